This design comes from an exercise in tuning for small area, a short achievable clock period and few clock cycles per item on the open sky130 flow, not from production work. In this exercise RTL edits were held to simulation tests only and were not proved equivalent to the original. Runs are listed by start time; runs that overlapped did not see each other's results, and the first one shown may already differ from the original design. The series may have gaps, and a smaller design here may also do less where the tests do not look. No activity file was given, so power comes from the tool's default toggle rates.

File: config.mk
export PLATFORM = sky130hd
export DESIGN_NAME = mul_div_unit
export DESIGN_NICKNAME = mul_div_unit
export VERILOG_FILES = /design/flow/design.v
export SDC_FILE = /design/flow/constraint.sdc
export NUM_CORES = 4
export LEC_CHECK = 0
export CAP_MARGIN = 20
export CORE_MARGIN = 2
export CORE_UTILIZATION = 40
export SLEW_MARGIN = 20
File: constraint.sdc
create_clock -name core_clock -period 10.0 [get_ports {i_clk}]
set_input_delay 2.0000 -clock core_clock [delete_from_list [all_inputs] [get_ports {i_clk}]]
set_output_delay 2.0000 -clock core_clock [all_outputs]
set_load 0.01 [all_outputs]
File: design.v
module mul_div_unit #(
    parameter int DATA_WIDTH    = 64,
    parameter int WORD_WIDTH    = 32,
    parameter int CONTROL_WIDTH = 4
) (
    input  logic                     i_clk,
    input  logic                     i_arst_n,
    input  logic                     i_valid,
    output logic                     o_ready,
    input  logic [CONTROL_WIDTH-1:0] i_op,
    input  logic [DATA_WIDTH-1:0]    i_src_1,
    input  logic [DATA_WIDTH-1:0]    i_src_2,
    input  logic                     i_flush,
    output logic                     o_valid,
    input  logic                     i_ready,
    output logic [DATA_WIDTH-1:0]    o_result,
    output logic                     o_busy
);
    localparam int DW = DATA_WIDTH;
    localparam int WW = WORD_WIDTH;
    localparam int CW = $clog2(DW);
    typedef enum logic [1:0] {IDLE, CALC, DONE} state_t;
    state_t          state;
    logic [CW-1:0]   count;
    logic            is_div, want_rem, want_high, word, negate;
    logic [2*DW-1:0] a_reg, acc;
    logic [DW-1:0]   b_reg;
    function automatic [DW-1:0] word_ext(input [DW-1:0] v, input w);
        word_ext = w ? {{(DW-WW){v[WW-1]}}, v[WW-1:0]} : v;
    endfunction
    logic d_mul, d_div, d_word, d_s1, d_s2, d_rem, d_high;
    always_comb begin
        d_mul = 1'b0; d_div = 1'b0; d_word = 1'b0;
        d_s1 = 1'b0; d_s2 = 1'b0; d_rem = 1'b0; d_high = 1'b0;
        case (32'(i_op))
            0:  d_mul = 1'b1;
            1:  begin d_mul = 1'b1; d_high = 1'b1; d_s1 = 1'b1; d_s2 = 1'b1; end
            2:  begin d_mul = 1'b1; d_high = 1'b1; d_s1 = 1'b1; end
            3:  begin d_mul = 1'b1; d_high = 1'b1; end
            4:  begin d_div = 1'b1; d_s1 = 1'b1; d_s2 = 1'b1; end
            5:  d_div = 1'b1;
            6:  begin d_div = 1'b1; d_rem = 1'b1; d_s1 = 1'b1; d_s2 = 1'b1; end
            7:  begin d_div = 1'b1; d_rem = 1'b1; end
            8:  begin d_mul = 1'b1; d_word = 1'b1; end
            9:  begin d_div = 1'b1; d_word = 1'b1; d_s1 = 1'b1; d_s2 = 1'b1; end
            10: begin d_div = 1'b1; d_word = 1'b1; end
            11: begin d_div = 1'b1; d_word = 1'b1; d_rem = 1'b1; d_s1 = 1'b1; d_s2 = 1'b1; end
            12: begin d_div = 1'b1; d_word = 1'b1; d_rem = 1'b1; end
            default: ;
        endcase
    end
    logic [DW-1:0] x1, x2, m1, m2, min_val;
    logic          sg1, sg2, div_zero, div_ovf;
    always_comb begin
        x1 = i_src_1;
        x2 = i_src_2;
        if (d_word) begin
            x1 = d_s1 ? word_ext(i_src_1, 1'b1) : {{(DW-WW){1'b0}}, i_src_1[WW-1:0]};
            x2 = d_s2 ? word_ext(i_src_2, 1'b1) : {{(DW-WW){1'b0}}, i_src_2[WW-1:0]};
        end
        sg1      = d_s1 & x1[DW-1];
        sg2      = d_s2 & x2[DW-1];
        m1       = sg1 ? -x1 : x1;
        m2       = sg2 ? -x2 : x2;
        min_val  = d_word ? ({DW{1'b1}} << (WW-1)) : ({DW{1'b1}} << (DW-1));
        div_zero = d_div & (x2 == '0);
        div_ovf  = d_div & d_s1 & d_s2 & (x1 == min_val) & (x2 == '1);
    end
    logic [2*DW-1:0] acc_nxt, a_nxt, prod;
    logic [DW-1:0]   b_nxt, quo_rem, raw, calc_result;
    logic [DW:0]     rs, diff;
    logic            ge;
    always_comb begin
        rs   = {acc[DW-1:0], a_reg[DW-1]};
        diff = rs - {1'b0, b_reg};
        ge   = (rs >= {1'b0, b_reg});
        if (is_div) begin
            acc_nxt = {{(DW-1){1'b0}}, (ge ? diff : rs)};
            a_nxt   = {a_reg[2*DW-2:0], ge};
            b_nxt   = b_reg;
        end else begin
            acc_nxt = b_reg[0] ? acc + a_reg : acc;
            a_nxt   = a_reg << 1;
            b_nxt   = b_reg >> 1;
        end
        prod    = negate ? -acc_nxt : acc_nxt;
        quo_rem = want_rem ? acc_nxt[DW-1:0] : a_nxt[DW-1:0];
        if (negate)
            quo_rem = -quo_rem;
        raw = is_div ? quo_rem : (want_high ? prod[2*DW-1:DW] : prod[DW-1:0]);
        calc_result = word_ext(raw, word);
    end
    always_ff @(posedge i_clk or negedge i_arst_n) begin
        if (!i_arst_n) begin
            state     <= IDLE;
            count     <= '0;
            o_result  <= '0;
            a_reg     <= '0;
            b_reg     <= '0;
            acc       <= '0;
            is_div    <= 1'b0;
            want_rem  <= 1'b0;
            want_high <= 1'b0;
            word      <= 1'b0;
            negate    <= 1'b0;
        end else if (i_flush) begin
            state <= IDLE;
        end else begin
            case (state)
                IDLE: if (i_valid) begin
                    is_div    <= d_div;
                    want_rem  <= d_rem;
                    want_high <= d_high;
                    word      <= d_word;
                    negate    <= d_rem ? sg1 : (sg1 ^ sg2);
                    count     <= d_word ? CW'(WW-1) : CW'(DW-1);
                    a_reg     <= {{DW{1'b0}}, ((d_div && d_word) ? (m1 << (DW-WW)) : m1)};
                    b_reg     <= m2;
                    acc       <= '0;
                    if (!(d_mul || d_div)) begin
                        o_result <= '0;
                        state    <= DONE;
                    end else if (div_zero) begin
                        o_result <= d_rem ? word_ext(i_src_1, d_word) : '1;
                        state    <= DONE;
                    end else if (div_ovf) begin
                        o_result <= d_rem ? '0 : word_ext(i_src_1, d_word);
                        state    <= DONE;
                    end else begin
                        state <= CALC;
                    end
                end
                CALC: begin
                    a_reg <= a_nxt;
                    b_reg <= b_nxt;
                    acc   <= acc_nxt;
                    if (count == '0) begin
                        o_result <= calc_result;
                        state    <= DONE;
                    end else begin
                        count <= count - 1'b1;
                    end
                end
                DONE: if (i_ready) state <= IDLE;
                default: state <= IDLE;
            endcase
        end
    end
    assign o_ready = (state == IDLE);
    assign o_valid = (state == DONE);
    assign o_busy  = (state != IDLE);
endmodule
File: run.sh
#!/bin/bash
# synth_recipe.tcl (not shown) runs the flow's synth.tcl, then flattens the netlist and writes it again
# the make line also repeats each setting of config.mk as NAME=value (left out here)
make -C /OpenROAD-flow-scripts/flow DESIGN_CONFIG=/design/flow/config.mk WORK_HOME=/design/flow/orfs CLKGATE_MAP_FILE= SYNTH_SCRIPT=/design/flow/synth_recipe.tcl finish
==> impl_metrics.yaml, run 1 <==
power_and_ir_drop:
  pwr-share-comb: 0.695
  seqPwrFrac: 0.177
  swShare: 0.604
  ir_drop_v: 0.000178
  intPower_w: 0.00623
  power_density_mw_per_mm2: 295
  p_total_w: 0.0157
  clkPwrFrac: 0.128
  leakagePower_nw: 20.8
  power_switching_w: 0.00949
sta:
  slew_headroom: 0.142
  finalSetupTns_ns: 0
  fin_skew_ns: 0.0470
  post-route-period-util: 0.851
  rsz0062_at_grt: "false"
  finalSetupViolCount: 0
  min_period_ns: 8.51
  worst_pin_slew_ns: 1.28
  final_hold_viol_count: 0
  fmax_mhz: 118
  timing.final.max_slew_violations: 0
  holdWs_ns: 0.472
synthesis:
  synth_area_per_cell_um2: 7.05
  synth_mux_area_frac: 0.0184
  ys_seq_area_frac: 0.207
  synthAdderAreaFrac: 0.0532
  postSynthCellCount: 6809
  synth_nets: 7149
  synth_comb_area_leader: "compound AO/OA/AOI/OAI gates"
  synth-seq-cells: 397
  synth_area_mm2: 0.0480
  synth-edff-count: 0
  yosysWarningCount: 1
  yosys.area.top_type: "dfrtp_1"
  async_flop_share: 1.00
  ys_types: 123
  synthXorXnorAreaFrac: 0.0611
  synthTopCellsByArea: "dfrtp_1 21%, a21oi_1 7.4%, nand2_1 6.7%"
  synthSimpleGateAreaFrac: 0.271
  ys.flop_type: "dfrtp_1"
  synth_top_area_frac: 0.207
  synth_compound_area_frac: 0.336
global_route:
  grtUsageTotal: 0.472
  grt_overflow: 0
  antenna_found_initial: 21
  grt_pass1_vias: 53803
  grt_max_degree: 170
  grt_pass1_wl_um: 415000
drt:
  postRouteAntennaNets: 0
  drt_wl_total_um: 302000
  viasPerCell: 7.13
  drt_iter0_markers: 10518
  drt_pass1_iterations: 6
  wl_per_cell_um: 35.9
  drc_errors: 0
  dr_total_vias: 59956
layout:
  multi_input_area_mm2: 0.0357
  final_cells: 8412
  final_nets: 7089
  fill_cells: 12422
  regArea_mm2: 0.00995
  areaGrowthSynthToFinish_pct: 11.1
  drive_above_1_share: 0.0646
  final_core_util: 0.446
clock_network:
  post-cts-setup-buffers: 0
  h-tree-depth: 2
  cts_resized: 0
  cts_hold_buffers: 0
  clkSinkCount: 397
  path_clk_slew_ns: 0.06
  insertion_delay_ns: 0.71
  cts_buffers: 52
  max-clock-path-buffers: 3
  cts_tree: "built"
  root_buffer: "clkbuf_16"
place:
  hpwlAfterDp_um: 241000
  place_congestion: 1.14
  portBuffers: 203
  dp.cells: 8306
floorplan:
  fp.dieArea_mm2: 0.123
  core_mm2: 0.119
  dieWidth_um: 350
  initial_utilization: 0.402
  die_height_um: 350
  row_count: 127
  io_pins: 204
worst_setup_path:
  required_ns: 10.52
  critPathKind: "flop to flop"
  crit_arrival_ns: 9.03
  critPathLaunch: "b_reg[50]$_DFFE_PN0P_"
  cp-end-kind: "flop"
  startpoint_type: "flop"
  reg2reg_from: "b_reg[50]$_DFFE_PN0P_"
  cp_max_fo: 40
min_path:
  worstHoldStart: "o_result[16]$_DFFE_PN0P_"
  hp-class: "flop to flop"
outcome:
  outcome: "timing/DRC/antenna clean"
job:
  maxCapViolCount: 0
stage by stage:
stage | worst slack (ns) | area (µm²)
finish | 1.49 | 53300
global route | 1.65 | 53300
CTS | 2.07 | 53300
detailed placement | 2.15 | 51500
global placement | 2.02 | 51500
floorplan | 4.11 | 48000
metal layers:
layer,track usage,up-vias,part of all wire
met5,0.00942,-,0.0015
met4,0.272,26,0.071
met3,0.172,938,0.14
met2,0.647,4453,0.39
met1,0.628,29030,0.40
li1,-,25509,-
cells in the mapped netlist, types with 25 or more instances:
master and instances:
o21ai_0 628, a221o_1 41, or2_2 40, a21oi_1 705
o31ai_1 87, nand4_1 220, xnor2_1 181, nand2_1 860
o22ai_1 38, and3_1 83, ha_1 201, and4_1 32
o211ai_1 54, and2_1 37, nand2b_1 56, nand3_1 204
a221oi_1 50, or4_1 26, mux2i_1 69, nor4_1 90
a22o_1 90, buf_2 62, nor2_1 612, dfrtp_1 397
nor3_1 184, inv_1 147, clkbuf_1 367, o21ai_1 25
or3_1 89, a21o_1 81, a211oi_1 100, o21a_1 76
o221ai_1 27, o41ai_1 27, a31oi_1 77, a22oi_1 30
buf_1 41, xor2_1 154
cells in the final DEF (no fill, tap or decap), drive strengths merged, types with 101 or more instances in the layout:
master	synthesis	final
a211oi	101	101
a21oi	711	711
buf	117	169
clkdlybuf4s50	0	202
dfrtp	397	397
ha	201	201
inv	148	149
nand2	861	861
nand3	208	208
nand4	221	221
nor2	612	612
nor3	186	186
o21ai	656	656
xnor2	181	181
xor2	154	154
worst paths after layout:
kind	endpoint	slack [ns]	cells past startpoint
worst max-delay path	o_result[16]$_DFFE_PN0P_	1.49	21
worst min-delay path	o_result[16]$_DFFE_PN0P_	0.47	2
worst max register to register	o_result[16]$_DFFE_PN0P_	1.49	21
worst min register to register	o_result[16]$_DFFE_PN0P_	0.47	2
max in group asynchronous	is_div$_DFFE_PN0P_	6.70	3
min in group asynchronous	acc[36]$_DFFE_PN0P_	1.22	1
power by group through the flow:
stage | logic, W | clock network [W] | registers (W)
6_report | 0.0109 | 0.00201 | 0.00279
5_1_grt | 0.0111 | 0.00207 | 0.00277
4_1_cts | 0.0102 | 0.00201 | 0.00272
3_5_place_dp | 0.0101 | 0 | 0.00274
3_3_place_gp | 0.0102 | 0 | 0.00274
2_1_floorplan | 0.00577 | 0 | 0.00235
cell families (layout without fill, tap and decap cells):
family / count (synthesis) / after routing
compound gates: 2484 / 2484
xor+xnor: 335 / 335
fa+ha+maj: 203 / 203
buf+inv: 635 / 619
flops: 397 / 397
mux: 85 / 85
other cells: 0 / 7
simple gates: 2670 / 2670
worst max-delay path: stages, from the launching register on:
cell     delay (ns)
dfrtp_1        0.38
inv_1          0.21
ha_1           0.63
nand4_1        0.27
nor3_1         0.52
nand3_1        0.34
o21ai_2        0.30
nor2_2         0.07
buf_4          0.31
a31oi_4        0.55
o21ai_1        0.21
buf_4          0.19
a21oi_1        0.58
nor4b_2        0.83
nand3_1        0.42
or3_1          0.53
nor3_1         0.38
a21oi_1        0.15
xor2_1         0.41
a21oi_1        0.20
o21ai_0        0.73
nand2_1        0.12
final cells by class:
type | instances | area share
Clock buffer | 73 | 0.0278
Timing Repair Buffer | 372 | 0.0627
Antenna cell | 7 | 0.000328
Tap cell | 1612 | 0.0378
Inverter | 149 | 0.0105
Multi-Input combinational cell | 5777 | 0.669
Sequential cell | 397 | 0.187
Clock inverter | 25 | 0.00502
Testbench counts, summed over its fixed seeds: cycles 166,496, items 3,200.
==> run 2: changes to the inputs <==
==> design.v (replaced) <==
module mul_div_unit #(
    parameter int DATA_WIDTH    = 64,
    parameter int WORD_WIDTH    = 32,
    parameter int CONTROL_WIDTH = 4
) (
    input  logic                     i_clk,
    input  logic                     i_arst_n,
    input  logic                     i_valid,
    output logic                     o_ready,
    input  logic [CONTROL_WIDTH-1:0] i_op,
    input  logic [DATA_WIDTH-1:0]    i_src_1,
    input  logic [DATA_WIDTH-1:0]    i_src_2,
    input  logic                     i_flush,
    output logic                     o_valid,
    input  logic                     i_ready,
    output logic [DATA_WIDTH-1:0]    o_result,
    output logic                     o_busy
);
    localparam logic [1:0] M_MUL = 2'd0, M_DIVP = 2'd1, M_DIV = 2'd2, M_PASS = 2'd3;
    function automatic [6:0] bitlen64(input logic [63:0] v);
        logic [63:0] val [0:6];
        logic [5:0]  pos [0:6][0:63];
        int          n;
        for (int i = 0; i < 64; i++) begin
            val[0][i]    = v[i];
            pos[0][i]    = 6'd0;
        end
        n = 64;
        for (int l = 1; l <= 6; l++) begin
            n = n / 2;
            for (int j = 0; j < 64; j++) begin
                if (j < n) begin
                    val[l][j] = val[l-1][2*j+1] | val[l-1][2*j];
                    pos[l][j] = val[l-1][2*j+1] ? (pos[l-1][2*j+1] | (6'd1 << (l-1)))
                                                : pos[l-1][2*j];
                end else begin
                    val[l][j] = 1'b0;
                    pos[l][j] = 6'd0;
                end
            end
        end
        bitlen64 = val[6][0] ? ({1'b0, pos[6][0]} + 7'd1) : 7'd0;
    endfunction
    function automatic [8:0] window(input logic [64:0] v, input logic [3:0] c);
        logic [72:0] e;
        e = {{7{v[64]}}, v, 1'b0};
        case (c)
            4'd0: window = e[8:0];
            4'd1: window = e[16:8];
            4'd2: window = e[24:16];
            4'd3: window = e[32:24];
            4'd4: window = e[40:32];
            4'd5: window = e[48:40];
            4'd6: window = e[56:48];
            4'd7: window = e[64:56];
            default: window = e[72:64];
        endcase
    endfunction
    function automatic [11:0] booth_dec(input logic [8:0] w);
        for (int t = 0; t < 4; t++) begin
            logic b0, b1, b2;
            b0 = w[2*t]; b1 = w[2*t+1]; b2 = w[2*t+2];
            booth_dec[3*t]   = b0 ^ b1;
            booth_dec[3*t+1] = (b2 & ~b1 & ~b0) | (~b2 & b1 & b0);
            booth_dec[3*t+2] = b2 & ~(b1 & b0);
        end
    endfunction
    function automatic [63:0] mul_init_lo(input logic [7:0] z);
        logic [63:0] s;
        s = 64'd0;
        for (int j = 2; j <= 9; j++)
            if (!z[j-2]) s = s | (64'd1 << (72 - 8*j));
        mul_init_lo = -s;
    endfunction
    function automatic [7:0] groups_ok(input logic [64:0] v);
        logic [63:0] f;
        f = v[63:0] ^ {64{v[64]}};
        for (int m = 1; m <= 8; m++)
            groups_ok[m-1] = ((f >> (8*m-1)) == 64'd0);
    endfunction
    function automatic [3:0] therm_to_count(input logic [7:0] z);
        therm_to_count = 4'd8;
        for (int m = 8; m >= 1; m--)
            if (z[m-1]) therm_to_count = 4'(m-1);
    endfunction
    logic d_mul, d_div, d_word, d_rem, d_high, d_s1, d_s2;
    always_comb begin
        d_mul = 1'b0; d_div = 1'b0; d_word = 1'b0; d_rem = 1'b0; d_high = 1'b0;
        d_s1 = 1'b0; d_s2 = 1'b0;
        case (i_op)
            4'd0:  begin d_mul = 1'b1; d_s1 = 1'b1; d_s2 = 1'b1; end
            4'd1:  begin d_mul = 1'b1; d_high = 1'b1; d_s1 = 1'b1; d_s2 = 1'b1; end
            4'd2:  begin d_mul = 1'b1; d_high = 1'b1; d_s1 = 1'b1; end
            4'd3:  begin d_mul = 1'b1; d_high = 1'b1; end
            4'd4:  begin d_div = 1'b1; d_s1 = 1'b1; d_s2 = 1'b1; end
            4'd5:  d_div = 1'b1;
            4'd6:  begin d_div = 1'b1; d_rem = 1'b1; d_s1 = 1'b1; d_s2 = 1'b1; end
            4'd7:  begin d_div = 1'b1; d_rem = 1'b1; end
            4'd8:  begin d_mul = 1'b1; d_word = 1'b1; d_s1 = 1'b1; d_s2 = 1'b1; end
            4'd9:  begin d_div = 1'b1; d_word = 1'b1; d_s1 = 1'b1; d_s2 = 1'b1; end
            4'd10: begin d_div = 1'b1; d_word = 1'b1; end
            4'd11: begin d_div = 1'b1; d_word = 1'b1; d_rem = 1'b1; d_s1 = 1'b1; d_s2 = 1'b1; end
            4'd12: begin d_div = 1'b1; d_word = 1'b1; d_rem = 1'b1; end
            default: ;
        endcase
    end
    logic [63:0] ea, eb;
    logic        sa, sb;
    always_comb begin
        ea = i_src_1;
        eb = i_src_2;
        if (d_word) begin
            ea = {{32{d_s1 & i_src_1[31]}}, i_src_1[31:0]};
            eb = {{32{d_s2 & i_src_2[31]}}, i_src_2[31:0]};
        end
        sa = d_s1 & ea[63];
        sb = d_s2 & eb[63];
    end
    logic [63:0] mag_a, mag_b, fa, fb, za, triv_val;
    logic [6:0]  la_up, lb_lo;
    logic        b_zero, lt0, lt1, d_triv;
    always_comb begin
        mag_a  = sa ? (~ea + 64'd1) : ea;
        mag_b  = sb ? (~eb + 64'd1) : eb;
        fa     = ea ^ {64{sa}};                           
        fb     = eb ^ {64{sb}};                           
        la_up  = bitlen64(fa) + {6'd0, sa};               
        lb_lo  = bitlen64(fb);                            
        for (int i = 0; i < 64; i++) za[i] = ((fa >> i) == 64'd0);
        lt0 = 1'b0;
        lt1 = 1'b0;
        for (int i = 0; i < 64; i++) begin
            lt0 = lt0 | (fb[i] & za[i]);
            if (i > 0) lt1 = lt1 | (fb[i] & za[i-1]);
        end
        b_zero = (eb == 64'd0);
        d_triv = !d_mul && (!d_div || b_zero || (sa ? lt1 : lt0));
        triv_val = d_rem ? ea : ((d_div && b_zero) ? '1 : '0);
    end
    logic [64:0] va, vb, mx, my;
    logic [7:0]  ga, gb;
    logic        swap;
    logic [3:0]  m_count;
    logic [8:0]  m_win;
    logic [63:0] m_init;
    logic        m_g1;
    always_comb begin
        va = {sa, ea};
        vb = {sb, eb};
        ga = groups_ok(va);
        gb = groups_ok(vb);
        swap = |(ga & ~gb);
        mx = swap ? vb : va;
        my = swap ? va : vb;
        m_count = swap ? therm_to_count(ga) : therm_to_count(gb);
        m_win   = swap ? window(va, therm_to_count(ga)) : window(vb, therm_to_count(gb));
        m_init  = swap ? mul_init_lo(ga) : mul_init_lo(gb);
        m_g1    = swap ? ga[0] : gb[0];
    end
    logic        busy;
    logic [1:0]  mode;
    logic [6:0]  count;
    logic [6:0]  lbr;
    logic        f_high, f_rem, f_neg, f_word, f_bz;
    logic [63:0] H, L;
    logic [66:0] X;
    logic [64:0] Y;
    logic [11:0] dsel;       
    logic [63:0] out_raw;
    logic        out_neg, out_word;
    logic [73:0] rows [0:3];
    logic [73:0] lw, kc, s0, c0, s1, c1, s2, c2, s3, c3;
    logic [73:0] msum;
    logic [54:0] up_inc;
    logic [63:0] mul_h, mul_l;
    always_comb begin
        lw = {1'b0, H[0], L, 8'd0};
        for (int t = 0; t < 4; t++) begin
            logic one, two, neg;
            logic [65:0] sel;
            one = dsel[3*t]; two = dsel[3*t+1]; neg = dsel[3*t+2];
            sel = one ? {X[64], X[64:0]} : (two ? {X[64:0], 1'b0} : 66'd0);
            sel = neg ? ~sel : sel;
            rows[t] = 74'({~sel[65], sel[64:0]}) << (2*t);
            lw[2*t] = neg;
        end
        kc = 74'd43 << 65;
        s0 = lw ^ rows[0] ^ kc;
        c0 = ((lw & rows[0]) | (lw & kc) | (rows[0] & kc)) << 1;
        s1 = rows[1] ^ rows[2] ^ rows[3];
        c1 = ((rows[1] & rows[2]) | (rows[1] & rows[3]) | (rows[2] & rows[3])) << 1;
        s2 = s0 ^ c0 ^ s1;
        c2 = ((s0 & c0) | (s0 & s1) | (c0 & s1)) << 1;
        s3 = s2 ^ c2 ^ c1;
        c3 = ((s2 & c2) | (s2 & c1) | (c2 & c1)) << 1;
        msum = s3 + c3;
        up_inc = H[55:1] + 55'd1;
        mul_h = {(msum[73] ? up_inc : H[55:1]), msum[72:64]};
        mul_l = msum[63:0];
    end
    logic [68:0] t1, t2a, t2b, ds, dc;
    logic [63:0] r2;
    logic        g1, g2a, g2b, q1, q2;
    always_comb begin
        t1  = {5'd0, H} - {2'b0, X};
        t2a = {5'd0, H} - {3'b0, X[66:1]};
        ds  = {5'd0, H} ^ ~{2'b0, X} ^ ~{3'b0, X[66:1]};
        dc  = (({5'd0, H} & ~{2'b0, X}) | ({5'd0, H} & ~{3'b0, X[66:1]}) |
               (~{2'b0, X} & ~{3'b0, X[66:1]})) << 1;
        t2b = ds + (dc | 69'd1) + 69'd1;
        g1  = ~t1[68];
        g2a = ~t2a[68];
        g2b = ~t2b[68];
        q1  = g1;
        q2  = g1 ? g2b : g2a;
        case ({q1, q2})
            2'b11:   r2 = t2b[63:0];
            2'b10:   r2 = t1[63:0];
            2'b01:   r2 = t2a[63:0];
            default: r2 = H;
        endcase
    end
    logic core_done, out_free, accept, out_load;
    assign core_done = busy && (mode == M_PASS || (mode != M_DIVP && count == 7'd0));
    logic [6:0] ds_est;
    assign ds_est = count - lbr;    
    assign out_free  = !o_valid || i_ready;
    assign o_ready   = !busy || (core_done && out_free);
    assign accept    = i_valid && o_ready && !i_flush;
    assign out_load  = out_free && (busy ? core_done : accept);
    logic [63:0] core_res;
    logic        core_neg;
    always_comb begin
        case (mode)
            M_MUL:   begin core_res = f_high ? mul_h : mul_l; core_neg = 1'b0; end
            M_PASS:  begin core_res = f_rem ? H : (f_bz ? '1 : '0); core_neg = f_rem & f_neg; end
            default: begin core_res = f_rem ? r2 : {L[61:0], q1, q2}; core_neg = f_neg; end
        endcase
    end
    always_ff @(posedge i_clk or negedge i_arst_n) begin
        if (!i_arst_n) begin
            busy    <= 1'b0;
            o_valid <= 1'b0;
        end else if (i_flush) begin
            busy    <= 1'b0;
            o_valid <= 1'b0;
        end else begin
            if (out_load)
                o_valid <= busy || d_triv;
            else if (i_ready)
                o_valid <= 1'b0;
            if (accept)
                busy <= busy || !d_triv || !out_free;
            else if (core_done && out_free)
                busy <= 1'b0;
        end
    end
    always_ff @(posedge i_clk) begin
        if (out_load) begin
            out_raw  <= busy ? core_res : triv_val;
            out_neg  <= busy && core_neg;
            out_word <= busy ? f_word : d_word;
        end
        if (accept) begin
            f_high <= d_high;
            f_rem  <= d_rem;
            f_neg  <= d_rem ? sa : (sa ^ sb);
            f_word <= d_word;
            f_bz   <= d_div && b_zero;
            lbr    <= lb_lo;
            Y      <= my;
            dsel   <= booth_dec(m_win);
            mode   <= d_triv ? M_PASS : (d_mul ? M_MUL : M_DIVP);
            if (d_mul) begin
                H     <= m_g1 ? 64'hFFFF_FFFF_FFFF_FFFF : 64'hFFFF_FFFF_FFFF_FFFE;
                L     <= m_init;
                X     <= {{2{mx[64]}}, mx};
                count <= {3'b000, m_count};
            end else begin
                H     <= mag_a;
                L     <= '0;
                X     <= {3'b000, mag_b};
                count <= la_up;
            end
        end else if (busy && !core_done) begin
            case (mode)
                M_MUL: begin
                    H     <= mul_h;
                    L     <= mul_l;
                    count <= count - 7'd1;
                    dsel  <= booth_dec(window(Y, count[3:0] - 4'd1));
                end
                M_DIVP: begin
                    mode  <= M_DIV;
                    X     <= X << (ds_est | 7'd1);
                    count <= {1'b0, ds_est[6:1]};
                end
                M_DIV: begin
                    H     <= r2;
                    L     <= {L[61:0], q1, q2};
                    X     <= X >> 2;
                    count <= count - 7'd1;
                end
                default: ;
            endcase
        end
    end
    logic [63:0] res_n;
    always_comb begin
        res_n    = out_neg ? (~out_raw + 64'd1) : out_raw;
        o_result = out_word ? {{32{res_n[31]}}, res_n[31:0]} : res_n;
    end
    assign o_busy = busy || o_valid;
endmodule
==> run 2 against run 1 <==
Non-clock buffer count rose by 155. Global-route usage rose by 0.91 points. Still clean. Clock-buffer cell count fell by 18. Flip-flop and latch count fell by 36.
==> impl_metrics.yaml, run 2 <==
worst_setup_path:
  path_buf_inv: 4
  crit_arrival_ns: 9.58
  cp_slowest_cell: "mux2i_1"
  cp_max_fo: 24
  crit_family: "simple AND/OR/NAND/NOR gates"
  reg2reg_from: "dsel[1]$_DFFE_PP_"
  critPathKind: "input port to flop"
  critPathLaunch: "i_op[1]"
  startpoint_type: "input port"
  required_ns: 10.44
  worstPathCellList: "clkdlybuf4s50_1 > nand2b_1 > and3_1 > buf_4 > o21ai_0 > or4_1 > a21oi_1 > nand4_1 > nor3_2 > buf_4 > nor3_2 > buf_4 > mux2i_1 > a211oi_1 > nand2b_1 > or3_1 > a31oi_1"
  cp-end-kind: "flop"
  cpPeakStageDelay_ns: 0.94
  crit_top_cell: "buf_4"
clock_network:
  cts_resized: 0
  post-cts-setup-buffers: 0
  cts_buffers: 49
  cts_tree: "built"
  max-clock-path-buffers: 3
  cts_hold_buffers: 0
  h-tree-depth: 2
  path_clk_slew_ns: 0.06
  clkSinkCount: 361
  root_buffer: "clkbuf_16"
  insertion_delay_ns: 0.73
synthesis:
  synth_compound_area_frac: 0.304
  synth_mux_area_frac: 0.0330
  synth-edff-count: 359
  synthTopCellsByArea: "edfxtp_1 16%, fa_1 7.8%, ha_1 7.0%"
  ys.flop_type: "edfxtp_1"
  yosysMostFrequentCell: "nand2_1"
  synthXorXnorAreaFrac: 0.0986
  synth_area_mm2: 0.0671
  postSynthCellCount: 8927
  async_flop_share: 0.00554
  ys_types: 100
  synth-seq-cells: 361
  yosys.area.top_type: "edfxtp_1"
  synth_top_area_frac: 0.161
  synthAdderAreaFrac: 0.148
  synth_nets: 9699
  yosysWarningCount: 1158
  synthSimpleGateAreaFrac: 0.183
  synth_comb_area_leader: "compound AO/OA/AOI/OAI gates"
  synth_common_cells: "872 x nand2_1, 813 x a21oi_1, 641 x nor2_1"
  ys_seq_area_frac: 0.162
  synth_area_per_cell_um2: 7.51
outcome:
  outcome: "timing/DRC/antenna clean"
sta:
  slew_headroom: 0.122
  finalSetupViolCount: 0
  finalSetupTns_ns: 0
  timing.final.max_slew_violations: 0
  final_hold_viol_count: 0
  rsz0062_at_grt: "false"
  min_period_ns: 9.14
  fin_skew_ns: 0.0702
  post-route-period-util: 0.914
  worst_pin_slew_ns: 1.28
  fmax_mhz: 109
floorplan:
  row_count: 150
  io_pins: 204
  die_height_um: 413
  fp.dieArea_mm2: 0.171
  core_mm2: 0.167
  initial_utilization: 0.402
  dieWidth_um: 413
global_route:
  grt_overflow: 0
  grt_pass1_vias: 72516
  grtUsageTotal: 0.481
  antenna_found_initial: 43
  grt_max_degree: 96
  grt_pass1_wl_um: 580000
drt:
  drt_iter0_markers: 14230
  drc_errors: 0
  postRouteAntennaNets: 0
  viasPerCell: 7.16
  drt_pass1_iterations: 15
  dr_total_vias: 79057
  drt_wl_total_um: 427000
  wl_per_cell_um: 38.7
layout:
  largest_reg_flops: 67
  top_register: "X"
  fill_cells: 17055
  areaGrowthSynthToFinish_pct: 9.76
  final_cell_mix: "867 x nand2_1, 810 x a21oi_1, 628 x nor2_1"
  drive_above_1_share: 0.0667
  final_common_cell: "nand2_1"
  final_nets: 9545
place:
  portBuffers: 203
  place_congestion: 1.18
  hpwlAfterDp_um: 337000
min_path:
  worstHoldStart: "f_neg$_DFFE_PP_"
  hp-class: "flop to flop"
job:
  maxCapViolCount: 0
[run 2: changes by cell type in the layout (fill, tap and decap cells not counted), moves of 112 or more]
cell / change
xnor2_1: +203
ha_1: +172
fa_1: +258
dfrtp_1: -390
xor2_1: +208
buf_4: +152
inv_1: +381
a21o_1: +164
mux2i_1: +112
edfxtp_1: +359
a22oi_1: +270
[run 2: metal layers]
metal  track usage  wire length (µm)
met5             0               116
met4         0.414             46600
met3         0.156             56700
met2         0.691            172000
met1         0.576            152000
[run 2: path summary, 6_finish.rpt]
kind                            depth (start not counted)  slack (ns)               endpoint
worst max-delay path                                   17        0.86      dsel[7]$_DFFE_PP_
worst min-delay path                                    1        0.64      out_neg$_DFFE_PP_
worst max register to register                         25        0.93  out_raw[61]$_DFFE_PP_
worst min register to register                          1        0.64      out_neg$_DFFE_PP_
max in group asynchronous                               1        8.44       busy$_DFFE_PN0P_
min in group asynchronous                               1        1.43    o_valid$_DFFE_PN0P_
[run 2: stage by stage]
step | utilization | cells | worst slack (ns) | hold WS, ns | cell area, µm²
3_3_place_gp | 0.431 | 10925 | 0.562 | 0.630 | 71900
3_5_place_dp | 0.431 | 10926 | 0.601 | 0.623 | 72000
6_report | 0.441 | 11034 | 0.862 | 0.643 | 73600
4_1_cts | 0.441 | 11015 | 1.33 | 0.637 | 73500
2_1_floorplan | - | 8927 | 1.99 | 0.500 | 67100
5_1_grt | 0.441 | 11018 | 0.818 | 0.663 | 73600
[run 2: cell type report]
cell class / count / area (µm²) / area share
multi-input cells: 7300 / 51800 / 0.704
flip-flops and latches: 361 / 10800 / 0.147
repair buffers: 527 / 4540 / 0.0616
well taps: 2204 / 2760 / 0.0375
inverters: 534 / 2010 / 0.0273
clock buffers: 55 / 1250 / 0.0170
clock inverters: 34 / 330 / 0.00449
diodes: 19 / 47.5 / 0.000646
[run 2: worst register-to-register path: cells and delay by family, from the launching register on]
| kind | cells | cell delay [ns] |
|---|---|---|
| simple gates | 6 | 1.82 |
| fa+ha+maj | 4 | 1.59 |
| compound gates | 9 | 3.40 |
| flops | 1 | 0.92 |
| xor+xnor | 1 | 0.19 |
| buf+inv | 5 | 0.84 |
[run 2: cell families (layout without fill, tap and decap cells)]
logic type | after synthesis | in the layout
flops | 361 | 361
mux | 216 | 216
xor+xnor | 755 | 755
fa+ha+maj | 635 | 635
compound gates | 3092 | 3092
buf+inv | 1266 | 1150
simple gates | 2602 | 2602
other cells | 0 | 19
Testbench counts for the RTL of run 2, summed over its fixed seeds: cycles 15,444, items 3,200.
Power of run 2 is not shown: the default activity estimate is doubtful for this run.
==> run 3: changes to the inputs <==
--- a/design.v
+++ b/design.v
@@ -16,7 +16,7 @@
     output logic [DATA_WIDTH-1:0]    o_result,
     output logic                     o_busy
 );
-    localparam logic [1:0] M_MUL = 2'd0, M_DIVP = 2'd1, M_DIV = 2'd2, M_PASS = 2'd3;
+    localparam logic [1:0] M_MUL = 2'd0, M_DIV = 2'd2, M_PASS = 2'd3;
     function automatic [6:0] bitlen64(input logic [63:0] v);
         logic [63:0] val [0:6];
         logic [5:0]  pos [0:6][0:63];
@@ -83,11 +83,14 @@
         for (int m = 8; m >= 1; m--)
             if (z[m-1]) therm_to_count = 4'(m-1);
     endfunction
+    logic        in_full;
+    logic [3:0]  in_op;
+    logic [63:0] in_a, in_b;
     logic d_mul, d_div, d_word, d_rem, d_high, d_s1, d_s2;
     always_comb begin
         d_mul = 1'b0; d_div = 1'b0; d_word = 1'b0; d_rem = 1'b0; d_high = 1'b0;
         d_s1 = 1'b0; d_s2 = 1'b0;
-        case (i_op)
+        case (in_op)
             4'd0:  begin d_mul = 1'b1; d_s1 = 1'b1; d_s2 = 1'b1; end
             4'd1:  begin d_mul = 1'b1; d_high = 1'b1; d_s1 = 1'b1; d_s2 = 1'b1; end
             4'd2:  begin d_mul = 1'b1; d_high = 1'b1; d_s1 = 1'b1; end
@@ -107,17 +110,18 @@
     logic [63:0] ea, eb;
     logic        sa, sb;
     always_comb begin
-        ea = i_src_1;
-        eb = i_src_2;
+        ea = in_a;
+        eb = in_b;
         if (d_word) begin
-            ea = {{32{d_s1 & i_src_1[31]}}, i_src_1[31:0]};
-            eb = {{32{d_s2 & i_src_2[31]}}, i_src_2[31:0]};
+            ea = {{32{d_s1 & in_a[31]}}, in_a[31:0]};
+            eb = {{32{d_s2 & in_b[31]}}, in_b[31:0]};
         end
         sa = d_s1 & ea[63];
         sb = d_s2 & eb[63];
     end
     logic [63:0] mag_a, mag_b, fa, fb, za, triv_val;
-    logic [6:0]  la_up, lb_lo;
+    logic [6:0]  la_up, lb_lo, s_est;
+    logic [66:0] d_al;
     logic        b_zero, lt0, lt1, d_triv;
     always_comb begin
         mag_a  = sa ? (~ea + 64'd1) : ea;
@@ -126,6 +130,8 @@
         fb     = eb ^ {64{sb}};                           
         la_up  = bitlen64(fa) + {6'd0, sa};               
         lb_lo  = bitlen64(fb);                            
+        s_est  = la_up - lb_lo;                           
+        d_al   = {3'b000, mag_b} << (s_est | 7'd1);
         for (int i = 0; i < 64; i++) za[i] = ((fa >> i) == 64'd0);
         lt0 = 1'b0;
         lt1 = 1'b0;
@@ -160,7 +166,6 @@
     logic        busy;
     logic [1:0]  mode;
     logic [6:0]  count;
-    logic [6:0]  lbr;
     logic        f_high, f_rem, f_neg, f_word, f_bz;
     logic [63:0] H, L;
     logic [66:0] X;
@@ -220,14 +225,13 @@
             default: r2 = H;
         endcase
     end
-    logic core_done, out_free, accept, out_load;
-    assign core_done = busy && (mode == M_PASS || (mode != M_DIVP && count == 7'd0));
-    logic [6:0] ds_est;
-    assign ds_est = count - lbr;    
+    logic core_done, out_free, core_free, take, accept;
+    assign core_done = busy && (mode == M_PASS || count == 7'd0);
     assign out_free  = !o_valid || i_ready;
-    assign o_ready   = !busy || (core_done && out_free);
+    assign core_free = !busy || (core_done && out_free);
+    assign take      = in_full && core_free;
+    assign o_ready   = !in_full || core_free;
     assign accept    = i_valid && o_ready && !i_flush;
-    assign out_load  = out_free && (busy ? core_done : accept);
     logic [63:0] core_res;
     logic        core_neg;
     always_comb begin
@@ -239,38 +243,48 @@
     end
     always_ff @(posedge i_clk or negedge i_arst_n) begin
         if (!i_arst_n) begin
+            in_full <= 1'b0;
             busy    <= 1'b0;
             o_valid <= 1'b0;
         end else if (i_flush) begin
+            in_full <= 1'b0;
             busy    <= 1'b0;
             o_valid <= 1'b0;
         end else begin
-            if (out_load)
-                o_valid <= busy || d_triv;
+            if (core_done && out_free)
+                o_valid <= 1'b1;
             else if (i_ready)
                 o_valid <= 1'b0;
-            if (accept)
-                busy <= busy || !d_triv || !out_free;
+            if (take)
+                busy <= 1'b1;
             else if (core_done && out_free)
                 busy <= 1'b0;
+            if (accept)
+                in_full <= 1'b1;
+            else if (take)
+                in_full <= 1'b0;
         end
     end
     always_ff @(posedge i_clk) begin
-        if (out_load) begin
-            out_raw  <= busy ? core_res : triv_val;
-            out_neg  <= busy && core_neg;
-            out_word <= busy ? f_word : d_word;
-        end
         if (accept) begin
+            in_op <= i_op;
+            in_a  <= i_src_1;
+            in_b  <= i_src_2;
+        end
+        if (core_done && out_free) begin
+            out_raw  <= core_res;
+            out_neg  <= core_neg;
+            out_word <= f_word;
+        end
+        if (take) begin
             f_high <= d_high;
             f_rem  <= d_rem;
             f_neg  <= d_rem ? sa : (sa ^ sb);
             f_word <= d_word;
             f_bz   <= d_div && b_zero;
-            lbr    <= lb_lo;
             Y      <= my;
             dsel   <= booth_dec(m_win);
-            mode   <= d_triv ? M_PASS : (d_mul ? M_MUL : M_DIVP);
+            mode   <= d_triv ? M_PASS : (d_mul ? M_MUL : M_DIV);
             if (d_mul) begin
                 H     <= m_g1 ? 64'hFFFF_FFFF_FFFF_FFFF : 64'hFFFF_FFFF_FFFF_FFFE;
                 L     <= m_init;
@@ -279,8 +293,8 @@
             end else begin
                 H     <= mag_a;
                 L     <= '0;
-                X     <= {3'b000, mag_b};
-                count <= la_up;
+                X     <= d_al;
+                count <= {1'b0, s_est[6:1]};
             end
         end else if (busy && !core_done) begin
             case (mode)
@@ -290,11 +304,6 @@
                     count <= count - 7'd1;
                     dsel  <= booth_dec(window(Y, count[3:0] - 4'd1));
                 end
-                M_DIVP: begin
-                    mode  <= M_DIV;
-                    X     <= X << (ds_est | 7'd1);
-                    count <= {1'b0, ds_est[6:1]};
-                end
                 M_DIV: begin
                     H     <= r2;
                     L     <= {L[61:0], q1, q2};
@@ -310,5 +319,5 @@
         res_n    = out_neg ? (~out_raw + 64'd1) : out_raw;
         o_result = out_word ? {{32{res_n[31]}}, res_n[31:0]} : res_n;
     end
-    assign o_busy = busy || o_valid;
+    assign o_busy = in_full || busy || o_valid;
 endmodule
==> run 3 against run 2 <==
Register-to-register slack got worse by 0.46 ns. Final area increased by 5.9%. Non-clock buffer count decreased by 34. Critical endpoint is now X[56]$_DFFE_PP_. Largest cell class unchanged. Via count decreased by 1.0%. Maximum frequency decreased by 4.1%. Core utilization increased by 0.094 points.
==> impl_metrics.yaml, run 3 <==
outcome:
  outcome: "timing/DRC/antenna clean"
layout:
  largest_reg_flops: 67
  areaGrowthSynthToFinish_pct: 9.65
  drive_above_1_share: 0.0652
  final_common_cell: "nand2_1"
  top_register: "X"
  final_cell_mix: "843 x nand2_1, 819 x a21oi_1, 628 x nor2_1"
  final_nets: 9638
synthesis:
  synth_area_mm2: 0.0711
  yosysMostFrequentCell: "nand2_1"
  synth-edff-count: 484
  synth_area_per_cell_um2: 7.86
  synthTopCellsByArea: "edfxtp_1 20%, fa_1 7.4%, ha_1 6.6%"
  ys_types: 107
  synth_nets: 9817
  async_flop_share: 0.00607
  postSynthCellCount: 9042
  ys.flop_type: "edfxtp_1"
  synth_common_cells: "850 x nand2_1, 826 x a21oi_1, 639 x nor2_1"
  synth_top_area_frac: 0.204
  synth-seq-cells: 494
  yosysWarningCount: 1158
  ys_seq_area_frac: 0.207
  yosys.area.top_type: "edfxtp_1"
drt:
  drt_pass1_iterations: 14
  postRouteAntennaNets: 0
  drt_iter0_markers: 12054
  dr_total_vias: 78257
  wl_per_cell_um: 38.2
  viasPerCell: 6.93
  drc_errors: 0
  drt_wl_total_um: 432000
global_route:
  grtUsageTotal: 0.459
  grtUsageMet1: 0.545
  grt_pass1_wl_um: 587000
  antenna_found_initial: 42
  grt_pass1_vias: 71899
  grt_max_degree: 86
  grt.busiest_layer: "met2"
  met3_usage: 0.111
  grt_overflow: 0
  grt_util_met2: 0.689
sta:
  fin_skew_ns: 0.0575
  timing.final.max_slew_violations: 0
  finalSetupViolCount: 0
  rsz0062_at_grt: "false"
  post-route-period-util: 0.953
  slew_headroom: 0.151
  fmax_mhz: 105
  min_period_ns: 9.53
  worst_pin_slew_ns: 1.27
  final_hold_viol_count: 0
  finalSetupTns_ns: 0
  holdWs_ns: 0.413
  setup_ws_ns: 0.471
clock_network:
  cts_hold_buffers: 0
  cts_resized: 0
  path_clk_slew_ns: 0.06
  cts_tree: "built"
  h-tree-depth: 2
  clkSinkCount: 494
  cts_buffers: 61
  root_buffer: "clkbuf_16"
  max-clock-path-buffers: 3
  post-cts-setup-buffers: 0
  insertion_delay_ns: 0.76
worst_setup_path:
  crit_arrival_ns: 9.95
  startpoint_type: "flop"
  critPathKind: "flop to flop"
  cp-end-kind: "flop"
  required_ns: 10.42
  cp_max_fo: 31
place:
  portBuffers: 203
  place_congestion: 1.11
  hpwlAfterDp_um: 343000
  dp_slack_ns: 0.943
floorplan:
  core_mm2: 0.176
  io_pins: 204
  fp.dieArea_mm2: 0.181
  row_count: 154
  initial_utilization: 0.403
  dieWidth_um: 426
  die_height_um: 426
job:
  maxCapViolCount: 0
min_path:
  hp-class: "flop to flop"
==> run 3: cell count changes after synthesis, sizes merged, moves of 46 or more <==
cell    change
a21o       -81
a222oi     -46
edfxtp    +125
a221o      +60
==> run 3: metal layers <==
layer	up-vias	routed length (µm)
met5	-	164
li1	33036	-
met2	5603	184000
met4	18	47500
met3	1456	43700
met1	38144	157000
==> run 3: layout make-up <==
cell class,instances,area (µm²)
multi-input cells,7239,51700
well taps,2340,2930
inverters,574,2160
clock buffers,71,1560
flip-flops and latches,494,14800
clock inverters,43,392
diodes,38,95.1
fillers,17806,98400
repair buffers,493,4390
==> run 3: worst max-delay path, cell delays in order, from the launching register on <==
cell	delay, ns
dfxtp_1	0.60
buf_4	0.37
o21ai_1	0.14
o2bb2ai_1	0.56
a21boi_1	0.52
nand4_1	0.39
nor4_1	0.82
inv_1	0.32
o41ai_1	0.53
a211o_1	0.27
ha_1	0.28
xnor2_1	0.11
and2_1	0.24
ha_1	0.31
ha_1	0.44
and2_1	0.22
a311oi_1	0.26
buf_4	0.19
o21bai_1	0.08
a21o_1	0.24
xor2_2	0.26
buf_12	0.25
nor2_1	0.92
o311ai_0	0.51
o2111ai_1	0.26
o211ai_1	0.12
==> run 3: metrics by stage <==
| stage | instance area (µm²) | cells | utilization |
|---|---|---|---|
| floorplan | 71100 | 9042 | - |
| finish | 77900 | 11292 | 0.442 |
| global route | 77900 | 11276 | 0.442 |
| global placement | 75800 | 11138 | 0.430 |
| detailed placement | 75900 | 11139 | 0.430 |
| CTS | 77800 | 11253 | 0.441 |
==> run 3: kinds of logic (layout without fill, tap and decap cells) <==
family	after synthesis	count (layout)	synth area share
xor+xnor	750	750	0.0924
compound gates	3123	3123	0.290
mux	208	208	0.0308
simple gates	2520	2520	0.168
fa+ha+maj	638	638	0.140
buf+inv	1309	1181	0.0709
other cells	0	38	0
flops	494	494	0.207
==> run 3: final timing paths <==
| path | from | endpoint | slack (ns) | cells after the start |
|---|---|---|---|---|
| setup / recovery | d_s1$_DFF_P_ | X[56]$_DFFE_PP_ | 0.47 | 25 |
| max in group asynchronous | i_arst_n | busy$_DFFE_PN0P_ | 8.42 | 1 |
| setup reg to reg | d_s1$_DFF_P_ | X[56]$_DFFE_PP_ | 0.47 | 25 |
| min in group asynchronous | i_arst_n | o_valid$_DFFE_PN0P_ | 1.43 | 1 |
| hold reg to reg | d_high$_SDFF_PP0_ | f_high$_DFFE_PP_ | 0.41 | 0 |
| hold / removal | d_high$_SDFF_PP0_ | f_high$_DFFE_PP_ | 0.41 | 0 |
Testbench counts for the RTL of run 3, summed over its fixed seeds: cycles 14,364, items 3,200.
Power of run 3 is not shown: the default activity estimate is doubtful for this run.
==> run 4: changes to the inputs <==
--- a/design.v
+++ b/design.v
@@ -72,9 +72,7 @@
             if (!z[j-2]) s = s | (64'd1 << (72 - 8*j));
         mul_init_lo = -s;
     endfunction
-    function automatic [7:0] groups_ok(input logic [64:0] v);
-        logic [63:0] f;
-        f = v[63:0] ^ {64{v[64]}};
+    function automatic [7:0] groups_ok(input logic [63:0] f);
         for (int m = 1; m <= 8; m++)
             groups_ok[m-1] = ((f >> (8*m-1)) == 64'd0);
     endfunction
@@ -83,68 +81,56 @@
         for (int m = 8; m >= 1; m--)
             if (z[m-1]) therm_to_count = 4'(m-1);
     endfunction
-    logic        in_full;
-    logic [3:0]  in_op;
-    logic [63:0] in_a, in_b;
-    logic d_mul, d_div, d_word, d_rem, d_high, d_s1, d_s2;
-    always_comb begin
-        d_mul = 1'b0; d_div = 1'b0; d_word = 1'b0; d_rem = 1'b0; d_high = 1'b0;
-        d_s1 = 1'b0; d_s2 = 1'b0;
-        case (in_op)
-            4'd0:  begin d_mul = 1'b1; d_s1 = 1'b1; d_s2 = 1'b1; end
-            4'd1:  begin d_mul = 1'b1; d_high = 1'b1; d_s1 = 1'b1; d_s2 = 1'b1; end
-            4'd2:  begin d_mul = 1'b1; d_high = 1'b1; d_s1 = 1'b1; end
-            4'd3:  begin d_mul = 1'b1; d_high = 1'b1; end
-            4'd4:  begin d_div = 1'b1; d_s1 = 1'b1; d_s2 = 1'b1; end
-            4'd5:  d_div = 1'b1;
-            4'd6:  begin d_div = 1'b1; d_rem = 1'b1; d_s1 = 1'b1; d_s2 = 1'b1; end
-            4'd7:  begin d_div = 1'b1; d_rem = 1'b1; end
-            4'd8:  begin d_mul = 1'b1; d_word = 1'b1; d_s1 = 1'b1; d_s2 = 1'b1; end
-            4'd9:  begin d_div = 1'b1; d_word = 1'b1; d_s1 = 1'b1; d_s2 = 1'b1; end
-            4'd10: begin d_div = 1'b1; d_word = 1'b1; end
-            4'd11: begin d_div = 1'b1; d_word = 1'b1; d_rem = 1'b1; d_s1 = 1'b1; d_s2 = 1'b1; end
-            4'd12: begin d_div = 1'b1; d_word = 1'b1; d_rem = 1'b1; end
+    logic r_mul, r_div, r_word, r_rem, r_high, r_s1, r_s2;
+    always_comb begin
+        r_mul = 1'b0; r_div = 1'b0; r_word = 1'b0; r_rem = 1'b0; r_high = 1'b0;
+        r_s1 = 1'b0; r_s2 = 1'b0;
+        case (i_op)
+            4'd0:  begin r_mul = 1'b1; r_s1 = 1'b1; r_s2 = 1'b1; end
+            4'd1:  begin r_mul = 1'b1; r_high = 1'b1; r_s1 = 1'b1; r_s2 = 1'b1; end
+            4'd2:  begin r_mul = 1'b1; r_high = 1'b1; r_s1 = 1'b1; end
+            4'd3:  begin r_mul = 1'b1; r_high = 1'b1; end
+            4'd4:  begin r_div = 1'b1; r_s1 = 1'b1; r_s2 = 1'b1; end
+            4'd5:  r_div = 1'b1;
+            4'd6:  begin r_div = 1'b1; r_rem = 1'b1; r_s1 = 1'b1; r_s2 = 1'b1; end
+            4'd7:  begin r_div = 1'b1; r_rem = 1'b1; end
+            4'd8:  begin r_mul = 1'b1; r_word = 1'b1; r_s1 = 1'b1; r_s2 = 1'b1; end
+            4'd9:  begin r_div = 1'b1; r_word = 1'b1; r_s1 = 1'b1; r_s2 = 1'b1; end
+            4'd10: begin r_div = 1'b1; r_word = 1'b1; end
+            4'd11: begin r_div = 1'b1; r_word = 1'b1; r_rem = 1'b1; r_s1 = 1'b1; r_s2 = 1'b1; end
+            4'd12: begin r_div = 1'b1; r_word = 1'b1; r_rem = 1'b1; end
             default: ;
         endcase
     end
-    logic [63:0] ea, eb;
-    logic        sa, sb;
+    logic [63:0] r_ea, r_eb, r_fa, r_fb;
+    logic        r_sa, r_sb;
     always_comb begin
-        ea = in_a;
-        eb = in_b;
-        if (d_word) begin
-            ea = {{32{d_s1 & in_a[31]}}, in_a[31:0]};
-            eb = {{32{d_s2 & in_b[31]}}, in_b[31:0]};
-        end
-        sa = d_s1 & ea[63];
-        sb = d_s2 & eb[63];
+        r_ea = r_word ? {{32{r_s1 & i_src_1[31]}}, i_src_1[31:0]} : i_src_1;
+        r_eb = r_word ? {{32{r_s2 & i_src_2[31]}}, i_src_2[31:0]} : i_src_2;
+        r_sa = r_s1 & (r_word ? i_src_1[31] : i_src_1[63]);
+        r_sb = r_s2 & (r_word ? i_src_2[31] : i_src_2[63]);
+        r_fa = r_ea ^ {64{r_sa}};                         
+        r_fb = r_eb ^ {64{r_sb}};                         
     end
-    logic [63:0] mag_a, mag_b, fa, fb, za, triv_val;
-    logic [6:0]  la_up, lb_lo, s_est;
+    logic        in_full;
+    logic        d_mul, d_div, d_word, d_rem, d_high, sa, sb, b_zero;
+    logic [63:0] ea, eb;
+    logic [6:0]  bla, blb;      
+    logic [7:0]  ga, gb;        
+    logic [63:0] mag_a, mag_b, triv_val;
+    logic [6:0]  la_up, s_est;
     logic [66:0] d_al;
-    logic        b_zero, lt0, lt1, d_triv;
+    logic        d_triv;
     always_comb begin
         mag_a  = sa ? (~ea + 64'd1) : ea;
         mag_b  = sb ? (~eb + 64'd1) : eb;
-        fa     = ea ^ {64{sa}};                           
-        fb     = eb ^ {64{sb}};                           
-        la_up  = bitlen64(fa) + {6'd0, sa};               
-        lb_lo  = bitlen64(fb);                            
-        s_est  = la_up - lb_lo;                           
+        la_up  = bla + {6'd0, sa};                        
+        s_est  = la_up - blb;                             
         d_al   = {3'b000, mag_b} << (s_est | 7'd1);
-        for (int i = 0; i < 64; i++) za[i] = ((fa >> i) == 64'd0);
-        lt0 = 1'b0;
-        lt1 = 1'b0;
-        for (int i = 0; i < 64; i++) begin
-            lt0 = lt0 | (fb[i] & za[i]);
-            if (i > 0) lt1 = lt1 | (fb[i] & za[i-1]);
-        end
-        b_zero = (eb == 64'd0);
-        d_triv = !d_mul && (!d_div || b_zero || (sa ? lt1 : lt0));
+        d_triv = !d_mul && (!d_div || b_zero || (la_up < blb));
         triv_val = d_rem ? ea : ((d_div && b_zero) ? '1 : '0);
     end
     logic [64:0] va, vb, mx, my;
-    logic [7:0]  ga, gb;
     logic        swap;
     logic [3:0]  m_count;
     logic [8:0]  m_win;
@@ -153,8 +139,6 @@
     always_comb begin
         va = {sa, ea};
         vb = {sb, eb};
-        ga = groups_ok(va);
-        gb = groups_ok(vb);
         swap = |(ga & ~gb);
         mx = swap ? vb : va;
         my = swap ? va : vb;
@@ -172,11 +156,12 @@
     logic [64:0] Y;
     logic [11:0] dsel;       
     logic [63:0] out_raw;
-    logic        out_neg, out_word;
+    logic        out_neg, out_word, out_pc;
+    logic        pc;
     logic [73:0] rows [0:3];
     logic [73:0] lw, kc, s0, c0, s1, c1, s2, c2, s3, c3;
     logic [73:0] msum;
-    logic [54:0] up_inc;
+    logic [54:0] up;
     logic [63:0] mul_h, mul_l;
     always_comb begin
         lw = {1'b0, H[0], L, 8'd0};
@@ -199,8 +184,8 @@
         s3 = s2 ^ c2 ^ c1;
         c3 = ((s2 & c2) | (s2 & c1) | (c2 & c1)) << 1;
         msum = s3 + c3;
-        up_inc = H[55:1] + 55'd1;
-        mul_h = {(msum[73] ? up_inc : H[55:1]), msum[72:64]};
+        up = H[55:1] + {46'd0, pc, 8'd0};       
+        mul_h = {up, msum[72:64]};
         mul_l = msum[63:0];
     end
     logic [68:0] t1, t2a, t2b, ds, dc;
@@ -267,14 +252,26 @@
     end
     always_ff @(posedge i_clk) begin
         if (accept) begin
-            in_op <= i_op;
-            in_a  <= i_src_1;
-            in_b  <= i_src_2;
+            d_mul  <= r_mul;
+            d_div  <= r_div;
+            d_word <= r_word;
+            d_rem  <= r_rem;
+            d_high <= r_high;
+            sa     <= r_sa;
+            sb     <= r_sb;
+            ea     <= r_ea;
+            eb     <= r_eb;
+            b_zero <= (r_eb == 64'd0);
+            bla    <= bitlen64(r_fa);
+            blb    <= bitlen64(r_fb);
+            ga     <= groups_ok(r_fa);
+            gb     <= groups_ok(r_fb);
         end
         if (core_done && out_free) begin
             out_raw  <= core_res;
             out_neg  <= core_neg;
             out_word <= f_word;
+            out_pc   <= (mode == M_MUL) && f_high && msum[73];
         end
         if (take) begin
             f_high <= d_high;
@@ -290,6 +287,7 @@
                 L     <= m_init;
                 X     <= {{2{mx[64]}}, mx};
                 count <= {3'b000, m_count};
+                pc    <= 1'b0;
             end else begin
                 H     <= mag_a;
                 L     <= '0;
@@ -301,6 +299,7 @@
                 M_MUL: begin
                     H     <= mul_h;
                     L     <= mul_l;
+                    pc    <= msum[73];
                     count <= count - 7'd1;
                     dsel  <= booth_dec(window(Y, count[3:0] - 4'd1));
                 end
@@ -316,7 +315,12 @@
     end
     logic [63:0] res_n;
     always_comb begin
-        res_n    = out_neg ? (~out_raw + 64'd1) : out_raw;
+        if (out_neg)
+            res_n = ~out_raw + 64'd1;
+        else if (out_pc)
+            res_n = {out_raw[63:9] + 55'd1, out_raw[8:0]};
+        else
+            res_n = out_raw;
         o_result = out_word ? {{32{res_n[31]}}, res_n[31:0]} : res_n;
     end
     assign o_busy = in_full || busy || o_valid;
--- a/config.mk
+++ b/config.mk
@@ -8,4 +8,5 @@
 export CAP_MARGIN = 20
 export CORE_MARGIN = 2
 export CORE_UTILIZATION = 40
+export SETUP_SLACK_MARGIN = 4
 export SLEW_MARGIN = 20
==> run 4 against run 3 <==
Core utilization is 2.7 points higher. Still clean on timing, DRC and antenna. Final area is 3.4% higher. Setup slack better by 2.8 ns. Non-clock buffer count is 93 higher. First-iteration DRC count is 8.3% lower. Synthesized area is 2.4% lower. Clock skew is 0.018 ns lower. Global-route usage is 5.7 points lower. Critical path depth is 12 lower.
==> impl_metrics.yaml, run 4 <==
synthesis:
  synth_area_mm2: 0.0694
  synth_top_area_frac: 0.225
  ys_seq_area_frac: 0.226
  synth_common_cells: "854 x nand2_1, 794 x a21oi_1, 605 x o21ai_0"
  synth-edff-count: 520
  ys.flop_type: "edfxtp_1"
  synth_nets: 9385
  yosysWarningCount: 1158
  ys_types: 94
  synthTopCellsByArea: "edfxtp_1 23%, fa_1 7.5%, ha_1 6.9%"
  synth_area_per_cell_um2: 8.07
  postSynthCellCount: 8602
  yosysMostFrequentCell: "nand2_1"
  yosys.area.top_type: "edfxtp_1"
  async_flop_share: 0.00574
  synth-seq-cells: 523
global_route:
  grt_overflow: 0
  grt_max_degree: 155
  antenna_found_initial: 25
  grt_pass1_vias: 67641
  grtUsageTotal: 0.402
  grt_pass1_wl_um: 510000
layout:
  largest_reg_flops: 67
  drive_above_1_share: 0.126
  final_common_cell: "nand2_1"
  top_register: "X"
  final_cell_mix: "839 x nand2_1, 734 x a21oi_1, 541 x o21ai_0"
  final_nets: 9400
  areaGrowthSynthToFinish_pct: 16.1
floorplan:
  fp.dieArea_mm2: 0.177
  initial_utilization: 0.404
  io_pins: 204
  core_mm2: 0.172
  die_height_um: 421
  dieWidth_um: 421
  row_count: 152
worst_setup_path:
  r2r_slack_ns: 3.66
  required_ns: 8.00
  worstRegToRegCells: 28
  critPathKind: "flop to primary output"
  cp-end-kind: "primary output"
  startpoint_type: "flop"
  r2r-end: "L[48]$_DFFE_PP_"
  crit_arrival_ns: 4.70
  cp_max_fo: 4
  reg2reg_from: "dsel[9]$_DFFE_PP_"
sta:
  finalSetupTns_ns: 0
  final_hold_viol_count: 0
  fmax_mhz: 149
  post-route-period-util: 0.670
  finalSetupViolCount: 0
  min_period_ns: 6.70
  slew_headroom: 0.141
  worst_pin_slew_ns: 1.29
  rsz0062_at_grt: "true"
  timing.final.max_slew_violations: 0
  fin_skew_ns: 0.0394
job:
  maxCapViolCount: 0
place:
  place_congestion: 1.09
  hpwlAfterDp_um: 289000
  portBuffers: 203
clock_network:
  cts_tree: "built"
  h-tree-depth: 3
  max-clock-path-buffers: 3
  clkSinkCount: 523
  cts_buffers: 67
  cts_hold_buffers: 0
  path_clk_slew_ns: 0.07
  root_buffer: "clkbuf_16"
  insertion_delay_ns: 0.70
outcome:
  outcome: "timing/DRC/antenna clean"
drt:
  drt_wl_total_um: 368000
  dr_total_vias: 72899
  viasPerCell: 6.63
  drt_pass1_iterations: 6
  drc_errors: 0
  drt_iter0_markers: 11059
  wl_per_cell_um: 33.5
  postRouteAntennaNets: 0
min_path:
  hold_depth: 0
  hp-class: "flop to flop"
  worstHoldStart: "d_word$_DFFE_PP_"
  holdPathEnd: "f_word$_DFFE_PP_"
[run 4: cell type report]
| type | instances | area, µm² |
|---|---|---|
| timing repair buffer | 586 | 5500 |
| inverter | 550 | 2100 |
| sequential | 523 | 15700 |
| clock buffer | 77 | 1710 |
| timing repair inverter | 1 | 5.00 |
| fill | 16938 | 91300 |
| clock inverter | 45 | 578 |
| antenna | 14 | 35.0 |
| multi-input combinational | 6888 | 52100 |
| tap | 2310 | 2890 |
[run 4: what timing repair did]
| item | 4_1_cts | 5_1_grt |
|---|---|---|
| resized for setup | 414 | 282 |
| pin swaps | 79 | 156 |
| cloned | 6 | 3 |
| setup endpoints to repair | 233 | 195 |
| setup buffers | 133 | 85 |
[run 4: worst max path at each step]
stage                     slack [ns]                    end                  start  depth (start not counted)
after detailed placement        2.39  out_raw[52]$_DFFE_PP_      dsel[9]$_DFFE_PP_                         23
after floorplan                 2.95       b_zero$_DFFE_PP_                i_ready                          4
final                           3.30           o_result[60]  out_raw[20]$_DFFE_PP_                         13
after global placement          2.30  out_raw[52]$_DFFE_PP_      dsel[9]$_DFFE_PP_                         23
after CTS                       3.30           o_result[60]  out_raw[21]$_DFFE_PP_                         13
after global routing            3.19           o_result[60]  out_raw[19]$_DFFE_PP_                         13
[run 4: metrics by stage]
step / worst slack, ns / cell area (µm²) / cells / util / hold slack [ns]
after floorplan: 2.95 / 69500 / 8602 / - / 0.400
after global placement: 2.30 / 73400 / 10629 / 0.427 / 0.406
after detailed placement: 2.39 / 73400 / 10630 / 0.427 / 0.412
after CTS: 3.30 / 78400 / 10891 / 0.456 / 0.428
after global routing: 3.19 / 80600 / 10984 / 0.469 / 0.438
final: 3.30 / 80600 / 10994 / 0.469 / 0.430
[run 4: routing by layer]
metal / GRT usage / up-vias / routed length [µm]
met3: 0.103 / 1082 / 42600
met5: 0 / - / 112
li1: - / 31585 / -
met1: 0.504 / 35295 / 138000
met2: 0.594 / 4921 / 154000
met4: 0.302 / 16 / 33800
[run 4: cell families after synthesis]
family,after synthesis,synth area share
compound gates,2885,0.269
simple gates,2324,0.157
buf+inv,1193,0.0651
xor+xnor,758,0.0957
fa+ha+maj,646,0.145
flops,523,0.226
mux,273,0.0424
[run 4: critical path, cell delays in order (launching register included)]
cell and delay (ns):
edfxtp_1 0.59, or4_4 0.49, or3_4 0.35, or4_4 0.43
or3_4 0.35, or3_4 0.39, or2_4 0.27, nor2_4 0.14
nand4_1 0.14, o31a_1 0.27, a21oi_2 0.15, xor2_2 0.18
o21ai_1 0.08, buf_2 0.17
Testbench counts for the RTL of run 4, summed over its fixed seeds: cycles 14,364, items 3,200.
Power of run 4 is left out: the tool's default activity adds up to more than one toggle a clock period on the data nets, which glitch-free logic cannot reach.
==> run 5: changes to the inputs <==
--- a/design.v
+++ b/design.v
@@ -156,7 +156,7 @@
     logic [64:0] Y;
     logic [11:0] dsel;       
     logic [63:0] out_raw;
-    logic        out_neg, out_word, out_pc;
+    logic        out_v, out_neg, out_word, out_pc;
     logic        pc;
     logic [73:0] rows [0:3];
     logic [73:0] lw, kc, s0, c0, s1, c1, s2, c2, s3, c3;
@@ -210,9 +210,11 @@
             default: r2 = H;
         endcase
     end
-    logic core_done, out_free, core_free, take, accept;
+    logic core_done, out_free, fin_free, move, core_free, take, accept;
     assign core_done = busy && (mode == M_PASS || count == 7'd0);
-    assign out_free  = !o_valid || i_ready;
+    assign fin_free  = !o_valid || i_ready;             
+    assign move      = out_v && fin_free;               
+    assign out_free  = !out_v || fin_free;              
     assign core_free = !busy || (core_done && out_free);
     assign take      = in_full && core_free;
     assign o_ready   = !in_full || core_free;
@@ -230,13 +232,19 @@
         if (!i_arst_n) begin
             in_full <= 1'b0;
             busy    <= 1'b0;
+            out_v   <= 1'b0;
             o_valid <= 1'b0;
         end else if (i_flush) begin
             in_full <= 1'b0;
             busy    <= 1'b0;
+            out_v   <= 1'b0;
             o_valid <= 1'b0;
         end else begin
             if (core_done && out_free)
+                out_v <= 1'b1;
+            else if (fin_free)
+                out_v <= 1'b0;
+            if (move)
                 o_valid <= 1'b1;
             else if (i_ready)
                 o_valid <= 1'b0;
@@ -267,6 +275,8 @@
             ga     <= groups_ok(r_fa);
             gb     <= groups_ok(r_fb);
         end
+        if (move)
+            o_result <= res_w;
         if (core_done && out_free) begin
             out_raw  <= core_res;
             out_neg  <= core_neg;
@@ -313,7 +323,7 @@
             endcase
         end
     end
-    logic [63:0] res_n;
+    logic [63:0] res_n, res_w;
     always_comb begin
         if (out_neg)
             res_n = ~out_raw + 64'd1;
@@ -321,7 +331,7 @@
             res_n = {out_raw[63:9] + 55'd1, out_raw[8:0]};
         else
             res_n = out_raw;
-        o_result = out_word ? {{32{res_n[31]}}, res_n[31:0]} : res_n;
+        res_w = out_word ? {{32{res_n[31]}}, res_n[31:0]} : res_n;
     end
-    assign o_busy = in_full || busy || o_valid;
+    assign o_busy = in_full || busy || out_v || o_valid;
 endmodule
--- a/config.mk
+++ b/config.mk
@@ -8,5 +8,5 @@
 export CAP_MARGIN = 20
 export CORE_MARGIN = 2
 export CORE_UTILIZATION = 40
-export SETUP_SLACK_MARGIN = 4
+export SETUP_SLACK_MARGIN = 4.5
 export SLEW_MARGIN = 20
==> run 5 against run 4 <==
Still clean. Sequential share of layout area rose by 0.95 points. Hold slack worse by 0.010 ns. Synthesized area grew 3.4%. Non-clock buffer count increased by 182. Die area up 3.4%. Core utilization up 1.5 points. Clock skew rose by 0.017 ns. Critical path type is now flop to flop.
==> impl_metrics.yaml, run 5 <==
clock_network:
  max-clock-path-buffers: 3
  insertion_delay_ns: 0.74
  cts_hold_buffers: 0
  root_buffer: "clkbuf_16"
  h-tree-depth: 3
  cts_buffers: 73
  cts_tree: "built"
  clkSinkCount: 588
  path_clk_slew_ns: 0.06
worst_setup_path:
  crit_top_cell: "fa_1"
  worstPathCellList: "buf_6 > buf_12 > a22oi_2 > xor2_1 > fa_1 > inv_1 > fa_1 > fa_1 > ha_4 > a21oi_1 > o21ai_4 > a211oi_2 > buf_4 > buf_6 > a21oi_4 > o31a_1 > o211a_4 > nor2_4 > o21ai_4 > xnor2_4 > or2_4 > a221oi_4"
  cp_slowest_cell: "fa_1"
  cp-end-kind: "flop"
  crit_arrival_ns: 6.81
  r2r_slack_ns: 3.68
  critPathKind: "flop to flop"
  cpPeakStageDelay_ns: 0.58
  startpoint_type: "flop"
  cp_max_fo: 18
  required_ns: 10.48
drt:
  postRouteAntennaNets: 0
  viasPerCell: 6.77
  drt_pass1_iterations: 9
  drc_errors: 0
  dr_total_vias: 76599
  drt_iter0_markers: 10956
  drt_wl_total_um: 397000
  wl_per_cell_um: 35.1
synthesis:
  synth_nets: 9462
  synth_area_per_cell_um2: 8.27
  synthTopCellsByArea: "edfxtp_1 24%, fa_1 7.3%, ha_1 6.7%"
  ys_types: 94
  synth_top_area_frac: 0.244
  async_flop_share: 0.00680
  postSynthCellCount: 8679
  synth_common_cells: "780 x nand2_1, 732 x a21oi_1, 616 x o21ai_0"
  synth-edff-count: 584
  ys.flop_type: "edfxtp_1"
  ys_seq_area_frac: 0.246
  yosysWarningCount: 1158
  yosys.area.top_type: "edfxtp_1"
  yosysMostFrequentCell: "nand2_1"
  synth_area_mm2: 0.0718
  synth-seq-cells: 588
floorplan:
  row_count: 155
  core_mm2: 0.178
  initial_utilization: 0.402
  io_pins: 204
  fp.dieArea_mm2: 0.183
  dieWidth_um: 428
  die_height_um: 428
outcome:
  outcome: "timing/DRC/antenna clean"
global_route:
  grtUsageTotal: 0.419
  grt_overflow: 0
  grt_pass1_vias: 70958
  grt_max_degree: 158
  grt_pass1_wl_um: 545000
  antenna_found_initial: 22
layout:
  fill_cells: 17124
  largest_reg_flops: 67
  final_cell_mix: "757 x nand2_1, 670 x a21oi_1, 584 x edfxtp_1"
  drive_above_1_share: 0.159
  final_common_cell: "nand2_1"
  top_register: "X"
  final_nets: 9672
  areaGrowthSynthToFinish_pct: 20.3
place:
  place_congestion: 1.12
  portBuffers: 203
  hpwlAfterDp_um: 299000
sta:
  fin_skew_ns: 0.0568
  finalSetupViolCount: 0
  slew_headroom: 0.126
  rsz0062_at_grt: "true"
  finalSetupTns_ns: 0
  final_hold_viol_count: 0
  worst_pin_slew_ns: 1.31
  min_period_ns: 6.32
  fmax_mhz: 158
  post-route-period-util: 0.632
  timing.final.max_slew_violations: 0
job:
  maxCapViolCount: 0
min_path:
  hp-class: "flop to flop"
run 5: through the flow:
stage | cells | instance area (µm²) | hold slack [ns] | util | setup slack [ns]
finish | 11313 | 86400 | 0.420 | 0.484 | 3.68
global route | 11299 | 86300 | 0.441 | 0.484 | 3.61
CTS | 11208 | 84100 | 0.422 | 0.471 | 4.05
detailed placement | 10754 | 75900 | 0.407 | 0.425 | 2.27
global placement | 10750 | 75800 | 0.408 | 0.425 | 2.27
floorplan | 8679 | 71900 | 0.400 | - | 2.82
run 5: path summary, 6_finish.rpt:
check,start,end,cells past startpoint
worst max-delay path,dsel[3]$_DFFE_PP_,out_raw[2]$_DFFE_PP_,22
worst min-delay path,d_high$_SDFFCE_PP0P_,f_high$_DFFE_PP_,0
max in group asynchronous,i_arst_n,busy$_DFFE_PN0P_,1
worst max register to register,dsel[3]$_DFFE_PP_,out_raw[2]$_DFFE_PP_,22
min in group asynchronous,i_arst_n,o_valid$_DFFE_PN0P_,1
worst min register to register,d_high$_SDFFCE_PP0P_,f_high$_DFFE_PP_,0
run 5: kinds of logic after synthesis:
| logic type | share of synthesized area |
|---|---|
| xor gates and xnor gates | 0.0926 |
| and+or+nand+nor | 0.153 |
| buffers and inverters | 0.0631 |
| adders and majority gates | 0.140 |
| AOI/OAI and AO/OA | 0.262 |
| muxes | 0.0438 |
| DFF | 0.246 |
run 5: layout make-up:
type                       instances  area, µm²  share of cell area
antenna                           15       37.5            0.000435
clock buffer                      85       1870              0.0217
clock inverter                    44        504             0.00584
inverter                         551       2190              0.0254
multi-input combinational       6906      53700               0.621
sequential                       588      17600               0.204
tap                             2355       2950              0.0341
timing repair buffer             768       7510              0.0870
timing repair inverter             1       5.00           0.0000580
run 5: layer usage:
layer,vias up,part of all wire,track usage
li1,32431,-,-
met1,37132,0.36,0.499
met2,5465,0.41,0.612
met3,1555,0.12,0.124
met4,16,0.11,0.369
met5,-,0.00065,0.00599
run 5: critical path: cells and delay by family (launching register included):
| kind | cells | cell delay (ns) |
|---|---|---|
| AO/OA/AOI/OAI | 9 | 2.36 |
| adder cells (fa/ha/maj) | 4 | 1.87 |
| buffers and inverters | 5 | 0.64 |
| AND/OR/NAND/NOR | 2 | 0.42 |
| XOR/XNOR | 2 | 0.40 |
| flip-flops | 1 | 0.39 |
run 5: what timing repair did:
item,in CTS,in global routing
pin swaps,182,173
cloned,17,4
resized for setup,585,302
setup buffers,308,84
endpoints found under the hold margin,0,0
endpoints found under the setup margin,249,202
Testbench counts for the RTL of run 5, summed over its fixed seeds: cycles 14,372, items 3,200.
Power of run 5 is left out for the same reason.
==> run 6: changes to the inputs <==
--- a/design.v
+++ b/design.v
@@ -116,6 +116,7 @@
     logic        d_mul, d_div, d_word, d_rem, d_high, sa, sb, b_zero;
     logic [63:0] ea, eb;
     logic [6:0]  bla, blb;      
+    logic        pa;            
     logic [7:0]  ga, gb;        
     logic [63:0] mag_a, mag_b, triv_val;
     logic [6:0]  la_up, s_est;
@@ -124,7 +125,7 @@
     always_comb begin
         mag_a  = sa ? (~ea + 64'd1) : ea;
         mag_b  = sb ? (~eb + 64'd1) : eb;
-        la_up  = bla + {6'd0, sa};                        
+        la_up  = bla + {6'd0, pa};                        
         s_est  = la_up - blb;                             
         d_al   = {3'b000, mag_b} << (s_est | 7'd1);
         d_triv = !d_mul && (!d_div || b_zero || (la_up < blb));
@@ -271,6 +272,7 @@
             eb     <= r_eb;
             b_zero <= (r_eb == 64'd0);
             bla    <= bitlen64(r_fa);
+            pa     <= r_sa && ((~r_fa[63:1] | r_fa[62:0]) == 63'h7FFF_FFFF_FFFF_FFFF);
             blb    <= bitlen64(r_fb);
             ga     <= groups_ok(r_fa);
             gb     <= groups_ok(r_fb);
==> run 6 against run 5 <==
Die area rose by 2.5%. Maximum frequency rose by 5.4%. Via count rose by 1.1%. Final cell count rose by 2.9%.
==> impl_metrics.yaml, run 6 <==
global_route:
  grt_max_degree: 150
  grt_pass1_wl_um: 534000
  grtUsageTotal: 0.395
  grt_overflow: 0
  grt_pass1_vias: 71492
  antenna_found_initial: 27
synthesis:
  yosys.area.top_type: "edfxtp_1"
  yosysMostFrequentCell: "nand2_1"
  synth-edff-count: 585
  yosysWarningCount: 1158
  synth_area_mm2: 0.0736
  synth_top_area_frac: 0.239
  ys_types: 94
  synth-seq-cells: 589
  synth_nets: 9746
  async_flop_share: 0.00679
  postSynthCellCount: 8963
  synth_area_per_cell_um2: 8.21
  ys_seq_area_frac: 0.240
  ys.flop_type: "edfxtp_1"
  synth_common_cells: "813 x nand2_1, 749 x a21oi_1, 620 x o21ai_0"
  synthTopCellsByArea: "edfxtp_1 24%, fa_1 7.1%, ha_1 6.5%"
floorplan:
  fp.dieArea_mm2: 0.187
  dieWidth_um: 433
  initial_utilization: 0.402
  core_mm2: 0.183
  die_height_um: 433
  row_count: 157
  io_pins: 204
sta:
  worst_pin_slew_ns: 1.28
  post-route-period-util: 0.600
  rsz0062_at_grt: "true"
  timing.final.max_slew_violations: 0
  holdWs_ns: 0.554
  slew_headroom: 0.144
  min_period_ns: 6.00
  finalSetupTns_ns: 0
  finalSetupViolCount: 0
  final_hold_viol_count: 0
  fmax_mhz: 167
  fin_skew_ns: 0.0456
worst_setup_path:
  worstRegToRegCells: 22
  cp-end-kind: "flop"
  r2r_slack_ns: 4.00
  cp_max_fo: 17
  reg2reg_from: "dsel[6]$_DFFE_PP_"
  required_ns: 10.50
  crit_arrival_ns: 6.50
  r2r-end: "out_raw[37]$_DFFE_PP_"
  startpoint_type: "flop"
  critPathKind: "flop to flop"
drt:
  wl_per_cell_um: 33.1
  drt_iter0_markers: 10742
  postRouteAntennaNets: 0
  drc_errors: 0
  viasPerCell: 6.65
  drt_wl_total_um: 385000
  dr_total_vias: 77466
  drt_pass1_iterations: 7
min_path:
  hold_depth: 0
  worstHoldStart: "d_word$_DFFE_PP_"
  hp-class: "flop to flop"
  holdPathEnd: "f_word$_DFFE_PP_"
clock_network:
  cts_buffers: 73
  clkSinkCount: 589
  h-tree-depth: 3
  root_buffer: "clkbuf_16"
  path_clk_slew_ns: 0.06
  cts_hold_buffers: 0
  insertion_delay_ns: 0.73
  max-clock-path-buffers: 3
  cts_tree: "built"
layout:
  largest_reg_flops: 67
  areaGrowthSynthToFinish_pct: 19.9
  top_register: "X"
  final_nets: 9895
  final_common_cell: "nand2_1"
  final_core_util: 0.482
  final_cell_mix: "788 x nand2_1, 653 x a21oi_1, 585 x edfxtp_1"
  drive_above_1_share: 0.157
place:
  portBuffers: 203
  place_congestion: 1.08
  hpwlAfterDp_um: 294000
job:
  maxCapViolCount: 0
outcome:
  outcome: "timing/DRC/antenna clean"
-- run 6: final cells by class --
type	instances	area, µm²
well taps	2464	3080
diodes	9	22.5
clock buffers	85	1870
inverters	558	2230
clock inverters	46	554
flip-flops and latches	589	17700
repair inverters	1	5.00
multi-input cells	7127	55200
fillers	17432	94700
repair buffers	762	7540
-- run 6: worst max path at each step --
stage	to	start
floorplan	b_zero$_DFFE_PP_	i_ready
global placement	out_raw[58]$_DFFE_PP_	dsel[4]$_DFFE_PP_
global route	pc$_SDFFCE_PP0P_	dsel[0]$_DFFE_PP_
CTS	out_raw[8]$_DFFE_PP_	dsel[6]$_DFFE_PP_
detailed placement	blb[4]$_SDFFCE_PN0P_	i_op[3]
finish	out_raw[37]$_DFFE_PP_	dsel[6]$_DFFE_PP_
-- run 6: metrics by stage --
stage          area [µm²]  instances  setup slack, ns
2_1_floorplan       73800       8963             2.80
3_3_place_gp        77700      11103             2.54
3_5_place_dp        77700      11104             2.47
4_1_cts             85900      11526             4.25
5_1_grt             88200      11633             3.87
6_report            88200      11641             4.00
-- run 6: worst max-delay path, cell delays in order, from the launching register on --
cell       delay [ns]
edfxtp_1         0.41
buf_4            0.20
bufbuf_16        0.32
a22oi_2          0.21
xor2_1           0.21
fa_1             0.45
fa_1             0.50
inv_1            0.05
fa_1             0.48
ha_4             0.29
buf_4            0.19
a21oi_1          0.32
a21oi_1          0.17
o31a_1           0.21
buf_4            0.18
nor3_4           0.29
nand2b_4         0.19
nand3b_1         0.16
xnor2_2          0.18
buf_4            0.16
o221ai_1         0.16
o21ai_0          0.13
a21oi_2          0.29
-- run 6: layer usage --
metal  track usage  wire (µm)  share of wire  vias to the layer above
li1              -          -              -                    33322
met1         0.488     142000           0.37                    37539
met2         0.595     164000           0.43                     5288
met3        0.0859      40000           0.10                     1299
met4         0.314      39100           0.10                       18
met5             0        125        0.00032                        -
-- run 6: logic make-up after synthesis --
| group | Yosys count | synth area share |
|---|---|---|
| and+or+nand+nor | 2434 | 0.157 |
| AOI/OAI and AO/OA | 2950 | 0.262 |
| DFF | 589 | 0.240 |
| adders and majority gates | 646 | 0.136 |
| muxes | 362 | 0.0534 |
| xor gates and xnor gates | 731 | 0.0870 |
| buffers and inverters | 1251 | 0.0643 |
-- run 6: repair_timing --
item | 4_1_cts | 5_1_grt
setup buffers | 269 | 106
endpoints found under the setup margin | 207 | 181
pin swaps | 220 | 185
gates cloned | 22 | 0
resized for setup | 629 | 263
Testbench counts for the RTL of run 6, summed over its fixed seeds: cycles 14,277, items 3,200.
Power of run 6 is left out for the same reason.
==> run 7: changes to the inputs <==
--- a/design.v
+++ b/design.v
@@ -157,11 +157,12 @@
     logic [64:0] Y;
     logic [11:0] dsel;       
     logic [63:0] out_raw;
-    logic        out_v, out_neg, out_word, out_pc;
-    logic        pc;
+    logic        out_v, out_neg, out_word, out_pc, out_c0, out_c37;
+    logic        pc, pl;
     logic [73:0] rows [0:3];
     logic [73:0] lw, kc, s0, c0, s1, c1, s2, c2, s3, c3;
-    logic [73:0] msum;
+    logic [37:0] msum_lo;
+    logic [36:0] msum_hi;
     logic [54:0] up;
     logic [63:0] mul_h, mul_l;
     always_comb begin
@@ -175,7 +176,7 @@
             rows[t] = 74'({~sel[65], sel[64:0]}) << (2*t);
             lw[2*t] = neg;
         end
-        kc = 74'd43 << 65;
+        kc = (74'd43 << 65) | (74'(pl) << 45);
         s0 = lw ^ rows[0] ^ kc;
         c0 = ((lw & rows[0]) | (lw & kc) | (rows[0] & kc)) << 1;
         s1 = rows[1] ^ rows[2] ^ rows[3];
@@ -184,10 +185,11 @@
         c2 = ((s0 & c0) | (s0 & s1) | (c0 & s1)) << 1;
         s3 = s2 ^ c2 ^ c1;
         c3 = ((s2 & c2) | (s2 & c1) | (c2 & c1)) << 1;
-        msum = s3 + c3;
+        msum_lo = {1'b0, s3[36:0]} + {1'b0, c3[36:0]};
+        msum_hi = s3[73:37] + c3[73:37];
         up = H[55:1] + {46'd0, pc, 8'd0};       
-        mul_h = {up, msum[72:64]};
-        mul_l = msum[63:0];
+        mul_h = {up, msum_hi[35:27]};
+        mul_l = {msum_hi[26:0], msum_lo[36:0]};
     end
     logic [68:0] t1, t2a, t2b, ds, dc;
     logic [63:0] r2;
@@ -283,7 +285,9 @@
             out_raw  <= core_res;
             out_neg  <= core_neg;
             out_word <= f_word;
-            out_pc   <= (mode == M_MUL) && f_high && msum[73];
+            out_pc   <= (mode == M_MUL) && f_high && msum_hi[36];
+            out_c0   <= (mode == M_MUL) && f_high && msum_lo[37] && (&(s3[63:37] ^ c3[63:37]));   
+            out_c37  <= (mode == M_MUL) && !f_high && msum_lo[37];
         end
         if (take) begin
             f_high <= d_high;
@@ -300,6 +304,7 @@
                 X     <= {{2{mx[64]}}, mx};
                 count <= {3'b000, m_count};
                 pc    <= 1'b0;
+                pl    <= 1'b0;
             end else begin
                 H     <= mag_a;
                 L     <= '0;
@@ -311,7 +316,8 @@
                 M_MUL: begin
                     H     <= mul_h;
                     L     <= mul_l;
-                    pc    <= msum[73];
+                    pc    <= msum_hi[36];
+                    pl    <= msum_lo[37];
                     count <= count - 7'd1;
                     dsel  <= booth_dec(window(Y, count[3:0] - 4'd1));
                 end
@@ -327,12 +333,8 @@
     end
     logic [63:0] res_n, res_w;
     always_comb begin
-        if (out_neg)
-            res_n = ~out_raw + 64'd1;
-        else if (out_pc)
-            res_n = {out_raw[63:9] + 55'd1, out_raw[8:0]};
-        else
-            res_n = out_raw;
+        res_n = (out_neg ? ~out_raw : out_raw)
+              + {26'd0, out_c37, 27'd0, out_pc, 8'd0, out_c0 | out_neg};
         res_w = out_word ? {{32{res_n[31]}}, res_n[31:0]} : res_n;
     end
     assign o_busy = in_full || busy || out_v || o_valid;
==> run 7 against run 6 <==
First-iteration DRC count decreased by 2.8%. Synthesized cell count decreased by 1.1%. Flip-flop and latch count increased by 3. Routed wire length decreased by 7.9%. Largest cell class unchanged. Maximum frequency increased by 3.6%. Sequential share of layout area increased by 0.66 points. Hold slack got worse by 0.13 ns. Core utilization decreased by 1.2 points. Critical path depth increased by 1.
==> impl_metrics.yaml, run 7 <==
floorplan:
  dieWidth_um: 432
  fp.dieArea_mm2: 0.187
  core_mm2: 0.182
  io_pins: 204
  initial_utilization: 0.402
  die_height_um: 432
  row_count: 157
synthesis:
  synthXorXnorAreaFrac: 0.0932
  ys_seq_area_frac: 0.242
  async_flop_share: 0.00676
  synth_nets: 9652
  synth-seq-cells: 592
  yosys.area.top_type: "edfxtp_1"
  synth_top_area_frac: 0.241
  synthSimpleGateAreaFrac: 0.154
  ys_types: 106
  synth_area_per_cell_um2: 8.27
  synthTopCellsByArea: "edfxtp_1 24%, fa_1 7.2%, ha_1 6.6%"
  synthAdderAreaFrac: 0.138
  synth_mux_area_frac: 0.0477
  yosysWarningCount: 1158
  yosysMostFrequentCell: "nand2_1"
  synth_comb_area_leader: "compound AO/OA/AOI/OAI gates"
  synth_compound_area_frac: 0.260
  postSynthCellCount: 8867
  ys.flop_type: "edfxtp_1"
  synth_area_mm2: 0.0733
  synth_common_cells: "807 x nand2_1, 758 x a21oi_1, 599 x o21ai_0"
  synth-edff-count: 588
layout:
  final_cell_mix: "793 x nand2_1, 695 x a21oi_1, 588 x edfxtp_1"
  multi_input_area_mm2: 0.0540
  final_common_cell: "nand2_1"
  final_area_mm2: 0.0858
  regArea_mm2: 0.0178
  final_cells: 11379
  largest_reg_flops: 67
  areaGrowthSynthToFinish_pct: 17.1
  fill_cells: 17367
  final_nets: 9718
  drive_above_1_share: 0.141
  top_register: "X"
sta:
  worst_pin_slew_ns: 1.25
  holdWs_ns: 0.428
  final_hold_viol_count: 0
  timing.final.max_slew_violations: 0
  fin_skew_ns: 0.0701
  post-route-period-util: 0.579
  fmax_mhz: 173
  rsz0062_at_grt: "true"
  finalSetupViolCount: 0
  finalSetupTns_ns: 0
  min_period_ns: 5.79
  slew_headroom: 0.146
global_route:
  grt_max_degree: 164
  grt_pass1_wl_um: 500000
  antenna_found_initial: 25
  grt_pass1_vias: 70250
  grt_overflow: 0
  grtUsageTotal: 0.364
worst_setup_path:
  r2r-end: "out_raw[23]$_DFFE_PP_"
  required_ns: 10.45
  cp_slowest_cell: "or4_4"
  crit_cells: 23
  crit_family: "adder cells"
  critPathLaunch: "dsel[6]$_DFFE_PP_"
  crit_arrival_ns: 6.24
  startpoint_type: "flop"
  worstPathCellList: "buf_12 > nor2b_4 > buf_12 > buf_12 > a22oi_1 > xor2_1 > fa_1 > fa_1 > inv_1 > fa_1 > ha_4 > nand2_4 > or4_4 > buf_4 > buf_6 > nor3_4 > o21ai_2 > nand2b_1 > nand2b_1 > a21oi_4 > mux2i_4 > a2111oi_4 > a211oi_2"
  worstRegToRegCells: 23
  path_buf_inv: 6
  r2r_slack_ns: 4.21
  cp-end-kind: "flop"
  crit_path_end: "out_raw[23]$_DFFE_PP_"
  cp_max_fo: 11
  critPathKind: "flop to flop"
  reg2reg_from: "dsel[6]$_DFFE_PP_"
  cpPeakStageDelay_ns: 0.54
place:
  placed_area_mm2: 0.0772
  portBuffers: 203
  place_congestion: 1.10
  dp.cells: 10926
  hpwlAfterDp_um: 268000
drt:
  drt_pass1_iterations: 7
  wl_per_cell_um: 31.2
  dr_total_vias: 75822
  drt_iter0_markers: 10446
  drc_errors: 0
  postRouteAntennaNets: 0
  viasPerCell: 6.66
  drt_wl_total_um: 355000
clock_network:
  clkSinkCount: 592
  insertion_delay_ns: 0.74
  root_buffer: "clkbuf_16"
  path_clk_slew_ns: 0.06
  cts_hold_buffers: 0
  cts_buffers: 73
  cts_tree: "built"
  max-clock-path-buffers: 3
  h-tree-depth: 3
job:
  maxCapViolCount: 0
min_path:
  hp-class: "flop to flop"
outcome:
  outcome: "timing/DRC/antenna clean"
-- run 7: cell types whose count changed in the layout (fill, tap and decap cells not counted), moves of 14 or more --
| cell | previous run | this run |
|---|---|---|
| buf_4 | 429 | 376 |
| o21ai_0 | 549 | 531 |
| o211ai_1 | 105 | 89 |
| o221ai_1 | 39 | 25 |
| a21oi_1 | 653 | 695 |
| xor2_1 | 360 | 376 |
| a21oi_2 | 68 | 47 |
| nand4_1 | 120 | 101 |
| a22oi_2 | 45 | 28 |
| buf_6 | 48 | 31 |
| nor4_1 | 68 | 41 |
| xnor2_1 | 307 | 364 |
| a21o_1 | 159 | 119 |
| buf_12 | 58 | 39 |
-- run 7: worst register-to-register path, delay by kind of cell, from the launching register on --
kind | cells | cell delay, ns
AO/OA/AOI/OAI | 5 | 0.81
XOR/XNOR | 1 | 0.18
adder cells (fa/ha/maj) | 4 | 1.80
buffers and inverters | 6 | 0.77
flip-flops | 1 | 0.43
multiplexers | 1 | 0.36
AND/OR/NAND/NOR | 6 | 1.18
-- run 7: through the flow --
stage	setup slack, ns	util
floorplan	1.60	-
finish	4.21	0.470
global route	4.11	0.470
CTS	4.30	0.458
global placement	2.69	0.423
detailed placement	2.76	0.423
-- run 7: worst min path at each step --
stage / startpoint / endpoint / slack (ns) / depth (start not counted)
6_report: d_high$_SDFFCE_PP0P_ / f_high$_DFFE_PP_ / 0.43 / 0
5_1_grt: d_high$_SDFFCE_PP0P_ / f_high$_DFFE_PP_ / 0.44 / 0
4_1_cts: d_high$_SDFFCE_PP0P_ / f_high$_DFFE_PP_ / 0.43 / 0
3_5_place_dp: d_high$_SDFFCE_PP0P_ / f_high$_DFFE_PP_ / 0.42 / 0
3_3_place_gp: d_high$_SDFFCE_PP0P_ / f_high$_DFFE_PP_ / 0.41 / 0
2_1_floorplan: d_high$_SDFFCE_PP0P_ / f_high$_DFFE_PP_ / 0.40 / 0
-- run 7: logic make-up after synthesis --
family	Yosys count
compound gates	2902
simple gates	2372
buf+inv	1246
xor+xnor	780
fa+ha+maj	648
flops	592
mux	327
-- run 7: routing by layer --
| metal | track usage | wire, µm |
|---|---|---|
| met1 | 0.450 | 129000 |
| met2 | 0.553 | 152000 |
| met3 | 0.0960 | 42100 |
| met4 | 0.254 | 32100 |
| met5 | 0 | 158 |
-- run 7: layout make-up --
class,count,area share
multi-input combinational,7036,0.629
clock buffer,87,0.0221
inverter,560,0.0257
antenna,4,0.000117
tap,2385,0.0348
timing repair buffer,670,0.0755
sequential,592,0.207
clock inverter,45,0.00605
-- run 7: what timing repair did --
item                                    4_1_cts  5_1_grt
endpoints found under the setup margin      255      180
pin swaps                                   129      157
gates resized for setup                     432      290
gates cloned                                 17        3
setup buffers                               188      109
Testbench counts for the RTL of run 7, summed over its fixed seeds: cycles 14,277, items 3,200.
Power of run 7 is not shown: the default activity estimate is doubtful for this run.
==> run 8: changes to the inputs <==
--- a/design.v
+++ b/design.v
@@ -157,12 +157,12 @@
     logic [64:0] Y;
     logic [11:0] dsel;       
     logic [63:0] out_raw;
-    logic        out_v, out_neg, out_word, out_pc, out_c0, out_c37;
-    logic        pc, pl;
+    logic        out_v, out_neg, out_word, out_pc, out_c0, out_c25, out_c50;
+    logic        pc, p25, p50;
     logic [73:0] rows [0:3];
-    logic [73:0] lw, kc, s0, c0, s1, c1, s2, c2, s3, c3;
-    logic [37:0] msum_lo;
-    logic [36:0] msum_hi;
+    logic [73:0] lw, kc, s0, c0, s1, c1, s2, c2, s3, c3, sx;
+    logic [25:0] ms0, ms1;
+    logic [23:0] ms2;
     logic [54:0] up;
     logic [63:0] mul_h, mul_l;
     always_comb begin
@@ -176,7 +176,7 @@
             rows[t] = 74'({~sel[65], sel[64:0]}) << (2*t);
             lw[2*t] = neg;
         end
-        kc = (74'd43 << 65) | (74'(pl) << 45);
+        kc = (74'd43 << 65) | (74'(p25) << 33) | (74'(p50) << 58);
         s0 = lw ^ rows[0] ^ kc;
         c0 = ((lw & rows[0]) | (lw & kc) | (rows[0] & kc)) << 1;
         s1 = rows[1] ^ rows[2] ^ rows[3];
@@ -185,11 +185,13 @@
         c2 = ((s0 & c0) | (s0 & s1) | (c0 & s1)) << 1;
         s3 = s2 ^ c2 ^ c1;
         c3 = ((s2 & c2) | (s2 & c1) | (c2 & c1)) << 1;
-        msum_lo = {1'b0, s3[36:0]} + {1'b0, c3[36:0]};
-        msum_hi = s3[73:37] + c3[73:37];
+        sx  = s3 ^ c3;                           
+        ms0 = {1'b0, s3[24:0]}  + {1'b0, c3[24:0]};
+        ms1 = {1'b0, s3[49:25]} + {1'b0, c3[49:25]};
+        ms2 = s3[73:50] + c3[73:50];
         up = H[55:1] + {46'd0, pc, 8'd0};       
-        mul_h = {up, msum_hi[35:27]};
-        mul_l = {msum_hi[26:0], msum_lo[36:0]};
+        mul_h = {up, ms2[22:14]};
+        mul_l = {ms2[13:0], ms1[24:0], ms0[24:0]};
     end
     logic [68:0] t1, t2a, t2b, ds, dc;
     logic [63:0] r2;
@@ -285,9 +287,11 @@
             out_raw  <= core_res;
             out_neg  <= core_neg;
             out_word <= f_word;
-            out_pc   <= (mode == M_MUL) && f_high && msum_hi[36];
-            out_c0   <= (mode == M_MUL) && f_high && msum_lo[37] && (&(s3[63:37] ^ c3[63:37]));   
-            out_c37  <= (mode == M_MUL) && !f_high && msum_lo[37];
+            out_pc   <= (mode == M_MUL) && f_high && ms2[23];
+            out_c0   <= (mode == M_MUL) && f_high && (&sx[63:50]) &&
+                        (ms1[25] || (ms0[25] && (&sx[49:25])));
+            out_c25  <= (mode == M_MUL) && !f_high && ms0[25];
+            out_c50  <= (mode == M_MUL) && !f_high && ms1[25];
         end
         if (take) begin
             f_high <= d_high;
@@ -304,7 +308,8 @@
                 X     <= {{2{mx[64]}}, mx};
                 count <= {3'b000, m_count};
                 pc    <= 1'b0;
-                pl    <= 1'b0;
+                p25   <= 1'b0;
+                p50   <= 1'b0;
             end else begin
                 H     <= mag_a;
                 L     <= '0;
@@ -316,8 +321,9 @@
                 M_MUL: begin
                     H     <= mul_h;
                     L     <= mul_l;
-                    pc    <= msum_hi[36];
-                    pl    <= msum_lo[37];
+                    pc    <= ms2[23];
+                    p25   <= ms0[25];
+                    p50   <= ms1[25];
                     count <= count - 7'd1;
                     dsel  <= booth_dec(window(Y, count[3:0] - 4'd1));
                 end
@@ -334,7 +340,7 @@
     logic [63:0] res_n, res_w;
     always_comb begin
         res_n = (out_neg ? ~out_raw : out_raw)
-              + {26'd0, out_c37, 27'd0, out_pc, 8'd0, out_c0 | out_neg};
+              + {13'd0, out_c50, 24'd0, out_c25, 15'd0, out_pc, 8'd0, out_c0 | out_neg};
         res_w = out_word ? {{32{res_n[31]}}, res_n[31:0]} : res_n;
     end
     assign o_busy = in_full || busy || out_v || o_valid;
==> run 8 against run 7 <==
First-iteration DRC count up 3.0%. Core utilization about the same. Register-to-register slack lost 0.08 ns. Routed wire length up 5.9%. Final area down 2.0%.
==> impl_metrics.yaml, run 8 <==
job:
  maxCapViolCount: 0
synthesis:
  async_flop_share: 0.00673
  synthTopCellsByArea: "edfxtp_1 25%, fa_1 7.3%, ha_1 6.7%"
  synth-seq-cells: 594
  ys_seq_area_frac: 0.247
  synth_nets: 9534
  synth_common_cells: "820 x nand2_1, 736 x a21oi_1, 632 x o21ai_0"
  synth_top_area_frac: 0.245
  yosys.area.top_type: "edfxtp_1"
  yosysWarningCount: 1158
  ys.flop_type: "edfxtp_1"
  ys_types: 92
  synth_area_per_cell_um2: 8.26
  synth-edff-count: 590
  postSynthCellCount: 8747
  yosysMostFrequentCell: "nand2_1"
  synth_area_mm2: 0.0722
min_path:
  hp-class: "flop to flop"
  hold_depth: 0
floorplan:
  die_height_um: 429
  initial_utilization: 0.404
  core_mm2: 0.179
  io_pins: 204
  dieWidth_um: 429
  fp.dieArea_mm2: 0.184
  row_count: 155
drt:
  postRouteAntennaNets: 0
  wl_per_cell_um: 33.5
  drc_errors: 0
  drt_pass1_iterations: 8
  dr_total_vias: 74898
  viasPerCell: 6.68
  drt_iter0_markers: 10761
  drt_wl_total_um: 376000
worst_setup_path:
  crit_arrival_ns: 6.29
  crit_family: "adder cells"
  cp-end-kind: "flop"
  crit_cells: 24
  startpoint_type: "flop"
  cpPeakStageDelay_ns: 0.52
  required_ns: 10.42
  path_buf_inv: 6
  worstRegToRegCells: 24
  worstPathCellList: "nor2b_4 > buf_12 > buf_12 > a22oi_2 > xor2_1 > fa_1 > fa_1 > inv_2 > fa_1 > ha_2 > fa_2 > a21o_1 > a221oi_4 > o221ai_4 > a2111oi_4 > o31ai_4 > a31oi_4 > buf_6 > xor2_4 > buf_4 > buf_6 > nor2_4 > a21oi_2 > o21ai_1"
  cp_slowest_cell: "edfxtp_1"
  cp_max_fo: 5
  crit_top_cell: "fa_1"
  critPathKind: "flop to flop"
global_route:
  grtUsageTotal: 0.388
  grt_pass1_vias: 69610
  antenna_found_initial: 20
  grt_max_degree: 133
  grt_pass1_wl_um: 520000
  grt_overflow: 0
place:
  hpwlAfterDp_um: 286000
  portBuffers: 203
  placed_area_mm2: 0.0763
  place_congestion: 1.03
sta:
  rsz0062_at_grt: "true"
  final_hold_viol_count: 0
  fin_skew_ns: 0.0307
  timing.final.max_slew_violations: 0
  finalSetupTns_ns: 0
  fmax_mhz: 170
  min_period_ns: 5.88
  post-route-period-util: 0.588
  finalSetupViolCount: 0
  slew_headroom: 0.146
  worst_pin_slew_ns: 1.27
clock_network:
  cts_buffers: 77
  h-tree-depth: 3
  insertion_delay_ns: 0.74
  root_buffer: "clkbuf_16"
  cts_tree: "built"
  max-clock-path-buffers: 3
  path_clk_slew_ns: 0.06
  clkSinkCount: 594
layout:
  final_area_mm2: 0.0841
  final_common_cell: "nand2_1"
  final_cell_mix: "808 x nand2_1, 672 x a21oi_1, 590 x edfxtp_1"
  areaGrowthSynthToFinish_pct: 16.5
  fill_cells: 17310
  largest_reg_flops: 67
  top_register: "X"
  final_nets: 9567
  drive_above_1_share: 0.127
outcome:
  outcome: "timing/DRC/antenna clean"
-- run 8: cell type report --
| class | count | area, µm² | area share |
|---|---|---|---|
| Multi-Input combinational cell | 6928 | 52400 | 0.623 |
| Sequential cell | 594 | 17800 | 0.212 |
| Timing Repair Buffer | 622 | 6090 | 0.0724 |
| Tap cell | 2355 | 2950 | 0.0350 |
| Inverter | 556 | 2160 | 0.0257 |
| Clock buffer | 89 | 1990 | 0.0237 |
| Clock inverter | 53 | 663 | 0.00788 |
| Antenna cell | 9 | 22.5 | 0.000268 |
| Timing Repair inverter | 1 | 7.51 | 0.0000892 |
-- run 8: worst paths after layout --
check / slack, ns / start / endpoint
worst max register to register: 4.12 / dsel[9]$_DFFE_PP_ / L[45]$_DFFE_PP_
worst max-delay path: 4.12 / dsel[9]$_DFFE_PP_ / L[45]$_DFFE_PP_
worst min-delay path: 0.42 / d_word$_DFFE_PP_ / f_word$_DFFE_PP_
min in group asynchronous: 1.49 / i_arst_n / in_full$_DFFE_PN0P_
max in group asynchronous: 8.34 / i_arst_n / o_valid$_DFFE_PN0P_
worst min register to register: 0.42 / d_word$_DFFE_PP_ / f_word$_DFFE_PP_
-- run 8: logic make-up (layout without fill, tap and decap cells) --
kind of cell / after synthesis / in the layout / synth area share
AOI/OAI and AO/OA: 2843 / 2845 / 0.256
xor gates and xnor gates: 782 / 782 / 0.0948
adders and majority gates: 650 / 650 / 0.140
buffers and inverters: 1230 / 1321 / 0.0640
DFF: 594 / 594 / 0.247
muxes: 337 / 337 / 0.0486
other: 0 / 9 / 0
and+or+nand+nor: 2311 / 2314 / 0.149
-- run 8: layer usage --
metal / up-vias / part of all wire / track usage
met5: - / 0.00026 / 0
met4: 16 / 0.077 / 0.241
met3: 1059 / 0.12 / 0.110
met2: 5035 / 0.43 / 0.587
met1: 36623 / 0.38 / 0.488
li1: 32165 / - / -
-- run 8: stage by stage --
| stage | utilization | setup WS [ns] | hold WS (ns) | instances |
|---|---|---|---|---|
| 5_1_grt | 0.470 | 3.98 | 0.436 | 11199 |
| 3_3_place_gp | 0.426 | 2.89 | 0.418 | 10790 |
| 4_1_cts | 0.457 | 4.12 | 0.421 | 11058 |
| 2_1_floorplan | - | 2.80 | 0.400 | 8747 |
| 6_report | 0.470 | 4.12 | 0.418 | 11207 |
| 3_5_place_dp | 0.426 | 2.84 | 0.406 | 10790 |
-- run 8: what timing repair did --
item                       CTS  global route
cloned                      19             2
setup buffers              107           137
setup endpoints to repair  254           175
hold buffers                 0             0
pin swaps                  136           163
gates resized for setup    334           261
Testbench counts for the RTL of run 8, summed over its fixed seeds: cycles 14,277, items 3,200.
Power of run 8 is not shown: the default activity estimate is doubtful for this run.
==> run 9: changes to the inputs <==
--- a/config.mk
+++ b/config.mk
@@ -10,3 +10,4 @@
 export CORE_UTILIZATION = 40
 export SETUP_SLACK_MARGIN = 4.5
 export SLEW_MARGIN = 20
+export TNS_END_PERCENT = 0
==> run 9 against run 8 <==
Critical endpoint is now out_raw[61]$_DFFE_PP_. Critical path type unchanged. Sequential share of layout area is 0.89 points higher. Still clean. Highest routed layer unchanged. Setup slack worse by 0.090 ns. Register-to-register slack got worse by 0.09 ns. Critical path depth fell by 7.
==> impl_metrics.yaml, run 9 <==
outcome:
  outcome: "timing/DRC/antenna clean"
sta:
  slew_headroom: 0.131
  finalSetupTns_ns: 0
  worst_pin_slew_ns: 1.30
  rsz0062_at_grt: "true"
  fin_skew_ns: 0.0424
  final_hold_viol_count: 0
  finalSetupViolCount: 0
  post-route-period-util: 0.597
  min_period_ns: 5.97
  timing.final.max_slew_violations: 0
  fmax_mhz: 168
worst_setup_path:
  cp_slowest_cell: "a211oi_1"
  required_ns: 10.55
  r2r-end: "out_raw[61]$_DFFE_PP_"
  crit_cells: 17
  cpPeakStageDelay_ns: 0.81
  path_buf_inv: 3
  worstRegToRegCells: 17
  cp-end-kind: "flop"
  cp_max_fo: 9
  crit_family: "compound AO/OA/AOI/OAI gates"
  r2r_slack_ns: 4.03
  crit_arrival_ns: 6.52
  critPathLaunch: "X[14]$_DFFE_PP_"
  startpoint_type: "flop"
  worstPathCellList: "inv_1 > fa_1 > ha_1 > a211oi_1 > o211ai_1 > a21boi_0 > o32a_1 > o41ai_1 > buf_4 > a211oi_1 > nor4_1 > nor2_1 > xnor2_1 > nand2_1 > a31o_2 > a211oi_1 > buf_4"
  reg2reg_from: "X[14]$_DFFE_PP_"
  critPathKind: "flop to flop"
  crit_top_cell: "a211oi_1"
  crit_path_end: "out_raw[61]$_DFFE_PP_"
global_route:
  antenna_found_initial: 17
  grt_pass1_vias: 68636
  grt_overflow: 0
  grtUsageTotal: 0.374
  grt_pass1_wl_um: 504000
  grt_max_degree: 130
synthesis:
  synth_common_cells: "820 x nand2_1, 736 x a21oi_1, 632 x o21ai_0"
  synth_area_per_cell_um2: 8.26
  postSynthCellCount: 8747
  ys_seq_area_frac: 0.247
  yosys.area.top_type: "edfxtp_1"
  yosysWarningCount: 1158
  async_flop_share: 0.00673
  synth_nets: 9534
  ys_types: 92
  yosysMostFrequentCell: "nand2_1"
  synth-seq-cells: 594
  synth_area_mm2: 0.0722
  synthTopCellsByArea: "edfxtp_1 25%, fa_1 7.3%, ha_1 6.7%"
  ys.flop_type: "edfxtp_1"
  synth_top_area_frac: 0.245
  synth-edff-count: 590
place:
  hpwlAfterDp_um: 281000
  portBuffers: 203
  place_congestion: 1.04
drt:
  viasPerCell: 6.58
  drc_errors: 0
  drt_pass1_iterations: 9
  postRouteAntennaNets: 0
  drt_iter0_markers: 9173
  drt_wl_total_um: 359000
  dr_total_vias: 72570
  wl_per_cell_um: 32.5
layout:
  final_cell_mix: "811 x nand2_1, 719 x a21oi_1, 598 x o21ai_0"
  drive_above_1_share: 0.0819
  final_common_cell: "nand2_1"
  final_nets: 9397
  top_register: "X"
  areaGrowthSynthToFinish_pct: 11.8
  fill_cells: 17690
  largest_reg_flops: 67
job:
  maxCapViolCount: 0
clock_network:
  cts_buffers: 77
  h-tree-depth: 3
  insertion_delay_ns: 0.73
  max-clock-path-buffers: 3
  cts_tree: "built"
  clkSinkCount: 594
  path_clk_slew_ns: 0.07
  cts_hold_buffers: 0
  root_buffer: "clkbuf_16"
floorplan:
  core_mm2: 0.179
  fp.dieArea_mm2: 0.184
  die_height_um: 429
  io_pins: 204
  initial_utilization: 0.404
  row_count: 155
  dieWidth_um: 429
min_path:
  worstHoldStart: "d_word$_DFFE_PP_"
  hold_depth: 0
  hp-class: "flop to flop"
run 9: worst reg2reg max path: cells and delay by family (launching register included):
kind | cells | cell delay [ns]
adder cells (fa/ha/maj) | 2 | 0.88
AND/OR/NAND/NOR | 3 | 0.42
XOR/XNOR | 1 | 0.13
flip-flops | 1 | 0.53
buffers and inverters | 3 | 0.89
AO/OA/AOI/OAI | 8 | 2.94
run 9: logic make-up (layout without fill, tap and decap cells):
| kind of cell | after synthesis | in the layout | share of synthesized area |
|---|---|---|---|
| fa+ha+maj | 650 | 650 | 0.140 |
| xor+xnor | 782 | 782 | 0.0948 |
| other cells | 0 | 6 | 0 |
| mux | 337 | 337 | 0.0486 |
| flops | 594 | 594 | 0.247 |
| compound gates | 2843 | 2843 | 0.256 |
| simple gates | 2311 | 2313 | 0.149 |
| buf+inv | 1230 | 1154 | 0.0640 |
run 9: worst min path at each step:
stage                     slack, ns          endpoint
after CTS                      0.50  f_word$_DFFE_PP_
after global routing           0.51  f_word$_DFFE_PP_
final                          0.50  f_word$_DFFE_PP_
after detailed placement       0.47  f_word$_DFFE_PP_
after global placement         0.49  f_word$_DFFE_PP_
after floorplan                0.40  f_high$_DFFE_PP_
run 9: metal layers:
layer  wire [µm]  global-route usage  part of all wire  up-vias
li1            -                   -                 -    31817
met1      136000               0.463              0.38    35284
met2      156000               0.576              0.43     4467
met3       39100               0.103              0.11      990
met4       27100               0.234             0.076       12
met5          90                   0           0.00025        -
run 9: what timing repair did:
item	CTS	global route
cloned	9	2
pin swaps	39	54
resized for setup	141	84
setup buffers	54	26
endpoints found under the setup margin	230	222
run 9: metrics by stage:
stage	worst slack [ns]	cells	utilization	hold WS (ns)	cell area [µm²]
final	4.03	11034	0.451	0.499	80700
after global routing	3.94	11028	0.451	0.512	80700
after CTS	4.17	10999	0.448	0.503	80100
after detailed placement	2.54	10794	0.426	0.472	76300
after global placement	2.57	10791	0.426	0.491	76300
after floorplan	2.80	8747	-	0.400	72300
run 9: cell type report:
class / count / area [µm²] / share of cell area
inverter: 556 / 2110 / 0.0261
antenna: 6 / 15.0 / 0.000186
clock inverter: 53 / 507 / 0.00628
clock buffer: 89 / 2010 / 0.0250
timing repair buffer: 453 / 4460 / 0.0553
sequential: 594 / 17800 / 0.221
multi-input combinational: 6925 / 50800 / 0.630
tap: 2355 / 2950 / 0.0365
timing repair inverter: 3 / 15.0 / 0.000186
Power of run 9 is not shown: the default activity estimate is doubtful for this run.
==> run 10: changes to the inputs <==
--- a/config.mk
+++ b/config.mk
@@ -7,7 +7,8 @@
 export LEC_CHECK = 0
 export CAP_MARGIN = 20
 export CORE_MARGIN = 2
-export CORE_UTILIZATION = 40
+export CORE_UTILIZATION = 55
+export CTS_BUF_LIST = sky130_fd_sc_hd__clkbuf_8
 export SETUP_SLACK_MARGIN = 4.5
 export SLEW_MARGIN = 20
 export TNS_END_PERCENT = 0
==> run 10 against run 9 <==
Final cell count is 4.9% lower. Critical endpoint is now out_raw[63]$_DFFE_PP_. Final area is 1.2% lower. Register-to-register slack worse by 0.18 ns. First-iteration DRC count is 32% higher. Maximum frequency is 2.9% lower. Sequential share of layout area is 0.28 points higher. Via count is 3.8% higher. Non-clock buffer count is 7 higher. Critical path type unchanged.
==> impl_metrics.yaml, run 10 <==
outcome:
  outcome: "timing/DRC/antenna clean"
place:
  placed_area_mm2: 0.0754
  place_congestion: 1.10
  portBuffers: 203
  hpwlAfterDp_um: 260000
synthesis:
  async_flop_share: 0.00673
  synth_nets: 9534
  postSynthCellCount: 8747
  ys_types: 92
  synth_common_cells: "820 x nand2_1, 736 x a21oi_1, 632 x o21ai_0"
  synth_top_area_frac: 0.245
  synth_area_per_cell_um2: 8.26
  ys.flop_type: "edfxtp_1"
  yosysMostFrequentCell: "nand2_1"
  synth-seq-cells: 594
  yosys.area.top_type: "edfxtp_1"
  yosysWarningCount: 1158
  synthTopCellsByArea: "edfxtp_1 25%, fa_1 7.3%, ha_1 6.7%"
  synth_area_mm2: 0.0722
  synth-edff-count: 590
  ys_seq_area_frac: 0.247
sta:
  post-route-period-util: 0.615
  fmax_mhz: 163
  holdWs_ns: 0.512
  finalSetupTns_ns: 0
  fin_skew_ns: 0.0566
  rsz0062_at_grt: "true"
  timing.final.max_slew_violations: 0
  slew_headroom: 0.0888
  min_period_ns: 6.15
  finalSetupViolCount: 0
  worst_pin_slew_ns: 1.35
  final_hold_viol_count: 0
job:
  maxCapViolCount: 0
worst_setup_path:
  crit_family: "compound AO/OA/AOI/OAI gates"
  path_buf_inv: 2
  crit_arrival_ns: 6.75
  cp-end-kind: "flop"
  startpoint_type: "flop"
  worstRegToRegCells: 16
  r2r_slack_ns: 3.85
  critPathKind: "flop to flop"
  required_ns: 10.60
  cp_slowest_cell: "edfxtp_1"
  crit_top_cell: "a21oi_1"
  crit_cells: 16
  cp_max_fo: 10
  cpPeakStageDelay_ns: 0.65
  worstPathCellList: "inv_1 > fa_1 > ha_1 > a21oi_1 > o21ai_0 > a211o_1 > a21oi_4 > o311ai_1 > buf_4 > a21oi_1 > nor4_1 > or4_1 > xor2_1 > o221a_2 > mux2i_1 > a21oi_1"
floorplan:
  initial_utilization: 0.556
  die_height_um: 366
  row_count: 132
  fp.dieArea_mm2: 0.134
  core_mm2: 0.130
  dieWidth_um: 366
  io_pins: 204
min_path:
  hold_depth: 0
  hp-class: "flop to flop"
clock_network:
  insertion_delay_ns: 0.93
  cts_buffers: 107
  max-clock-path-buffers: 3
  path_clk_slew_ns: 0.06
  root_buffer: "clkbuf_8"
  h-tree-depth: 3
  cts_hold_buffers: 0
  clkSinkCount: 594
  cts_tree: "built"
layout:
  final_nets: 9434
  largest_reg_flops: 67
  final_core_util: 0.613
  areaGrowthSynthToFinish_pct: 10.4
  top_register: "X"
  final_area_mm2: 0.0797
  drive_above_1_share: 0.0860
  regArea_mm2: 0.0178
  fill_cells: 11201
  final_cell_mix: "813 x nand2_1, 714 x a21oi_1, 608 x o21ai_0"
  multi_input_area_mm2: 0.0509
  final_common_cell: "nand2_1"
drt:
  drt_wl_total_um: 340000
  drc_errors: 0
  viasPerCell: 7.18
  dr_total_vias: 75320
  postRouteAntennaNets: 0
  drt_iter0_markers: 12079
  drt_pass1_iterations: 13
  wl_per_cell_um: 32.4
global_route:
  met3_usage: 0.171
  grt_overflow: 0
  grt_pass1_vias: 70383
  antenna_found_initial: 25
  grt_util_met2: 0.722
  grt.busiest_layer: "met2"
  grtUsageMet1: 0.569
  grt_pass1_wl_um: 484000
  grt_max_degree: 87
  grtUsageTotal: 0.488
[run 10: cell counts after synthesis]
No cell type changed its count.
[run 10: layout make-up]
class | count | area share
timing repair inverter | 1 | 0.0000628
multi-input combinational | 6927 | 0.639
clock buffer | 108 | 0.0186
antenna | 13 | 0.000408
timing repair buffer | 460 | 0.0559
inverter | 556 | 0.0265
sequential | 594 | 0.223
tap | 1742 | 0.0273
clock inverter | 89 | 0.00907
[run 10: cells by family after synthesis]
| logic type | Yosys count | share of synthesized area |
|---|---|---|
| buffers and inverters | 1230 | 0.0640 |
| XOR/XNOR | 782 | 0.0948 |
| multiplexers | 337 | 0.0486 |
| adder cells (fa/ha/maj) | 650 | 0.140 |
| flip-flops | 594 | 0.247 |
| AO/OA/AOI/OAI | 2843 | 0.256 |
| AND/OR/NAND/NOR | 2311 | 0.149 |
[run 10: worst reg2reg max path, stage by stage, from the launching register on]
cell and delay, ns:
edfxtp_1 0.65, inv_1 0.29, fa_1 0.47, ha_1 0.42, a21oi_1 0.32, o21ai_0 0.20
a211o_1 0.34, a21oi_4 0.36, o311ai_1 0.22, buf_4 0.23, a21oi_1 0.60, nor4_1 0.14
or4_1 0.48, xor2_1 0.16, o221a_2 0.25, mux2i_1 0.09, a21oi_1 0.61
[run 10: worst paths after layout]
kind | from | end
min in group asynchronous | i_arst_n | o_valid$_DFFE_PN0P_
max | X[29]$_DFFE_PP_ | out_raw[63]$_DFFE_PP_
max in group asynchronous | i_arst_n | in_full$_DFFE_PN0P_
max reg2reg | X[29]$_DFFE_PP_ | out_raw[63]$_DFFE_PP_
min reg2reg | d_word$_DFFE_PP_ | f_word$_DFFE_PP_
min | d_word$_DFFE_PP_ | f_word$_DFFE_PP_
[run 10: stage by stage]
step,setup WS [ns],cells
after floorplan,2.80,8747
after global placement,2.65,10180
after detailed placement,2.47,10180
after CTS,4.28,10464
after global routing,3.96,10479
final,3.85,10490
[run 10: routing by layer]
metal  vias to the layer above  share of wire
met5                         -        0.00060
met4                        28           0.10
met3                      1654           0.14
met2                      6194           0.42
met1                     35525           0.34
li1                      31919              -
[run 10: what timing repair did]
| item | in CTS | in global routing |
|---|---|---|
| gates cloned | 15 | 0 |
| gates resized for setup | 172 | 40 |
| endpoints found under the setup margin | 208 | 228 |
| pin swaps | 53 | 20 |
| setup buffers | 72 | 11 |
Power of run 10 is not shown: the default activity estimate is doubtful for this run.

[re-timing with driven ports]
The flow's constraints put no driver on any port. The routed layouts listed below were extracted and timed again, unchanged, in two steps.
Step 1, drivers: a clkbuf_16 drives i_clk and a buf_2 each remaining input, both assumed.
Step 2 times the ports against the registers' clock, not the clock port: input delays grow and output delays shrink by t, the midpoint of the rising clock arrivals with the driver on.
Three values: ideal, step 1, step 2; two values: the first two.
run	t (ns)	setup slack, ns	worst setup path at the end	worst slew at a driven data input, ns
run 1	0.766	1.491 / 1.491 / 1.491	register to register	0.10
run 2	0.794	0.862 / 0.926 / 0.141	input to register	0.13
run 3	0.827	0.471 / 0.471 / 0.471	register to register	0.26
run 4	0.768	3.296 / 3.209 / 3.602	input to register	0.09
run 5	0.799	3.676 / 3.676 / 3.676	register to register	0.08
run 6	0.808	4.001 / 4.001 / 3.825	input to register	0.07
run 7	0.794	4.207 / 4.207 / 3.879	input to register	0.07
run 8	0.810	4.123 / 4.123 / 3.816	input to register	0.06
run 9	0.804	4.033 / 4.033 / 3.632	input to register	0.07
run 10	0.984	3.853 / 3.853 / 3.234	input to register	0.07
After both steps every run listed still meets setup and hold. For run 2, which loses most, drivers alone change the setup slack by +0.064 ns; drivers and shift together by -0.721 ns.
